Background: an optimization exercise with open tools, aiming at a short achievable clock period and few clock cycles per item. Do not read the settings as production practice.
The RTL was checked by simulation tests, not by an equivalence proof against the original design.
Runs are listed by start time; runs that overlapped did not see each other's results, and the first one shown may already differ from the original design.
Some runs may be left out. An edit can pass the tests and still lose a function that they never use.
Power and IR drop assume default switching activity.

$ cat flow/flow/run.sh
#!/bin/bash
# The standard layout (standard.sh, synthesis unchanged), except that the
# port buffers are a plain buffer cell instead of the delay cell that
# buffer_ports picks on its own, and the resizer may change a gate's
# footprint when it sizes it. The make output goes to flow.log here; each
# ORFS step keeps its own log under orfs/logs.
set -uo pipefail
export BUFFER_PORTS_ARGS="-buffer_cell sky130_fd_sc_hd__buf_8"
bash standard.sh MATCH_CELL_FOOTPRINT=0 finish > flow.log 2>&1
$ cat flow/standard.sh
#!/bin/bash
# synth_recipe.tcl (not shown) runs the flow's synth.tcl, then flattens the netlist and writes it again
# the make line also repeats each setting of config.mk as NAME=value (left out here)
make -C /OpenROAD-flow-scripts/flow DESIGN_CONFIG=/design/flow/config.mk WORK_HOME=/design/flow/orfs CLKGATE_MAP_FILE= SYNTH_SCRIPT=/design/flow/synth_recipe.tcl "${@:-finish}"
$ cat flow/config.mk
export PLATFORM = sky130hd
export DESIGN_NAME = cache_top
export DESIGN_NICKNAME = cache_top
export VERILOG_FILES = /design/flow/design.v
export SDC_FILE = /design/flow/constraint.sdc
export NUM_CORES = 4
export LEC_CHECK = 0
export ABC_CLOCK_PERIOD_IN_PS = 1000
export CAP_MARGIN = 20
export CORE_MARGIN = 2
export CORE_UTILIZATION = 65
export SETUP_SLACK_MARGIN = 1.5
export SLEW_MARGIN = 20
export SYNTH_HIERARCHICAL = 1
export TNS_END_PERCENT = 100
$ cat flow/constraint.sdc
create_clock -name core_clock -period 6.0 [get_ports {clk}]
set_input_delay 1.2000 -clock core_clock [delete_from_list [all_inputs] [get_ports {clk}]]
set_output_delay 1.2000 -clock core_clock [all_outputs]
set_load 0.01 [all_outputs]
$ cat flow/design.v
package cache_pkg;
    typedef logic [32-1:0]   word_t;
    typedef logic [(4 * 32)-1:0]   line_t;
    typedef logic [(30 - 3 - 2)-1:0]    tag_t;
    typedef logic [3-1:0]  index_t;
    typedef logic [2-1:0] offset_t;
    typedef struct packed {
        tag_t    tag;
        index_t  index;
        offset_t offset;
    } proc_addr_t;
    typedef struct packed {
        logic                            read;
        logic                            write;
        logic [(30 - 2)-1:0] addr;
        line_t                           wdata;
    } mem_req_t;
    typedef enum logic [1:0] {
        LOOKUP,
        WRITEBACK,
        REFILL
    } cache_state_e;
endpackage
`timescale 1ns/1ps
module cache_tag_store
(
    input  logic       clk,
    input  logic       proc_reset,
    input  cache_pkg::proc_addr_t addr,
    input  logic       word_write_en,
    input  logic       refill_en,
    input  logic       wb_done,
    input  logic       refill_dirty,
    output logic [8-1:0] line_hit,
    output logic [8-1:0] dirty_bits,
    output logic [8*(30 - 3 - 2)-1:0] tags
);
    cache_pkg::tag_t tag_mem [8];
    logic [8-1:0] valid_bits;
    for (genvar i = 0; i < 8; i++) begin : g_cmp
        assign tags[i*(30 - 3 - 2) +: (30 - 3 - 2)] = tag_mem[i];
        cache_tag_cmp u_cmp (
            .valid (valid_bits[i]),
            .stored(tag_mem[i]),
            .tag   (addr.tag),
            .hit   (line_hit[i])
        );
    end
    always_ff @(posedge clk) begin
        if (proc_reset) begin
            valid_bits <= '0;
            dirty_bits <= '0;
        end else if (refill_en) begin
            valid_bits[addr.index] <= 1'b1;
            dirty_bits[addr.index] <= refill_dirty;
        end else if (wb_done) begin
            dirty_bits[addr.index] <= 1'b0;
        end else if (word_write_en) begin
            dirty_bits[addr.index] <= 1'b1;
        end
    end
    always_ff @(posedge clk) begin
        if (refill_en) begin
            tag_mem[addr.index] <= addr.tag;
        end
    end
endmodule
module cache_tag_cmp
(
    input  logic            valid,
    input  cache_pkg::tag_t stored,
    input  cache_pkg::tag_t tag,
    output logic            hit
);
    assign hit = valid && (stored == tag);
endmodule
`timescale 1ns/1ps
module cache_data_store
(
    input  logic       clk,
    input  cache_pkg::proc_addr_t addr,
    input  cache_pkg::word_t      wdata,
    input  logic       word_write_en,
    input  logic       refill_en,
    input  logic       refill_write,
    input  logic       mem_ready,
    input  cache_pkg::line_t      refill_line,
    output cache_pkg::word_t      rdata,
    output cache_pkg::line_t      victim_line
);
    cache_pkg::line_t data_mem [8];
    cache_pkg::line_t merged_line;
    for (genvar w = 0; w < 4; w++) begin : g_word
        logic [8-1:0] line_sel;
        cache_dec8 u_dec (
            .sel(addr.index),
            .en (1'b1),
            .y  (line_sel)
        );
        for (genvar b = 0; b < 32; b++) begin : g_bit
            logic [8-1:0] col;
            for (genvar i = 0; i < 8; i++) begin : g_line
                assign col[i] = data_mem[i][w*32 + b];
            end
            cache_ao8 u_ao (
                .s(line_sel),
                .d(col),
                .y(victim_line[w*32 + b])
            );
        end
    end
    logic [2*4-1:0] word_sel;
    cache_dec_word u_wdec (
        .off  (addr.offset),
        .ready(mem_ready),
        .y    (word_sel)
    );
    for (genvar b = 0; b < 32; b++) begin : g_rd
        logic [2*4-1:0] col;
        for (genvar w = 0; w < 4; w++) begin : g_w
            assign col[w]               = victim_line[w*32 + b];
            assign col[4+w]  = refill_line[w*32 + b];
        end
        cache_ao8 u_ao (
            .s(word_sel),
            .d(col),
            .y(rdata[b])
        );
    end
    always_comb begin
        merged_line = refill_line;
        if (refill_write) begin
            merged_line[addr.offset * 32 +: 32] = wdata;
        end
    end
    always_ff @(posedge clk) begin
        if (refill_en) begin
            data_mem[addr.index] <= merged_line;
        end else if (word_write_en) begin
            data_mem[addr.index][addr.offset * 32 +: 32] <= wdata;
        end
    end
endmodule
module cache_dec8
(
    input  logic [2:0] sel,
    input  logic       en,
    output logic [7:0] y
);
    always_comb begin
        for (int i = 0; i < 8; i++) begin
            y[i] = en && (sel == i[2:0]);
        end
    end
endmodule
module cache_dec_word
(
    input  logic [1:0] off,
    input  logic       ready,
    output logic [7:0] y
);
    always_comb begin
        for (int w = 0; w < 4; w++) begin
            y[w]   = !ready && (off == w[1:0]);
            y[4+w] = ready && (off == w[1:0]);
        end
    end
endmodule
module cache_ao8
(
    input  logic [7:0] s,
    input  logic [7:0] d,
    output logic       y
);
    assign y = |(s & d);
endmodule
`timescale 1ns/1ps
module cache_ctrl
(
    input  logic       read,
    input  logic       write,
    input  cache_pkg::proc_addr_t addr,
    input  logic [8-1:0] line_hit,
    input  logic [8-1:0] dirty_bits,
    input  logic [8*(30 - 3 - 2)-1:0] tags,
    input  logic       mem_ready,
    output logic       stall,
    output logic       word_write_en,
    output logic       refill_en,
    output logic       wb_done,
    output logic       mem_read,
    output logic       mem_write,
    output logic [(30 - 2)-1:0] mem_addr
);
    logic [8-1:0] line_sel;
    logic request;
    logic hit;
    logic victim_dirty;
    cache_pkg::tag_t victim_tag;
    cache_dec8 u_dec (
        .sel(addr.index),
        .en (1'b1),
        .y  (line_sel)
    );
    assign request      = read || write;
    assign hit          = |(line_sel & line_hit);
    assign victim_dirty = |(line_sel & dirty_bits);
    assign refill_en     = request && mem_ready && !victim_dirty;
    assign wb_done       = request && mem_ready && victim_dirty;
    assign word_write_en = write && hit;
    assign stall     = !hit && !(mem_ready && !victim_dirty);
    assign mem_read  = request && !hit && !victim_dirty;
    assign mem_write = request && !hit && victim_dirty;
    always_comb begin
        victim_tag = '0;
        for (int i = 0; i < 8; i++) begin
            victim_tag = victim_tag | ({(30 - 3 - 2){line_sel[i]}} & tags[i*(30 - 3 - 2) +: (30 - 3 - 2)]);
        end
    end
    assign mem_addr = {victim_dirty ? victim_tag : addr.tag, addr.index};
endmodule
`timescale 1ns/1ps
module cache_top
(
    input  logic                            clk,
    input  logic                            proc_reset,
    input  logic                            proc_read,
    input  logic                            proc_write,
    input  logic [30-1:0]     proc_addr,
    input  cache_pkg::word_t                           proc_wdata,
    output cache_pkg::word_t                           proc_rdata,
    output logic                            proc_stall,
    output logic                            mem_read,
    output logic                            mem_write,
    output logic [(30 - 2)-1:0] mem_addr,
    output cache_pkg::line_t                           mem_wdata,
    input  cache_pkg::line_t                           mem_rdata,
    input  logic                            mem_ready
);
    cache_pkg::proc_addr_t addr;
    logic [8-1:0] line_hit;
    logic [8-1:0] dirty_bits;
    logic [8*(30 - 3 - 2)-1:0] tags;
    logic  word_write_en;
    logic  refill_en;
    logic  wb_done;
    assign addr = cache_pkg::proc_addr_t'(proc_addr);
    cache_tag_store u_tag_store (
        .clk          (clk),
        .proc_reset   (proc_reset),
        .addr         (addr),
        .word_write_en(word_write_en),
        .refill_en    (refill_en),
        .wb_done      (wb_done),
        .refill_dirty (proc_write),
        .line_hit     (line_hit),
        .dirty_bits   (dirty_bits),
        .tags         (tags)
    );
    cache_data_store u_data_store (
        .clk          (clk),
        .addr         (addr),
        .wdata        (proc_wdata),
        .word_write_en(word_write_en),
        .refill_en    (refill_en),
        .refill_write (proc_write),
        .mem_ready    (mem_ready),
        .refill_line  (mem_rdata),
        .rdata        (proc_rdata),
        .victim_line  (mem_wdata)
    );
    cache_ctrl u_ctrl (
        .read         (proc_read),
        .write        (proc_write),
        .addr         (addr),
        .line_hit     (line_hit),
        .dirty_bits   (dirty_bits),
        .tags         (tags),
        .mem_ready    (mem_ready),
        .stall        (proc_stall),
        .word_write_en(word_write_en),
        .refill_en    (refill_en),
        .wb_done      (wb_done),
        .mem_read     (mem_read),
        .mem_write    (mem_write),
        .mem_addr     (mem_addr)
    );
endmodule
==> results of run 1 <==
==> routing by layer <==
layer  up-vias  share of wire (%)  global-route usage [%]
li1      14260                  -                       -
met1     17760                 32                   58.10
met2      3837                 44                   64.32
met3       700                 17                   14.87
met4         4                7.4                   23.08
met5         -              0.013                       0
==> per-stage QoR <==
| step | total power, uW | cells | hold slack, ps |
|---|---|---|---|
| floorplan | 10600 | 3058 | 425.8 |
| global placement | 11700 | 4489 | 467.5 |
| detailed placement | 11750 | 4489 | 480.8 |
| CTS | 19120 | 4732 | 498.2 |
| global route | 19630 | 4786 | 528.3 |
| finish | 19300 | 4794 | 501.1 |
==> state kept, by name, indices dropped and copies added, names as in the netlist <==
signal,cells
u_tag_store.dirty_bits,8
u_tag_store.valid_bits,8
u_tag_store.tag_mem,200
u_data_store.data_mem,1024
==> Yosys stat by module (local to each module, per instance), a selection <==
module            cells  copies in the design
cache_ao8             5                   160
cache_data_store   1400                     1
cache_dec8            8                     5
cache_dec_word        8                     1
cache_tag_cmp        34                     8
cache_tag_store     301                     1
==> repair_timing <==
action	4_1_cts	5_1_grt
cloned	13	14
pin swaps	22	51
setup endpoints to repair	1151	322
setup buffers	12	37
gates resized for setup	104	31
==> layout by cell type (no fill, tap or decap), types with 17 or more instances in the layout <==
cell type                   count
sky130_fd_sc_hd__xor2_1       128
sky130_fd_sc_hd__edfxtp_1    1224
sky130_fd_sc_hd__clkinv_1      26
sky130_fd_sc_hd__o311ai_1      30
sky130_fd_sc_hd__conb_1        40
sky130_fd_sc_hd__nand3_1       85
sky130_fd_sc_hd__nor2_4        33
sky130_fd_sc_hd__clkinv_2      25
sky130_fd_sc_hd__buf_4        132
sky130_fd_sc_hd__nand4_1      203
sky130_fd_sc_hd__nor4_1        28
sky130_fd_sc_hd__o2bb2ai_1     88
sky130_fd_sc_hd__a22oi_2       69
sky130_fd_sc_hd__mux2_4        18
sky130_fd_sc_hd__nand2_1       73
sky130_fd_sc_hd__a22oi_1      675
sky130_fd_sc_hd__xnor2_1       73
sky130_fd_sc_hd__buf_8        382
sky130_fd_sc_hd__clkbuf_1      20
sky130_fd_sc_hd__clkbuf_16    124
sky130_fd_sc_hd__nor2_1        17
==> cells by family (layout without fill, tap and decap cells) <==
group,Yosys count,after routing,share of synthesized area (%)
muxes,31,32,0.8164
and+or+nand+nor,538,558,6.531
other,2,48,0.01498
buffers and inverters,85,762,0.8138
AOI/OAI and AO/OA,911,911,14.03
DFF,1240,1240,73.97
adders and majority gates,11,11,0.2746
xor gates and xnor gates,202,202,3.545
==> worst max-delay path, stage by stage <==
cell and delay [ps]:
sky130_fd_sc_hd__clkbuf_16 220, sky130_fd_sc_hd__and4_4 340, sky130_fd_sc_hd__buf_4 180, sky130_fd_sc_hd__a22oi_1 180
sky130_fd_sc_hd__nand4_1 270, sky130_fd_sc_hd__a22oi_2 490, sky130_fd_sc_hd__nand4_1 340, sky130_fd_sc_hd__buf_8 220
==> worst max-delay path by stage <==
stage / startpoint / to
6_report: proc_addr[4] / proc_rdata[1]
5_1_grt: proc_addr[24] / u_data_store.data_mem[7][95]$_DFFE_PP_
4_1_cts: proc_addr[4] / proc_rdata[21]
3_5_place_dp: proc_addr[24] / u_data_store.data_mem[6][72]$_DFFE_PP_
3_3_place_gp: proc_addr[24] / u_data_store.data_mem[2][72]$_DFFE_PP_
2_1_floorplan: proc_addr[3] / u_data_store.data_mem[3][0]$_DFFE_PP_
==> report_power, final <==
group          switching, uW  leakage, uW  total [uW]  internal, uW
clock network           3210      0.00190        7510          4300
logic                   1200      0.00760        2010           805
registers               50.5       0.0113        9780          9730
total                   4460       0.0208       19300         14800
==> area by class of cell <==
class,instances,share of cell area [%]
Timing Repair Buffer,539,11.32
Multi-Input combinational cell,1754,22.10
Sequential cell,1240,58.36
Antenna cell,8,0.03151
Tap cell,1030,2.029
Clock inverter,80,1.363
Clock buffer,138,4.766
Inverter,5,0.02954
==> parameters.txt, run 1 <==
Parameter                              Value

Layout
  Count of filler cells inserted in the layout    3719
  Footprint of the multi-input gates    0.01404 mm2
  Fraction of layout cells with a size suffix above 1    25.59%
  Post-route cell area    0.06353 mm2
  Sequential cell area    0.03708 mm2
  Share of the core filled with cells in the final layout    83.37%
  Growth of design area from synthesis to finish    26.75%
  Net count, final    3863

Clock network
  Buffers from clock root to sink, at most    3
  Number of clock buffers inserted by TritonCTS    117
  CTS tree    built
  Buffer cell driving the clock tree root    sky130_fd_sc_hd__clkbuf_16
  Clock insertion delay at the later pin of the skew report    710 ps
  Number of buffers added to fix hold violations after cts    0
  H-tree depth    3
  Worst-path clk slew    60 ps
  Num Clock Sinks    1240

Global route
  GRT Resource Usage Total    43.65%
  Largest net degree at the start of global routing    47
  Global-route wire length before repair    243000 um
  Total grt overflow    0
  Number of global-route vias before repair    33790
  Initial antenna violation count    7

Min path
  Worst hold path class    register to register
  End point of the most critical hold path    u_tag_store.valid_bits[4]$_SDFFE_PP0P_
  Worst Hold Path Cells    2
  Hold path startpoint    u_tag_store.valid_bits[4]$_SDFFE_PP0P_

STA
  Final Hold Violating Endpoints    0
  Setup repair after global routing missed its margin    true
  Worst max-slew margin expressed relative to the limit    24.24%
  Number of pins with negative max-slew slack in the final report    0
  Shortest period the worst path allows    4674 ps
  Final number of setup-violating endpoints    0
  Share of the clock period used by the worst path after layout    77.91%
  Clock Skew    60.08 ps
  F_max    0.2139 GHz
  Total Negative Setup Slacks    0 ps
  Setup ws final    1326 ps
  Transition time at the pin with the least slew margin    1119 ps

Logic synthesis
  Synth Area per Inst    16.60 um2
  Netlist area before placement    0.05012 mm2
  Most frequent cell after synthesis    sky130_fd_sc_hd__edfxtp_1
  Area leader, netlist    sky130_fd_sc_hd__edfxtp_1
  Primary flip-flop cell chosen by synthesis mapping    sky130_fd_sc_hd__edfxtp_1
  Share of synthesized area occupied by flip-flops and latches    73.97%
  Cell variety after synth    60
  Count of state elements after synthesis    1240
  Async set-or-reset flop fraction in the synthesized netlist    0%
  Area contributors post-synth    sky130_fd_sc_hd__edfxtp_1, sky130_fd_sc_hd__a22oi_1, sky130_fd_sc_hd__nand4_1, sky130_fd_sc_hd__xor2_1, sky130_fd_sc_hd__o2bb2ai_1
  Number of flops mapped to enable cells by yosys    1224
  Commonest cells post-synth    sky130_fd_sc_hd__edfxtp_1, sky130_fd_sc_hd__a22oi_1, sky130_fd_sc_hd__nand4_1
  Synthesized instance count    3020
  Synth warnings    11
  Synth top area share    73.34%

Worst setup path
  Path type of the worst setup path    input pin to output pin
  Kind of start point of the critical path    input pin
  Cell count of the worst reg-to-reg path    11
  Register-to-register setup slack    1700 ps
  Critical path data required time    4800 ps
  FF-to-FF End    u_data_store.data_mem[0][95]$_DFFE_PP_
  Kind of end point of the critical path    output pin
  Worst path arrival time    3470 ps
  Critical-path maximum fanout    36
  Worst reg2reg path startpoint    u_tag_store.tag_mem[2][18]$_DFFE_PP_

Route
  Mean number of vias per cell    7.626
  Total vias in the final route    36560
  Number of antenna-violating nets in the routed design    0
  Total wire length after detailed routing    181100 um
  Average routed wire per standard cell    37.77 um
  Final routed DRC violation total    0
  Iteration-0 DRC Markers    6808
  Initial DRT Pass Iterations    9

Die
  Number of primary I/O pins    386
  X dimension of the die    281.7 um
  Area inside the core boundary    0.07620 mm2
  Die Span Y    281.7 um
  Cell row count    101
  Overall die area    0.07934 mm2
  Starting utilization of the core area    65.77%

Placed design
  Total of buffers placed on input and output ports    385
  HPWL after detailed placement    106400 um
  Last weighted congestion value of the routability-driven placer    0.9266
  Post-place setup slack    488.3 ps
  Placed cell areas    0.05819 mm2

Power and ir drop
  Static leakage    0.02077 uW
  Power Density    303.7 mW/mm2
  Maximum resistive drop on vdd    338.4 uV

Job
  Max_cap viols    0

Run status
  Outcome  timing/DRC/antenna clean
Testbench counts, summed over its fixed seeds: cycles 75,211, accesses 32,000.
==> run 2: changes to the inputs <==
--- a/flow/design.v
+++ b/flow/design.v
@@ -31,21 +31,50 @@
     input  logic       refill_en,
     input  logic       wb_done,
     input  logic       refill_dirty,
-    output logic [8-1:0] line_hit,
+    input  logic       load_mru,
+    output logic       mru_hit,
+    output logic [8-1:0] line_hit_n,
     output logic [8-1:0] dirty_bits,
     output logic [8*(30 - 3 - 2)-1:0] tags
 );
     cache_pkg::tag_t tag_mem [8];
     logic [8-1:0] valid_bits;
+    logic [8-1:0] line_sel;
+    cache_dec8 u_dec (
+        .sel(addr.index),
+        .en (1'b1),
+        .y  (line_sel)
+    );
     for (genvar i = 0; i < 8; i++) begin : g_cmp
         assign tags[i*(30 - 3 - 2) +: (30 - 3 - 2)] = tag_mem[i];
         cache_tag_cmp u_cmp (
             .valid (valid_bits[i]),
+            .sel   (line_sel[i]),
             .stored(tag_mem[i]),
             .tag   (addr.tag),
-            .hit   (line_hit[i])
+            .hit_n (line_hit_n[i])
         );
     end
+    logic [(30 - 2)-1:0] mru_addr;
+    logic                            mru_valid;
+    cache_mru_cmp u_mru_cmp (
+        .valid (mru_valid),
+        .stored(mru_addr),
+        .addr  ({addr.tag, addr.index}),
+        .hit   (mru_hit)
+    );
+    always_ff @(posedge clk) begin
+        if (proc_reset) begin
+            mru_valid <= 1'b0;
+        end else if (refill_en || load_mru) begin
+            mru_valid <= 1'b1;
+        end
+    end
+    always_ff @(posedge clk) begin
+        if (refill_en || load_mru) begin
+            mru_addr <= {addr.tag, addr.index};
+        end
+    end
     always_ff @(posedge clk) begin
         if (proc_reset) begin
             valid_bits <= '0;
@@ -68,11 +97,69 @@
 module cache_tag_cmp
 (
     input  logic            valid,
+    input  logic            sel,
     input  cache_pkg::tag_t stored,
     input  cache_pkg::tag_t tag,
-    output logic            hit
+    output logic            hit_n
 );
-    assign hit = valid && (stored == tag);
+    logic [26:0] match;
+    logic [8:0]  miss9;
+    logic [2:0]  match3;
+    for (genvar k = 0; k < (30 - 3 - 2); k++) begin : g_bit
+        cache_xnor2 u_x (.a(stored[k]), .b(tag[k]), .y(match[k]));
+    end
+    assign match[25] = valid;
+    assign match[26] = sel;
+    for (genvar g = 0; g < 9; g++) begin : g_l2
+        cache_nand3 u_n (.a(match[3*g]), .b(match[3*g+1]), .c(match[3*g+2]), .y(miss9[g]));
+    end
+    for (genvar g = 0; g < 3; g++) begin : g_l3
+        cache_nor3 u_n (.a(miss9[3*g]), .b(miss9[3*g+1]), .c(miss9[3*g+2]), .y(match3[g]));
+    end
+    cache_nand3 u_l4 (.a(match3[0]), .b(match3[1]), .c(match3[2]), .y(hit_n));
+endmodule
+module cache_mru_cmp
+(
+    input  logic                            valid,
+    input  logic [(30 - 2)-1:0] stored,
+    input  logic [(30 - 2)-1:0] addr,
+    output logic                            hit
+);
+    logic [27:0] match;
+    logic [8:0]  miss9;
+    logic [2:0]  match3;
+    logic        miss_a;
+    logic        miss_b;
+    for (genvar k = 0; k < (30 - 2); k++) begin : g_bit
+        cache_xnor2 u_x (.a(stored[k]), .b(addr[k]), .y(match[k]));
+    end
+    for (genvar g = 0; g < 9; g++) begin : g_l2
+        cache_nand3 u_n (.a(match[3*g]), .b(match[3*g+1]), .c(match[3*g+2]), .y(miss9[g]));
+    end
+    for (genvar g = 0; g < 3; g++) begin : g_l3
+        cache_nor3 u_n (.a(miss9[3*g]), .b(miss9[3*g+1]), .c(miss9[3*g+2]), .y(match3[g]));
+    end
+    cache_nand3 u_l4a (.a(match3[0]), .b(match3[1]), .c(match3[2]), .y(miss_a));
+    cache_nand2 u_l4b (.a(match[27]), .b(valid), .y(miss_b));
+    cache_nor2  u_l5  (.a(miss_a), .b(miss_b), .y(hit));
+endmodule
+module cache_nand2 (input logic a, input logic b, output logic y);
+    assign y = !(a && b);
+endmodule
+module cache_xnor2 (input logic a, input logic b, output logic y);
+    assign y = !(a ^ b);
+endmodule
+module cache_nand3 (input logic a, input logic b, input logic c, output logic y);
+    assign y = !(a && b && c);
+endmodule
+module cache_nor3 (input logic a, input logic b, input logic c, output logic y);
+    assign y = !(a || b || c);
+endmodule
+module cache_nand4 (input logic a, input logic b, input logic c, input logic d, output logic y);
+    assign y = !(a && b && c && d);
+endmodule
+module cache_nor2 (input logic a, input logic b, output logic y);
+    assign y = !(a || b);
 endmodule
 `timescale 1ns/1ps
 module cache_data_store
@@ -83,6 +170,7 @@
     input  logic       word_write_en,
     input  logic       refill_en,
     input  logic       refill_write,
+    input  logic       load_mru,
     input  logic       mem_ready,
     input  cache_pkg::line_t      refill_line,
     output cache_pkg::word_t      rdata,
@@ -91,42 +179,47 @@
     cache_pkg::line_t data_mem [8];
     cache_pkg::line_t merged_line;
     for (genvar w = 0; w < 4; w++) begin : g_word
-        logic [8-1:0] line_sel;
-        cache_dec8 u_dec (
-            .sel(addr.index),
-            .en (1'b1),
-            .y  (line_sel)
+        for (genvar h = 0; h < 2; h++) begin : g_half
+            logic [8-1:0] line_sel;
+            cache_dec8 u_dec (
+                .sel(addr.index),
+                .en (1'b1),
+                .y  (line_sel)
+            );
+            for (genvar b = h*16; b < h*16 + 16; b++) begin : g_bit
+                logic [8-1:0] col;
+                for (genvar i = 0; i < 8; i++) begin : g_line
+                    assign col[i] = data_mem[i][w*32 + b];
+                end
+                cache_ao8 u_ao (
+                    .s(line_sel),
+                    .d(col),
+                    .y(victim_line[w*32 + b])
+                );
+            end
+        end
+    end
+    cache_pkg::line_t mru_line;
+    for (genvar h = 0; h < 2; h++) begin : g_rd_half
+        logic [2*4-1:0] word_sel;
+        cache_dec_word u_wdec (
+            .off  (addr.offset),
+            .ready(mem_ready),
+            .y    (word_sel)
         );
-        for (genvar b = 0; b < 32; b++) begin : g_bit
-            logic [8-1:0] col;
-            for (genvar i = 0; i < 8; i++) begin : g_line
-                assign col[i] = data_mem[i][w*32 + b];
+        for (genvar b = h*16; b < h*16 + 16; b++) begin : g_rd
+            logic [2*4-1:0] col;
+            for (genvar w = 0; w < 4; w++) begin : g_w
+                assign col[w]               = mru_line[w*32 + b];
+                assign col[4+w]  = refill_line[w*32 + b];
             end
             cache_ao8 u_ao (
-                .s(line_sel),
+                .s(word_sel),
                 .d(col),
-                .y(victim_line[w*32 + b])
+                .y(rdata[b])
             );
         end
     end
-    logic [2*4-1:0] word_sel;
-    cache_dec_word u_wdec (
-        .off  (addr.offset),
-        .ready(mem_ready),
-        .y    (word_sel)
-    );
-    for (genvar b = 0; b < 32; b++) begin : g_rd
-        logic [2*4-1:0] col;
-        for (genvar w = 0; w < 4; w++) begin : g_w
-            assign col[w]               = victim_line[w*32 + b];
-            assign col[4+w]  = refill_line[w*32 + b];
-        end
-        cache_ao8 u_ao (
-            .s(word_sel),
-            .d(col),
-            .y(rdata[b])
-        );
-    end
     always_comb begin
         merged_line = refill_line;
         if (refill_write) begin
@@ -140,6 +233,15 @@
             data_mem[addr.index][addr.offset * 32 +: 32] <= wdata;
         end
     end
+    always_ff @(posedge clk) begin
+        if (refill_en) begin
+            mru_line <= merged_line;
+        end else if (load_mru) begin
+            mru_line <= victim_line;
+        end else if (word_write_en) begin
+            mru_line[addr.offset * 32 +: 32] <= wdata;
+        end
+    end
 endmodule
 module cache_dec8
 (
@@ -180,10 +282,12 @@
     input  logic       read,
     input  logic       write,
     input  cache_pkg::proc_addr_t addr,
-    input  logic [8-1:0] line_hit,
+    input  logic [8-1:0] line_hit_n,
     input  logic [8-1:0] dirty_bits,
     input  logic [8*(30 - 3 - 2)-1:0] tags,
     input  logic       mem_ready,
+    input  logic       mru_hit,
+    output logic       load_mru,
     output logic       stall,
     output logic       word_write_en,
     output logic       refill_en,
@@ -195,29 +299,58 @@
     logic [8-1:0] line_sel;
     logic request;
     logic hit;
+    logic miss;
+    logic hit_lo;
+    logic hit_hi;
     logic victim_dirty;
-    cache_pkg::tag_t victim_tag;
     cache_dec8 u_dec (
         .sel(addr.index),
         .en (1'b1),
         .y  (line_sel)
     );
     assign request      = read || write;
-    assign hit          = |(line_sel & line_hit);
+    cache_nand4 u_hit_lo (.a(line_hit_n[0]), .b(line_hit_n[1]), .c(line_hit_n[2]), .d(line_hit_n[3]), .y(hit_lo));
+    cache_nand4 u_hit_hi (.a(line_hit_n[4]), .b(line_hit_n[5]), .c(line_hit_n[6]), .d(line_hit_n[7]), .y(hit_hi));
+    cache_nor2  u_miss   (.a(hit_lo), .b(hit_hi), .y(miss));
+    assign hit          = !miss;
     assign victim_dirty = |(line_sel & dirty_bits);
     assign refill_en     = request && mem_ready && !victim_dirty;
     assign wb_done       = request && mem_ready && victim_dirty;
-    assign word_write_en = write && hit;
-    assign stall     = !hit && !(mem_ready && !victim_dirty);
-    assign mem_read  = request && !hit && !victim_dirty;
-    assign mem_write = request && !hit && victim_dirty;
-    always_comb begin
-        victim_tag = '0;
-        for (int i = 0; i < 8; i++) begin
-            victim_tag = victim_tag | ({(30 - 3 - 2){line_sel[i]}} & tags[i*(30 - 3 - 2) +: (30 - 3 - 2)]);
+    assign word_write_en = write && mru_hit;
+    assign load_mru      = request && hit && !mru_hit;
+    logic refill_done;
+    assign refill_done = request && mem_ready && !victim_dirty;
+    cache_nor2 u_stall (.a(mru_hit), .b(refill_done), .y(stall));
+    logic no_read;
+    logic no_write;
+    assign no_read  = !request || victim_dirty;
+    assign no_write = !request || !victim_dirty;
+    cache_nor3 u_mem_read  (.a(hit_lo), .b(hit_hi), .c(no_read),  .y(mem_read));
+    cache_nor3 u_mem_write (.a(hit_lo), .b(hit_hi), .c(no_write), .y(mem_write));
+    for (genvar g = 0; g < 5; g++) begin : g_addr
+        logic [8-1:0] sel;
+        logic                     dirty;
+        cache_dec8 u_dec (
+            .sel(addr.index),
+            .en (1'b1),
+            .y  (sel)
+        );
+        assign dirty = |(sel & dirty_bits);
+        for (genvar k = 5*g; k < 5*g + 5; k++) begin : g_bit
+            logic [8-1:0] col;
+            logic                     victim_bit;
+            for (genvar i = 0; i < 8; i++) begin : g_line
+                assign col[i] = tags[i*(30 - 3 - 2) + k];
+            end
+            cache_ao8 u_ao (
+                .s(sel),
+                .d(col),
+                .y(victim_bit)
+            );
+            assign mem_addr[3 + k] = dirty ? victim_bit : addr.tag[k];
         end
     end
-    assign mem_addr = {victim_dirty ? victim_tag : addr.tag, addr.index};
+    assign mem_addr[3-1:0] = addr.index;
 endmodule
 `timescale 1ns/1ps
 module cache_top
@@ -238,12 +371,14 @@
     input  logic                            mem_ready
 );
     cache_pkg::proc_addr_t addr;
-    logic [8-1:0] line_hit;
+    logic [8-1:0] line_hit_n;
     logic [8-1:0] dirty_bits;
     logic [8*(30 - 3 - 2)-1:0] tags;
     logic  word_write_en;
     logic  refill_en;
     logic  wb_done;
+    logic  mru_hit;
+    logic  load_mru;
     assign addr = cache_pkg::proc_addr_t'(proc_addr);
     cache_tag_store u_tag_store (
         .clk          (clk),
@@ -253,7 +388,9 @@
         .refill_en    (refill_en),
         .wb_done      (wb_done),
         .refill_dirty (proc_write),
-        .line_hit     (line_hit),
+        .load_mru     (load_mru),
+        .mru_hit      (mru_hit),
+        .line_hit_n   (line_hit_n),
         .dirty_bits   (dirty_bits),
         .tags         (tags)
     );
@@ -264,6 +401,7 @@
         .word_write_en(word_write_en),
         .refill_en    (refill_en),
         .refill_write (proc_write),
+        .load_mru     (load_mru),
         .mem_ready    (mem_ready),
         .refill_line  (mem_rdata),
         .rdata        (proc_rdata),
@@ -273,10 +411,12 @@
         .read         (proc_read),
         .write        (proc_write),
         .addr         (addr),
-        .line_hit     (line_hit),
+        .line_hit_n   (line_hit_n),
         .dirty_bits   (dirty_bits),
         .tags         (tags),
         .mem_ready    (mem_ready),
+        .mru_hit      (mru_hit),
+        .load_mru     (load_mru),
         .stall        (proc_stall),
         .word_write_en(word_write_en),
         .refill_en    (refill_en),
--- a/flow/config.mk
+++ b/flow/config.mk
@@ -8,8 +8,8 @@
 export ABC_CLOCK_PERIOD_IN_PS = 1000
 export CAP_MARGIN = 20
 export CORE_MARGIN = 2
-export CORE_UTILIZATION = 65
-export SETUP_SLACK_MARGIN = 1.5
+export CORE_UTILIZATION = 55
+export SETUP_SLACK_MARGIN = 2.5
 export SLEW_MARGIN = 20
 export SYNTH_HIERARCHICAL = 1
-export TNS_END_PERCENT = 100
+export TNS_END_PERCENT = 20
==> parameters.txt, run 2 <==
Parameter                              Value

Run status
  Outcome  timing/DRC/antenna clean

Clock network
  Num Clock Sinks    1397 (+13%)
  Clock insertion delay at the later pin of the skew report    790 ps (+80 ps)
  Buffer cell driving the clock tree root    sky130_fd_sc_hd__clkbuf_16
  Number of clock buffers inserted by TritonCTS    148 (+26%)
  H-tree depth    4 (+1)
  CTS tree    built
  Buffers from clock root to sink, at most    3 (unchanged)
  Worst-path clk slew    60 ps (about the same)

Placed design
  HPWL after detailed placement    149100 um (+40%)
  Post-place setup slack    1123 ps (+634.4 ps)
  Total of buffers placed on input and output ports    385 (unchanged)
  Number of cells after detailed placement    6065 (+35%)
  Last weighted congestion value of the routability-driven placer    0.9846 (+6.3%)

Power and ir drop
  Sum of internal, switching and leakage power    23840 uW (+24%)
  Maximum resistive drop on vdd    315.1 uV (-6.9%)
  Static leakage    0.02789 uW (+34%)
  Power Density    285.2 mW/mm2 (-6.1%)

Global route
  Total grt overflow    0 (unchanged)
  Number of global-route vias before repair    45600 (+35%)
  GRT Resource Usage Total    44.00% (+0.35 points)
  Largest net degree at the start of global routing    83 (+77%)
  Initial antenna violation count    20 (+13)
  Global-route wire length before repair    347700 um (+43%)

Route
  Initial DRT Pass Iterations    11 (+2)
  Final routed DRC violation total    0 (unchanged)
  Met3 wire length    43480 um (+45%)
  Total vias in the final route    50740 (+39%)
  Mean number of vias per cell    7.386 (-3.2%)
  Average routed wire per standard cell    38.40 um (+1.7%)
  Met2 routed wirelength    109500 um (+38%)
  Top routing layer used    met5
  DRT met1 WL    90220 um (+55%)
  Number of antenna-violating nets in the routed design    0 (unchanged)
  Total wire length after detailed routing    263800 um (+46%)
  Iteration-0 DRC Markers    9294 (+37%)

Die
  Cell row count    122 (+21%)
  Overall die area    0.1135 mm2 (+43%)
  Die Span Y    336.9 um (+20%)
  Number of primary I/O pins    386 (unchanged)
  X dimension of the die    336.9 um (+20%)
  Starting utilization of the core area    55.29% (-10 points)
  Area inside the core boundary    0.1102 mm2 (+45%)

Layout
  Top Registers    u_data_store.data_mem x1024, u_tag_store.tag_mem x200, u_data_store.mru_line x128
  Register containing the most flip-flops in the final layout    u_data_store.data_mem
  Most common cell after layout, fill and taps aside    sky130_fd_sc_hd__edfxtp_1
  Number of flip-flops in the largest register    1024 (unchanged)
  Share of the core filled with cells in the final layout    75.84% (-7.5 points)
  Growth of design area from synthesis to finish    37.18%
  Commonest cells after routing, fill and taps aside    sky130_fd_sc_hd__edfxtp_1, sky130_fd_sc_hd__a22oi_1, sky130_fd_sc_hd__buf_4, sky130_fd_sc_hd__buf_8, sky130_fd_sc_hd__a22oi_2
  Final std cells w/o fill    6870 (+43%)
  Fraction of layout cells with a size suffix above 1    36.09% (+11 points)
  Net count, final    5459 (+41%)

Logic synthesis
  Synth top area share    68.01% (-5.3 points)
  Area leader, netlist    sky130_fd_sc_hd__edfxtp_1
  Synthesized instance count    4093 (+36%)
  Netlist area before placement    0.06093 mm2 (+22%)
  Area contributors post-synth    sky130_fd_sc_hd__edfxtp_1, sky130_fd_sc_hd__a22oi_1, sky130_fd_sc_hd__xnor2_1, sky130_fd_sc_hd__nand4_1, sky130_fd_sc_hd__o21ai_0
  Cell variety after synth    69 (+15%)
  Share of synthesized area occupied by flip-flops and latches    68.57% (-5.4 points)
  Count of state elements after synthesis    1397 (+13%)
  Commonest cells post-synth    sky130_fd_sc_hd__edfxtp_1, sky130_fd_sc_hd__a22oi_1, sky130_fd_sc_hd__xnor2_1
  Number of flops mapped to enable cells by yosys    1380 (+13%)
  Most frequent cell after synthesis    sky130_fd_sc_hd__edfxtp_1
  Primary flip-flop cell chosen by synthesis mapping    sky130_fd_sc_hd__edfxtp_1
  Synth warnings    10 (-1)
  Async set-or-reset flop fraction in the synthesized netlist    0% (unchanged)
  Synth Area per Inst    14.89 um2 (-10%)

Worst setup path
  FF-to-FF End    u_data_store.mru_line[105]$_DFFE_PP_
  Cell type group with the largest total delay on the critical path    simple AND/OR/NAND/NOR gates
  Number of cells on the critical path    5 (-3)
  Path type of the worst setup path    input pin to output pin
  Worst path max stage delay    570 ps (+80 ps)
  Worst path arrival time    3010 ps (-460 ps)
  Kind of end point of the critical path    output pin
  Critical-path maximum fanout    15 (-58%)
  Worst reg2reg path startpoint    u_tag_store.tag_mem[4][17]$_DFFE_PP_
  Cell Chain, Critical Path    clkbuf_16 > and3b_4 > a22oi_2 > nand4_1 > buf_8
  Standard cell with the maximum stage delay on the critical path    sky130_fd_sc_hd__a22oi_2
  WP buf/inv    2 (-1)
  Register-to-register setup slack    2360 ps (+660 ps)
  Cell count of the worst reg-to-reg path    13 (+2)
  Critical path data required time    4800 ps (about the same)
  Kind of start point of the critical path    input pin

Min path
  End point of the most critical hold path    u_tag_store.mru_valid$_SDFFE_PP0P_
  Worst Hold Path Cells    1 (-1)
  Worst hold path class    register to register
  Hold path startpoint    u_tag_store.mru_valid$_SDFFE_PP0P_

STA
  Setup repair after global routing missed its margin    true
  Share of the clock period used by the worst path after layout    70.18% (-7.7 points)
  Total Negative Setup Slacks    0 ps (unchanged)
  Clock Skew    20.44 ps (-39.64 ps)
  Final Hold Violating Endpoints    0 (unchanged)
  Number of pins with negative max-slew slack in the final report    0 (unchanged)
  Setup ws final    1789 ps (+463.7 ps)
  Shortest period the worst path allows    4211 ps (-463.7 ps)
  Transition time at the pin with the least slew margin    1222 ps (+103.2 ps)
  F_max    0.2375 GHz (+11%)
  Final number of setup-violating endpoints    0 (unchanged)
  Worst max-slew margin expressed relative to the limit    18.54% (-5.7 points)

Job
  Max_cap viols    0 (unchanged)
[run 2: changes by cell type after synthesis, moves of 88 or more]
| cell | delta |
|---|---|
| sky130_fd_sc_hd__o2bb2ai_1 | -88 |
| sky130_fd_sc_hd__xor2_1 | -128 |
| sky130_fd_sc_hd__o21ai_0 | +177 |
| sky130_fd_sc_hd__edfxtp_1 | +156 |
| sky130_fd_sc_hd__nand3_1 | +88 |
| sky130_fd_sc_hd__a221oi_1 | +95 |
| sky130_fd_sc_hd__xnor2_1 | +155 |
| sky130_fd_sc_hd__o22ai_1 | +142 |
| sky130_fd_sc_hd__a22oi_1 | +108 |
[run 2: per-module statistics from Yosys, one instance, submodules excluded, a selection]
module	area, um2	flops+latches	cells inside
cache_nor3	10.01	0	1
cache_nor2	3.754	0	1
cache_dec8	96.34	0	8
cache_ctrl	603.1	0	68
cache_nand2	3.754	0	1
cache_data_store	41590	1152	2288
cache_xnor2	8.758	0	1
cache_dec_word	65.06	0	8
cache_ao8	36.28	0	5
cache_tag_store	7689	245	323
cache_nand4	6.256	0	1
[run 2: where the power goes]
| group | internal (uW) | switching [uW] |
|---|---|---|
| clock | 5100 | 3950 |
| sequential | 11200 | 157 |
| combinational | 1490 | 1990 |
| total | 17700 | 6090 |
[run 2: how the worst max path moves through the flow]
stage	startpoint	to	slack [ps]
after global placement	proc_addr[4]	u_data_store.data_mem[2][96]$_DFFE_PP_	940
after CTS	proc_addr[2]	mem_addr[6]	2060
final	proc_addr[1]	proc_rdata[30]	1790
after detailed placement	proc_addr[1]	u_data_store.data_mem[4][50]$_DFFE_PP_	1120
after floorplan	proc_addr[4]	u_data_store.mru_line[0]$_DFFE_PP_	2130
after global routing	proc_addr[0]	proc_rdata[27]	1920
[run 2: logic make-up after synthesis]
logic type	synth area share, %
compound gates	16.80
flops	68.57
simple gates	9.004
xor+xnor	3.349
buf+inv	1.296
mux	0.7372
fa+ha+maj	0.2259
other cells	0.01848
[run 2: cell type report]
class / instances / area (um2)
inverters: 12 / 51.30
repair buffers: 1038 / 13030
multi-input cells: 2656 / 22120
well taps: 1488 / 1862
diodes: 12 / 30.03
clock buffers: 180 / 3866
fillers: 6804 / 26620
flip-flops and latches: 1397 / 41780
clock inverters: 87 / 845.8
[run 2: routing by layer]
metal,global-route usage (%),vias up
met3,19.02,1129
met5,3.234,-
met1,57.11,24960
li1,-,19750
met2,61.35,4873
met4,25.25,25
[run 2: metrics by stage]
step           area (um2)  hold WS [ps]
2_1_floorplan       61650         436.4
3_3_place_gp        69900         452.1
3_5_place_dp        69950         457.6
4_1_cts             79880         471.3
5_1_grt             83570         503.3
6_report            83590         477.5
[run 2: worst register-to-register path: stages, from the launching register on]
cell and delay, ps:
sky130_fd_sc_hd__edfxtp_1 490, sky130_fd_sc_hd__xnor2_4 190, sky130_fd_sc_hd__nand3_2 130, sky130_fd_sc_hd__nor3_4 300, sky130_fd_sc_hd__nand3_2 110, sky130_fd_sc_hd__nand4_1 180
sky130_fd_sc_hd__buf_4 140, sky130_fd_sc_hd__nor2_1 80, sky130_fd_sc_hd__nor3_4 230, sky130_fd_sc_hd__clkinv_2 80, sky130_fd_sc_hd__buf_4 290, sky130_fd_sc_hd__buf_4 390
sky130_fd_sc_hd__o21ai_0 620, sky130_fd_sc_hd__o22ai_1 150
[run 2: what timing repair did]
item                        CTS  global route
gates resized for setup     407           400
setup endpoints to repair  1670          1497
cloned                       71            39
hold buffers                  0             0
setup buffers               272           144
pin swaps                   279           289
Testbench counts for the RTL of run 2, summed over its fixed seeds: cycles 77,759, accesses 32,000.
==> run 3: changes to the inputs <==
==> flow/flow/run.sh (replaced) <==
#!/bin/bash
# The standard layout (standard.sh, synthesis unchanged) with three
# changes: the port buffers are a plain buffer cell instead of the delay cell
# that buffer_ports picks on its own; the resizer may change a gate's
# footprint when it sizes it; and after global routing a greedy pass
# (upsize.tcl) gives the cells on the worst paths their best drive strength.
# The make output goes to flow.log here; each ORFS step keeps its own log
# under orfs/logs.
set -uo pipefail
here=$(cd "$(dirname "$0")" && pwd)
export BUFFER_PORTS_ARGS="-buffer_cell sky130_fd_sc_hd__buf_8"
export POST_GLOBAL_ROUTE_TCL="$here/post_grt.tcl"
bash standard.sh MATCH_CELL_FOOTPRINT=0 finish > flow.log 2>&1
==> flow/flow/post_grt.tcl (new file) <==
# After global routing and ORFS's own repair: give the cells on the worst
# paths their best drive strength with the global routing parasitics, then
# legalize, route the changed nets again and rewrite the route guides for
# detailed routing.
source [file join [file dirname [info script]] upsize.tcl]
estimate_parasitics -global_routing
report_worst_slack -max
ups_run 2 80
global_route -start_incremental
detailed_placement
global_route -end_incremental
check_placement -verbose
estimate_parasitics -global_routing
report_worst_slack -max
write_guides $::env(RESULTS_DIR)/route.guide
==> flow/flow/upsize.tcl (new file) <==
# Greedy sizing of the cells on the worst paths: each cell driving a net on
# one of the worst paths tries every drive strength of its own cell type and
# keeps the one that gives its path's endpoint the most slack without making
# the design's worst slack worse. Cell types never change, only drive strength.
proc ups_variants {cell_name} {
  if {![regexp {^(.*)_([0-9]+)$} $cell_name -> base drive]} { return {} }
  set out {}
  foreach lc [get_lib_cells */${base}_*] {
    set n [get_name $lc]
    if {![regexp "^${base}_\[0-9\]+\$" $n]} { continue }
    if {[get_property $lc dont_use]} { continue }
    lappend out $n
  }
  return $out
}

# replace_cell leaves the nets at the cell without estimated parasitics;
# estimate them again so that the timing seen is the real one
proc ups_swap {inst cell} {
  replace_cell $inst [get_lib_cells */$cell]
  foreach net [get_nets -quiet -of_objects [get_pins -of_objects $inst]] {
    est::estimate_parasitic_net $net
  }
}

proc ups_wns {} {
  return [sta::worst_slack_cmd max]
}

proc ups_end_slack {pin} {
  return [get_property $pin slack_max]
}

proc ups_run {passes paths_per_pass} {
  for {set pass 0} {$pass < $passes} {incr pass} {
    set start [ups_wns]
    set changed 0
    set work {}
    foreach pe [find_timing_paths -path_delay max -group_path_count $paths_per_pass -endpoint_path_count 1] {
      set ep [$pe pin]
      set insts {}
      foreach pin [[$pe path] pins] {
        if {[get_property $pin direction] ne "output"} { continue }
        set inst [$pin instance]
        if {$inst eq "NULL" || $inst eq ""} { continue }
        lappend insts $inst
      }
      lappend work [list $ep [lreverse $insts]]
    }
    foreach item $work {
      lassign $item ep insts
      foreach inst $insts {
        set cur [get_property $inst ref_name]
        if {[string match "*dly*" $cur] || [string match "*dl?tp*" $cur]} { continue }
        set floor [ups_wns]
        set best $cur
        set best_s [ups_end_slack $ep]
        foreach v [ups_variants $cur] {
          if {$v eq $cur} { continue }
          ups_swap $inst $v
          set s [ups_end_slack $ep]
          if {$s > $best_s + 2e-12 && [ups_wns] >= $floor - 1e-13} { set best $v; set best_s $s }
        }
        if {[get_property $inst ref_name] ne $best} {
          ups_swap $inst $best
        }
        if {$best ne $cur} { incr changed }
      }
    }
    set end [ups_wns]
    puts "upsize pass $pass: wns $start -> $end, $changed cells resized"
    if {$changed == 0} { break }
  }
}
--- a/flow/config.mk
+++ b/flow/config.mk
@@ -8,7 +8,7 @@
 export ABC_CLOCK_PERIOD_IN_PS = 1000
 export CAP_MARGIN = 20
 export CORE_MARGIN = 2
-export CORE_UTILIZATION = 55
+export CORE_UTILIZATION = 45
 export SETUP_SLACK_MARGIN = 2.5
 export SLEW_MARGIN = 20
 export SYNTH_HIERARCHICAL = 1
==> parameters.txt, run 3 <==
Parameter                              Value

Layout
  Net count, final    5497 (+0.70%)
  Top Registers    u_data_store.data_mem x1024, u_tag_store.tag_mem x200, u_data_store.mru_line x128
  Register containing the most flip-flops in the final layout    u_data_store.data_mem
  Fraction of layout cells with a size suffix above 1    37.94% (+1.9 points)
  Final std cells w/o fill    7202 (+4.8%)
  Commonest cells after routing, fill and taps aside    sky130_fd_sc_hd__edfxtp_1, sky130_fd_sc_hd__a22oi_1, sky130_fd_sc_hd__buf_4, sky130_fd_sc_hd__buf_8, sky130_fd_sc_hd__a22oi_2
  Most common cell after layout, fill and taps aside    sky130_fd_sc_hd__edfxtp_1
  Growth of design area from synthesis to finish    40.58%
  Number of flip-flops in the largest register    1024 (unchanged)

Run status
  Outcome  timing/DRC/antenna clean

Worst setup path
  Path type of the worst setup path    input pin to output pin
  End of the critical path    proc_rdata[18]
  Worst path arrival time    2970 ps (-40 ps)
  Critical-path maximum fanout    6 (-9)
  Kind of end point of the critical path    output pin
  Worst reg2reg path startpoint    u_tag_store.tag_mem[3][0]$_DFFE_PP_
  Kind of start point of the critical path    input pin
  Critical path startpoint    mem_ready
  Register-to-register setup slack    2250 ps (-110 ps)
  Cell count of the worst reg-to-reg path    12 (-1)
  FF-to-FF End    u_data_store.mru_line[122]$_DFFE_PP_
  Critical path data required time    4800 ps (about the same)

Global route
  GRT Resource Usage Total    36.91% (-7.1 points)
  Global-route wire length before repair    355900 um (+2.3%)
  Total grt overflow    0 (unchanged)
  Largest net degree at the start of global routing    144 (+73%)
  Initial antenna violation count    16 (-20%)
  Number of global-route vias before repair    45740 (+0.30%)

Die
  Starting utilization of the core area    45.15% (-10 points)
  Die Span Y    372.0 um (+10%)
  X dimension of the die    372.0 um (+10%)
  Number of primary I/O pins    386 (unchanged)
  Area inside the core boundary    0.1350 mm2 (+22%)
  Cell row count    135 (+11%)
  Overall die area    0.1384 mm2 (+22%)

Clock network
  Worst-path clk slew    60 ps (about the same)
  Num Clock Sinks    1397 (unchanged)
  Buffer count from post-CTS setup fixing    341 (+25%)
  Number of clock buffers inserted by TritonCTS    149 (+0.68%)
  H-tree depth    4 (unchanged)
  CTS tree    built
  Number of instances resized during post-cts repair    472 (+16%)
  Number of buffers added to fix hold violations after cts    0 (unchanged)
  Clock insertion delay at the later pin of the skew report    820 ps (+30 ps)
  Buffer cell driving the clock tree root    sky130_fd_sc_hd__clkbuf_16
  Buffers from clock root to sink, at most    3 (unchanged)

STA
  Final number of setup-violating endpoints    0 (unchanged)
  Setup ws final    1828 ps (+38.26 ps)
  Share of the clock period used by the worst path after layout    69.54% (-0.64 points)
  Total Negative Setup Slacks    0 ps (unchanged)
  F_max    0.2397 GHz (+0.92%)
  Transition time at the pin with the least slew margin    1143 ps (-78.67 ps)
  Worst hold-check slack    483.6 ps (+6.137 ps)
  Worst max-slew margin expressed relative to the limit    23.78% (+5.2 points)
  Shortest period the worst path allows    4172 ps (-38.26 ps)
  Clock Skew    41.67 ps (+21.23 ps)
  Final Hold Violating Endpoints    0 (unchanged)
  Number of pins with negative max-slew slack in the final report    0 (unchanged)

Route
  Mean number of vias per cell    6.940 (-6.0%)
  Total wire length after detailed routing    268600 um (+1.8%)
  Initial DRT Pass Iterations    9 (-2)
  Total vias in the final route    49980 (-1.5%)
  Average routed wire per standard cell    37.30 um (-2.9%)
  Final routed DRC violation total    0 (unchanged)
  Iteration-0 DRC Markers    8483 (-8.7%)
  Number of antenna-violating nets in the routed design    0 (unchanged)

Power and ir drop
  Maximum resistive drop on vdd    235.6 uV (-25%)
  Seq pwr share    47.0% (-0.5 points)
  Share of power burned in combinational logic    15.0% (+0.4 points)
  Fraction of power spent switching nets    25.56% (about the same)
  Psw    6160 uW (+1.1%)
  Clock network fraction of design power    38.0% (about the same)
  Pint    17940 uW (+1.1%)
  Static leakage    0.02924 uW (+4.8%)
  Power Density    281.4 mW/mm2 (-1.3%)

Logic synthesis
  Synth warnings    10 (unchanged)
  Share of synthesized cell area in full adder, half adder and majority cells    0.2259% (unchanged)
  Multiplexer area fraction after synthesis    0.7372% (unchanged)
  Cell variety after synth    69 (unchanged)
  Most frequent cell after synthesis    sky130_fd_sc_hd__edfxtp_1
  Synthesized instance count    4093 (unchanged)
  Share of synthesized area occupied by flip-flops and latches    68.57% (unchanged)
  Primary flip-flop cell chosen by synthesis mapping    sky130_fd_sc_hd__edfxtp_1
  Synth Area per Inst    14.89 um2 (unchanged)
  Synth top area share    68.01% (unchanged)
  Async set-or-reset flop fraction in the synthesized netlist    0% (unchanged)
  Netlist area before placement    0.06093 mm2 (unchanged)
  Count of state elements after synthesis    1397 (unchanged)
  Number of flops mapped to enable cells by yosys    1380 (unchanged)
  Area leader, netlist    sky130_fd_sc_hd__edfxtp_1
  Area contributors post-synth    sky130_fd_sc_hd__edfxtp_1, sky130_fd_sc_hd__a22oi_1, sky130_fd_sc_hd__xnor2_1, sky130_fd_sc_hd__nand4_1, sky130_fd_sc_hd__o21ai_0
  Share of the synthesized area in compound gates (AO/OA/AOI/OAI)    16.80% (unchanged)
  Xor and xnor fraction of the mapped netlist area    3.349% (unchanged)
  Commonest cells post-synth    sky130_fd_sc_hd__edfxtp_1, sky130_fd_sc_hd__a22oi_1, sky130_fd_sc_hd__xnor2_1
  Simple logic cell fraction of the synthesized area    9.004% (unchanged)
  Main combinational cell family by area after synthesis    compound AO/OA/AOI/OAI gates

Placed design
  Total of buffers placed on input and output ports    385 (unchanged)
  Last weighted congestion value of the routability-driven placer    0.9814 (-0.33%)
  HPWL after detailed placement    153400 um (+2.9%)
  Post-place setup slack    904.5 ps (-218.1 ps)
  Number of cells after detailed placement    6350 (+4.7%)

Job
  Max_cap viols    0 (unchanged)

Min path
  Worst hold path class    register to register
run 3: kinds of logic after synthesis:
| logic type | count (synthesis) |
|---|---|
| AOI/OAI and AO/OA | 1422 |
| DFF | 1397 |
| and+or+nand+nor | 808 |
| xor gates and xnor gates | 230 |
| buffers and inverters | 182 |
| muxes | 40 |
| adders and majority gates | 11 |
| other | 3 |
run 3: Yosys stat by module, one instance, submodules excluded, excerpt:
module | copies in the design | cells | flip-flops and latches
cache_data_store | 1 | 2288 | 1152
cache_nand4 | 2 | 1 | 0
cache_dec8 | 15 | 8 | 0
cache_nor2 | 3 | 1 | 0
cache_nor3 | 29 | 1 | 0
cache_dec_word | 2 | 8 | 0
run 3: worst min path at each step:
| stage | slack [ps] | startpoint | endpoint | cells after the start |
|---|---|---|---|---|
| detailed placement | 470 | u_tag_store.mru_valid$_SDFFE_PP0P_ | u_tag_store.mru_valid$_SDFFE_PP0P_ | 1 |
| floorplan | 440 | u_tag_store.valid_bits[0]$_SDFFE_PP0P_ | u_tag_store.valid_bits[0]$_SDFFE_PP0P_ | 2 |
| CTS | 480 | u_tag_store.mru_valid$_SDFFE_PP0P_ | u_tag_store.mru_valid$_SDFFE_PP0P_ | 1 |
| global placement | 460 | u_tag_store.mru_valid$_SDFFE_PP0P_ | u_tag_store.mru_valid$_SDFFE_PP0P_ | 1 |
| finish | 480 | u_tag_store.mru_valid$_SDFFE_PP0P_ | u_tag_store.mru_valid$_SDFFE_PP0P_ | 1 |
run 3: area by class of cell:
cell class	instances	area (um2)
Clock inverter	78	794.5
Clock buffer	185	3959
Timing Repair Buffer	1079	12950
Antenna cell	18	45.04
Inverter	12	72.57
Tap cell	1781	2228
Sequential cell	1397	41780
Multi-Input combinational cell	2652	23830
Fill cell	9716	49300
run 3: worst max-delay path, cell delays in order:
cell and delay (ps):
sky130_fd_sc_hd__buf_12 120, sky130_fd_sc_hd__buf_12 140, sky130_fd_sc_hd__buf_12 130, sky130_fd_sc_hd__and3_4 220, sky130_fd_sc_hd__a22oi_2 670, sky130_fd_sc_hd__nand4_4 270, sky130_fd_sc_hd__buf_1 200
run 3: per-layer routing:
metal  global-route usage (%)  wire length (um)  up-vias  part of all wire (%)
li1                         -                 -    19850                     -
met4                    19.84             17840        4                   6.6
met5                   0.1049                66        -                 0.025
met3                    15.63             39710      919                    15
met2                    52.85            115000     4221                    43
met1                    47.39             95960    24990                    36
run 3: per-stage QoR:
stage	power, uW	area [um2]	util [%]
after floorplan	12540	61650	-
after global placement	14090	70190	52.01
after detailed placement	14120	70220	52.03
after CTS	23670	81440	60.34
final	24100	85660	63.47
run 3: power by group through the flow:
| stage | Clock [uW] | Sequential (uW) | Combinational, uW |
|---|---|---|---|
| 3_3_place_gp | 0 | 11500 | 2620 |
| 3_5_place_dp | 0 | 11500 | 2640 |
| 2_1_floorplan | 0 | 11400 | 1100 |
| 4_1_cts | 9180 | 11300 | 3200 |
| 6_report | 9170 | 11300 | 3600 |
==> run 4: changes to the inputs <==
--- a/flow/config.mk
+++ b/flow/config.mk
@@ -8,7 +8,7 @@
 export ABC_CLOCK_PERIOD_IN_PS = 1000
 export CAP_MARGIN = 20
 export CORE_MARGIN = 2
-export CORE_UTILIZATION = 45
+export CORE_UTILIZATION = 40
 export SETUP_SLACK_MARGIN = 2.5
 export SLEW_MARGIN = 20
 export SYNTH_HIERARCHICAL = 1
==> parameters.txt, run 4 <==
Parameter                              Value

Die
  Overall die area    0.1555 mm2 (+12%)
  Area inside the core boundary    0.1515 mm2 (+12%)
  Die Span Y    394.3 um (+6.0%)
  Starting utilization of the core area    40.21% (-4.9 points)
  X dimension of the die    394.3 um (+6.0%)
  Cell row count    143 (+5.9%)
  Number of primary I/O pins    386 (unchanged)

Route
  Average routed wire per standard cell    36.43 um (-2.3%)
  Final routed DRC violation total    0 (unchanged)
  Total vias in the final route    50390 (+0.82%)
  Total wire length after detailed routing    271000 um (+0.89%)
  Mean number of vias per cell    6.775 (-2.4%)
  Number of antenna-violating nets in the routed design    0 (unchanged)
  Iteration-0 DRC Markers    9489 (+12%)
  Initial DRT Pass Iterations    12 (+3)

STA
  Transition time at the pin with the least slew margin    1191 ps (+47.57 ps)
  Worst max-slew margin expressed relative to the limit    20.42% (-3.4 points)
  Clock Skew    45.09 ps (+3.419 ps)
  F_max    0.2445 GHz (+2.0%)
  Final Hold Violating Endpoints    0 (unchanged)
  Total Negative Setup Slacks    0 ps (unchanged)
  Final number of setup-violating endpoints    0 (unchanged)
  Share of the clock period used by the worst path after layout    68.15% (-1.4 points)
  Setup ws final    1911 ps (+83.24 ps)
  Number of pins with negative max-slew slack in the final report    0 (unchanged)
  Shortest period the worst path allows    4089 ps (-83.24 ps)

Power and ir drop
  Power Density    276.6 mW/mm2 (-1.7%)
  Sum of internal, switching and leakage power    23940 uW (-0.68%)
  Static leakage    0.02943 uW (+0.65%)
  Maximum resistive drop on vdd    221.7 uV (-5.9%)

Global route
  GRT Resource Usage Total    32.65% (-4.3 points)
  Global-route wire length before repair    359900 um (+1.1%)
  Number of global-route vias before repair    45870 (+0.29%)
  Initial antenna violation count    21 (+5)
  Total grt overflow    0 (unchanged)
  Largest net degree at the start of global routing    93 (-35%)

Logic synthesis
  Cell variety after synth    69 (unchanged)
  Share of synthesized area occupied by flip-flops and latches    68.57% (unchanged)
  Synth warnings    10 (unchanged)
  Count of state elements after synthesis    1397 (unchanged)
  Synth top area share    68.01% (unchanged)
  Async set-or-reset flop fraction in the synthesized netlist    0% (unchanged)
  Most frequent cell after synthesis    sky130_fd_sc_hd__edfxtp_1
  Synthesized instance count    4093 (unchanged)
  Commonest cells post-synth    sky130_fd_sc_hd__edfxtp_1, sky130_fd_sc_hd__a22oi_1, sky130_fd_sc_hd__xnor2_1
  Number of flops mapped to enable cells by yosys    1380 (unchanged)
  Synth Area per Inst    14.89 um2 (unchanged)
  Primary flip-flop cell chosen by synthesis mapping    sky130_fd_sc_hd__edfxtp_1
  Area leader, netlist    sky130_fd_sc_hd__edfxtp_1
  Area contributors post-synth    sky130_fd_sc_hd__edfxtp_1, sky130_fd_sc_hd__a22oi_1, sky130_fd_sc_hd__xnor2_1, sky130_fd_sc_hd__nand4_1, sky130_fd_sc_hd__o21ai_0
  Netlist area before placement    0.06093 mm2 (unchanged)

Clock network
  H-tree depth    4 (unchanged)
  Number of instances resized during post-cts repair    665 (+41%)
  Buffer cell driving the clock tree root    sky130_fd_sc_hd__clkbuf_16
  Buffers from clock root to sink, at most    3 (unchanged)
  Worst-path clk slew    60 ps (about the same)
  CTS tree    built
  Number of buffers added to fix hold violations after cts    0 (unchanged)
  Clock insertion delay at the later pin of the skew report    830 ps (about the same)
  Buffer count from post-CTS setup fixing    372 (+9.1%)
  Number of clock buffers inserted by TritonCTS    147 (-1.3%)
  Num Clock Sinks    1397 (unchanged)

Min path
  Worst hold path class    register to register
  Hold path startpoint    u_tag_store.mru_valid$_SDFFE_PP0P_

Job
  Max_cap viols    0 (unchanged)

Placed design
  Last weighted congestion value of the routability-driven placer    0.9566 (-2.5%)
  HPWL after detailed placement    156800 um (+2.2%)
  Number of cells after detailed placement    6579 (+3.6%)
  Total of buffers placed on input and output ports    385 (unchanged)
  Post-place setup slack    922.6 ps (+18.08 ps)

Layout
  Most common cell after layout, fill and taps aside    sky130_fd_sc_hd__edfxtp_1
  Top Registers    u_data_store.data_mem x1024, u_tag_store.tag_mem x200, u_data_store.mru_line x128
  Commonest cells after routing, fill and taps aside    sky130_fd_sc_hd__edfxtp_1, sky130_fd_sc_hd__a22oi_1, sky130_fd_sc_hd__buf_4, sky130_fd_sc_hd__a22oi_2, sky130_fd_sc_hd__buf_6
  Net count, final    5480 (-0.31%)
  Number of flip-flops in the largest register    1024 (unchanged)
  Final std cells w/o fill    7438 (+3.3%)
  Register containing the most flip-flops in the final layout    u_data_store.data_mem
  Fraction of layout cells with a size suffix above 1    39.29% (+1.3 points)
  Growth of design area from synthesis to finish    42.05%

Worst setup path
  Critical path data required time    4800 ps (about the same)
  Critical-path maximum fanout    8 (+2)
  Worst reg2reg path startpoint    u_tag_store.dirty_bits[3]$_SDFFE_PP0P_
  Cell Chain, Critical Path    clkbuf_16 > and3b_4 > buf_4 > a22oi_1 > nand4_1 > buf_8
  Kind of start point of the critical path    input pin
  Critical path startpoint    proc_addr[0]
  Path type of the worst setup path    input pin to output pin
  Standard cell with the maximum stage delay on the critical path    sky130_fd_sc_hd__a22oi_1
  Worst path arrival time    2890 ps (-80 ps)
  Kind of end point of the critical path    output pin
  Worst path max stage delay    450 ps (-220 ps)

Run status
  Outcome  timing/DRC/antenna clean
## run 4: report_power, final
| group | switching [uW] | internal (uW) | total (uW) |
|---|---|---|---|
| sequential | 173 | 11200 | 11300 |
| clock | 3890 | 5090 | 8980 |
| combinational | 2080 | 1540 | 3620 |
| total | 6140 | 17800 | 23900 |
## run 4: through the flow
step | utilization, % | hold WS, ps | area [um2]
2_1_floorplan | - | 436.4 | 61650
6_report | 57.12 | 468.0 | 86560
4_1_cts | 54.60 | 471.0 | 82740
3_3_place_gp | 46.42 | 463.2 | 70350
3_5_place_dp | 46.43 | 457.4 | 70360
## run 4: cells by family after synthesis
group	synth area share, %
flip-flops	68.57
other	0.01848
adder cells (fa/ha/maj)	0.2259
AND/OR/NAND/NOR	9.004
AO/OA/AOI/OAI	16.80
XOR/XNOR	3.349
multiplexers	0.7372
buffers and inverters	1.296
## run 4: modules after synthesis, one instance, submodules excluded, a selection
module | flip-flops and latches | cells inside | times used
cache_ctrl | 0 | 68 | 1
cache_data_store | 1152 | 2288 | 1
cache_dec8 | 0 | 8 | 15
cache_nand3 | 0 | 1 | 90
cache_tag_store | 245 | 323 | 1
cache_xnor2 | 0 | 1 | 228
## run 4: worst paths after layout
kind / cells past startpoint / endpoint / slack (ps)
setup / recovery: 6 / proc_rdata[8] / 1910
hold / removal: 1 / u_tag_store.mru_valid$_SDFFE_PP0P_ / 470
hold reg to reg: 1 / u_tag_store.mru_valid$_SDFFE_PP0P_ / 470
setup reg to reg: 12 / u_data_store.mru_line[90]$_DFFE_PP_ / 2280
## run 4: worst max-delay path, delay by kind of cell
family,cells,cell delay [ps]
buffers and inverters,3,540
and+or+nand+nor,2,680
AOI/OAI and AO/OA,1,450
## run 4: cell type report
class	count	area (um2)
timing repair buffer	1068	13180
clock inverter	76	691.9
antenna	17	42.54
tap	2030	2540
sequential	1397	41780
fill	11680	64990
inverter	12	60.06
clock buffer	190	3955
multi-input combinational	2648	24300
## run 4: per-layer routing
| metal | global-route usage (%) | part of all wire (%) | vias up |
|---|---|---|---|
| met5 | 0.7081 | 0.083 | - |
| met4 | 17.91 | 6.8 | 12 |
| met3 | 13.58 | 15 | 920 |
| met2 | 45.77 | 42 | 4468 |
| met1 | 42.62 | 36 | 25190 |
| li1 | - | - | 19810 |
==> run 5: changes to the inputs <==
--- a/flow/config.mk
+++ b/flow/config.mk
@@ -8,7 +8,7 @@
 export ABC_CLOCK_PERIOD_IN_PS = 1000
 export CAP_MARGIN = 20
 export CORE_MARGIN = 2
-export CORE_UTILIZATION = 40
+export CORE_UTILIZATION = 50
 export SETUP_SLACK_MARGIN = 2.5
 export SLEW_MARGIN = 20
 export SYNTH_HIERARCHICAL = 1
==> parameters.txt, run 5 <==
Parameter                              Value

Power and ir drop
  Share of power burned in combinational logic    14.4% (-0.7 points)
  Static leakage    0.02815 uW (-4.4%)
  Pint    17430 uW (-2.0%)
  Psw    5914 uW (-3.7%)
  Seq pwr share    48.5% (+1.1 points)
  Clock network fraction of design power    37.0% (-0.5 points)
  Power Density    277.6 mW/mm2 (+0.37%)
  Maximum resistive drop on vdd    297.3 uV (+34%)
  Sum of internal, switching and leakage power    23350 uW (-2.5%)
  Fraction of power spent switching nets    25.33% (-0.33 points)

Global route
  Global-route wire length before repair    339100 um (-5.8%)
  Number of global-route vias before repair    44430 (-3.1%)
  GRT Resource Usage Total    38.28% (+5.6 points)
  Total grt overflow    0 (unchanged)
  Largest net degree at the start of global routing    129 (+39%)
  Initial antenna violation count    12 (-43%)

Die
  Starting utilization of the core area    50.19% (+10 points)
  Number of primary I/O pins    386 (unchanged)
  X dimension of the die    353.1 um (-10%)
  Die Span Y    353.1 um (-10%)
  Cell row count    128 (-10%)
  Area inside the core boundary    0.1214 mm2 (-20%)
  Overall die area    0.1247 mm2 (-20%)

Job
  Max_cap viols    0 (unchanged)

Logic synthesis
  Cell variety after synth    69 (unchanged)
  Count of state elements after synthesis    1397 (unchanged)
  Synth warnings    10 (unchanged)
  Async set-or-reset flop fraction in the synthesized netlist    0% (unchanged)
  Synth Area per Inst    14.89 um2 (unchanged)
  Area contributors post-synth    sky130_fd_sc_hd__edfxtp_1, sky130_fd_sc_hd__a22oi_1, sky130_fd_sc_hd__xnor2_1, sky130_fd_sc_hd__nand4_1, sky130_fd_sc_hd__o21ai_0
  Number of flops mapped to enable cells by yosys    1380 (unchanged)
  Most frequent cell after synthesis    sky130_fd_sc_hd__edfxtp_1
  Commonest cells post-synth    sky130_fd_sc_hd__edfxtp_1, sky130_fd_sc_hd__a22oi_1, sky130_fd_sc_hd__xnor2_1
  Synthesized instance count    4093 (unchanged)
  Netlist area before placement    0.06093 mm2 (unchanged)
  Primary flip-flop cell chosen by synthesis mapping    sky130_fd_sc_hd__edfxtp_1
  Share of synthesized area occupied by flip-flops and latches    68.57% (unchanged)
  Area leader, netlist    sky130_fd_sc_hd__edfxtp_1
  Synth top area share    68.01% (unchanged)

Run status
  Outcome  timing/DRC/antenna clean

Layout
  Number of flip-flops in the largest register    1024 (unchanged)
  Fraction of layout cells with a size suffix above 1    36.80% (-2.5 points)
  Net count, final    5399 (-1.5%)
  Top Registers    u_data_store.data_mem x1024, u_tag_store.tag_mem x200, u_data_store.mru_line x128
  Final std cells w/o fill    6936 (-6.7%)
  Share of the core filled with cells in the final layout    69.28% (+12 points)
  Count of filler cells inserted in the layout    8401 (-28%)
  Register containing the most flip-flops in the final layout    u_data_store.data_mem
  Most common cell after layout, fill and taps aside    sky130_fd_sc_hd__edfxtp_1
  Commonest cells after routing, fill and taps aside    sky130_fd_sc_hd__edfxtp_1, sky130_fd_sc_hd__a22oi_1, sky130_fd_sc_hd__buf_4, sky130_fd_sc_hd__a22oi_2, sky130_fd_sc_hd__buf_8
  Growth of design area from synthesis to finish    38.02%

Route
  Average routed wire per standard cell    36.97 um (+1.5%)
  Mean number of vias per cell    7.112 (+5.0%)
  Initial DRT Pass Iterations    8 (-4)
  Final routed DRC violation total    0 (unchanged)
  Iteration-0 DRC Markers    8176 (-14%)
  Number of antenna-violating nets in the routed design    0 (unchanged)
  Total vias in the final route    49330 (-2.1%)
  Total wire length after detailed routing    256400 um (-5.4%)

STA
  Final number of setup-violating endpoints    0 (unchanged)
  F_max    0.2513 GHz (+2.8%)
  Final Hold Violating Endpoints    0 (unchanged)
  Worst hold-check slack    468.4 ps (+0.4210 ps)
  Shortest period the worst path allows    3979 ps (-110.0 ps)
  Worst max-slew margin expressed relative to the limit    19.01% (-1.4 points)
  Transition time at the pin with the least slew margin    1212 ps (+21.42 ps)
  Number of pins with negative max-slew slack in the final report    0 (unchanged)
  Share of the clock period used by the worst path after layout    66.32% (-1.8 points)
  Clock Skew    28.35 ps (-16.74 ps)
  Total Negative Setup Slacks    0 ps (unchanged)

Worst setup path
  Kind of end point of the critical path    output pin
  Standard cell with the maximum stage delay on the critical path    sky130_fd_sc_hd__nor4b_4
  Worst path max stage delay    510 ps (+60 ps)
  Worst path arrival time    2780 ps (-110 ps)
  Critical path data required time    4800 ps (about the same)
  Worst reg2reg path startpoint    u_tag_store.tag_mem[7][1]$_DFFE_PP_
  End of the critical path    mem_wdata[103]
  Most frequent cell on the critical path    sky130_fd_sc_hd__buf_12
  Critical path startpoint    proc_addr[2]
  Cell count of the worst reg-to-reg path    14 (+2)
  Cell Chain, Critical Path    clkbuf_16 > buf_12 > nor4b_4 > buf_12 > a22oi_4 > nand4_2 > buf_8 > buf_6
  Path type of the worst setup path    input pin to output pin
  FF-to-FF End    u_data_store.mru_line[118]$_DFFE_PP_
  Register-to-register setup slack    2330 ps (+50 ps)
  Critical-path maximum fanout    8 (unchanged)
  Kind of start point of the critical path    input pin

Placed design
  Total of buffers placed on input and output ports    385 (unchanged)
  HPWL after detailed placement    150100 um (-4.3%)
  Number of cells after detailed placement    6194 (-5.9%)
  Last weighted congestion value of the routability-driven placer    0.9474 (-0.96%)

Min path
  Worst hold path class    register to register
  Worst Hold Path Cells    1 (unchanged)

Clock network
  Worst-path clk slew    60 ps (about the same)
  Num Clock Sinks    1397 (unchanged)
  Clock insertion delay at the later pin of the skew report    780 ps (-50 ps)
  Number of buffers added to fix hold violations after cts    0 (unchanged)
  Buffer count from post-CTS setup fixing    264 (-29%)
  Buffer cell driving the clock tree root    sky130_fd_sc_hd__clkbuf_16
  H-tree depth    4 (unchanged)
  Buffers from clock root to sink, at most    3 (unchanged)
  Number of instances resized during post-cts repair    451 (-32%)
  CTS tree    built
  Number of clock buffers inserted by TritonCTS    145 (-1.4%)
-- run 5: power groups by stage --
stage	clock network [uW]	logic [uW]	registers, uW
floorplan	0	1100	11400
global placement	0	2560	11500
detailed placement	0	2590	11500
CTS	8670	3020	11300
finish	8650	3370	11300
-- run 5: worst min path at each step --
stage	start	end	slack, ps
2_1_floorplan	u_tag_store.valid_bits[0]$_SDFFE_PP0P_	u_tag_store.valid_bits[0]$_SDFFE_PP0P_	440
3_3_place_gp	u_tag_store.mru_valid$_SDFFE_PP0P_	u_tag_store.mru_valid$_SDFFE_PP0P_	450
3_5_place_dp	u_tag_store.mru_valid$_SDFFE_PP0P_	u_tag_store.mru_valid$_SDFFE_PP0P_	450
4_1_cts	u_tag_store.mru_valid$_SDFFE_PP0P_	u_tag_store.mru_valid$_SDFFE_PP0P_	470
6_report	u_tag_store.mru_valid$_SDFFE_PP0P_	u_tag_store.mru_valid$_SDFFE_PP0P_	470
-- run 5: final cells by class --
type                       count  area, um2  area share, %
clock buffer                 176       3819          4.541
multi-input combinational   2656      23640          28.11
clock inverter                80      635.6         0.7558
timing repair buffer         981      12100          14.39
tap                         1625       2033          2.418
inverter                      12      65.06        0.07736
sequential                  1397      41780          49.68
antenna                        9      22.52        0.02678
-- run 5: routing by layer --
metal	wire, um	share of wire (%)	vias up	global-route usage, %
met5	26	0.010	-	0
met4	16830	6.6	4	20.03
met3	36440	14	815	11.98
met2	110000	43	4040	54.94
met1	93120	36	24830	52.40
li1	-	-	19640	-
-- run 5: modules after synthesis, one instance, submodules excluded, a selection --
module / cell area [um2] / times used / flops+latches / cells inside
cache_nand3: 5.005 / 90 / 0 / 1
cache_nand4: 6.256 / 2 / 0 / 1
cache_xnor2: 8.758 / 228 / 0 / 1
cache_nor2: 3.754 / 3 / 0 / 1
cache_dec8: 96.34 / 15 / 0 / 8
cache_data_store: 41590 / 1 / 1152 / 2288
cache_nor3: 10.01 / 29 / 0 / 1
cache_ao8: 36.28 / 185 / 0 / 5
cache_dec_word: 65.06 / 2 / 0 / 8
-- run 5: logic make-up after synthesis --
kind of cell | synth area share [%]
AOI/OAI and AO/OA | 16.80
xor gates and xnor gates | 3.349
adders and majority gates | 0.2259
buffers and inverters | 1.296
DFF | 68.57
muxes | 0.7372
other | 0.01848
and+or+nand+nor | 9.004
-- run 5: critical path, delay by kind of cell --
kind                   cells  cell delay, ps
buffers and inverters      5             820
AND/OR/NAND/NOR            2             600
AO/OA/AOI/OAI              1             100
-- run 5: stage by stage --
stage	area [um2]	worst slack [ps]
2_1_floorplan	61650	2127
3_3_place_gp	69990	997.3
3_5_place_dp	70000	958.0
4_1_cts	79890	2055
6_report	84100	2021
==> run 6: changes to the inputs <==
--- a/flow/design.v
+++ b/flow/design.v
@@ -201,23 +201,22 @@
     end
     cache_pkg::line_t mru_line;
     for (genvar h = 0; h < 2; h++) begin : g_rd_half
-        logic [2*4-1:0] word_sel;
-        cache_dec_word u_wdec (
-            .off  (addr.offset),
-            .ready(mem_ready),
-            .y    (word_sel)
-        );
+        logic [4-1:0] copy_sel;
+        logic [4-1:0] refill_sel;
+        cache_dec4 u_cdec (.sel(addr.offset), .y(copy_sel));
+        cache_dec4 u_rdec (.sel(addr.offset), .y(refill_sel));
         for (genvar b = h*16; b < h*16 + 16; b++) begin : g_rd
-            logic [2*4-1:0] col;
+            logic [4-1:0] copy_col;
+            logic [4-1:0] refill_col;
+            logic                    copy_word;
+            logic                    refill_word;
             for (genvar w = 0; w < 4; w++) begin : g_w
-                assign col[w]               = mru_line[w*32 + b];
-                assign col[4+w]  = refill_line[w*32 + b];
+                assign copy_col[w]   = mru_line[w*32 + b];
+                assign refill_col[w] = refill_line[w*32 + b];
             end
-            cache_ao8 u_ao (
-                .s(word_sel),
-                .d(col),
-                .y(rdata[b])
-            );
+            cache_ao4 u_cao (.s(copy_sel),   .d(copy_col),   .y(copy_word));
+            cache_ao4 u_rao (.s(refill_sel), .d(refill_col), .y(refill_word));
+            cache_mux2 u_mux (.s(mem_ready), .a(copy_word), .b(refill_word), .y(rdata[b]));
         end
     end
     always_comb begin
@@ -255,19 +254,34 @@
         end
     end
 endmodule
-module cache_dec_word
+module cache_dec4
 (
-    input  logic [1:0] off,
-    input  logic       ready,
-    output logic [7:0] y
+    input  logic [1:0] sel,
+    output logic [3:0] y
 );
     always_comb begin
         for (int w = 0; w < 4; w++) begin
-            y[w]   = !ready && (off == w[1:0]);
-            y[4+w] = ready && (off == w[1:0]);
+            y[w] = (sel == w[1:0]);
         end
     end
 endmodule
+module cache_ao4
+(
+    input  logic [3:0] s,
+    input  logic [3:0] d,
+    output logic       y
+);
+    assign y = |(s & d);
+endmodule
+module cache_mux2
+(
+    input  logic s,
+    input  logic a,
+    input  logic b,
+    output logic y
+);
+    assign y = s ? b : a;
+endmodule
 module cache_ao8
 (
     input  logic [7:0] s,
==> parameters.txt, run 6 <==
Parameter                              Value

Route
  Average routed wire per standard cell    38.80 um (+5.0%)
  Total vias in the final route    50260 (+1.9%)
  Total wire length after detailed routing    273300 um (+6.6%)
  Number of antenna-violating nets in the routed design    0 (unchanged)
  Iteration-0 DRC Markers    8394 (+2.7%)
  Final routed DRC violation total    0 (unchanged)
  Initial DRT Pass Iterations    8 (unchanged)
  Mean number of vias per cell    7.134 (+0.31%)

STA
  Worst hold-check slack    475.6 ps (+7.202 ps)
  Share of the clock period used by the worst path after layout    66.61% (+0.29 points)
  Final Hold Violating Endpoints    0 (unchanged)
  Worst max-slew margin expressed relative to the limit    11.26% (-7.8 points)
  F_max    0.2502 GHz (-0.43%)
  Clock Skew    32.19 ps (+3.845 ps)
  Total Negative Setup Slacks    0 ps (unchanged)
  Transition time at the pin with the least slew margin    1328 ps (+116.0 ps)
  Number of pins with negative max-slew slack in the final report    0 (unchanged)
  Final number of setup-violating endpoints    0 (unchanged)
  Shortest period the worst path allows    3996 ps (+17.11 ps)

Global route
  Met3 usage    18.35% (+6.4 points)
  GRT Resource Usage Total    41.77% (+3.5 points)
  Number of global-route vias before repair    46240 (+4.1%)
  Total grt overflow    0 (unchanged)
  Met2 capacity usage during global routing    57.22% (+2.3 points)
  Largest net degree at the start of global routing    102 (-21%)
  Met1 GRT Util    56.70% (+4.3 points)
  Initial antenna violation count    27 (+15)
  Global-route wire length before repair    366100 um (+7.9%)
  Top Usage Layer GRT    met2

Logic synthesis
  Synth warnings    10 (unchanged)
  Number of flops mapped to enable cells by yosys    1380 (unchanged)
  Synthesized instance count    4157 (+1.6%)
  Commonest cells post-synth    sky130_fd_sc_hd__edfxtp_1, sky130_fd_sc_hd__a22oi_1, sky130_fd_sc_hd__xnor2_1
  Area contributors post-synth    sky130_fd_sc_hd__edfxtp_1, sky130_fd_sc_hd__a22oi_1, sky130_fd_sc_hd__xnor2_1, sky130_fd_sc_hd__nand4_1, sky130_fd_sc_hd__o21ai_0
  Async set-or-reset flop fraction in the synthesized netlist    0% (unchanged)
  Area leader, netlist    sky130_fd_sc_hd__edfxtp_1
  Netlist area before placement    0.06143 mm2 (+0.81%)
  Count of state elements after synthesis    1397 (unchanged)
  Cell variety after synth    70 (+1.4%)
  Synth top area share    67.46% (-0.55 points)
  Share of synthesized area occupied by flip-flops and latches    68.01% (-0.55 points)
  Most frequent cell after synthesis    sky130_fd_sc_hd__edfxtp_1
  Synth Area per Inst    14.78 um2 (-0.74%)
  Primary flip-flop cell chosen by synthesis mapping    sky130_fd_sc_hd__edfxtp_1

Layout
  Register containing the most flip-flops in the final layout    u_data_store.data_mem
  Net count, final    5494 (+1.8%)
  Commonest cells after routing, fill and taps aside    sky130_fd_sc_hd__edfxtp_1, sky130_fd_sc_hd__a22oi_1, sky130_fd_sc_hd__buf_4, sky130_fd_sc_hd__buf_8, sky130_fd_sc_hd__a22oi_2
  Final std cells w/o fill    7045 (+1.6%)
  Fraction of layout cells with a size suffix above 1    37.37% (+0.57 points)
  Share of the core filled with cells in the final layout    69.66% (+0.38 points)
  Growth of design area from synthesis to finish    38.20%
  Most common cell after layout, fill and taps aside    sky130_fd_sc_hd__edfxtp_1
  Number of flip-flops in the largest register    1024 (unchanged)
  Top Registers    u_data_store.data_mem x1024, u_tag_store.tag_mem x200, u_data_store.mru_line x128

Min path
  Worst hold path class    register to register

Placed design
  HPWL after detailed placement    163400 um (+8.9%)
  Number of cells after detailed placement    6289 (+1.5%)
  Last weighted congestion value of the routability-driven placer    1.029 (+8.6%)
  Total of buffers placed on input and output ports    385 (unchanged)

Clock network
  Num Clock Sinks    1397 (unchanged)
  Number of buffers added to fix hold violations after cts    0 (unchanged)
  Buffer count from post-CTS setup fixing    331 (+25%)
  H-tree depth    4 (unchanged)
  Number of clock buffers inserted by TritonCTS    151 (+4.1%)
  Number of instances resized during post-cts repair    606 (+34%)
  Clock insertion delay at the later pin of the skew report    810 ps (+30 ps)
  Worst-path clk slew    60 ps (about the same)
  Buffer cell driving the clock tree root    sky130_fd_sc_hd__clkbuf_16
  Buffers from clock root to sink, at most    3 (unchanged)
  CTS tree    built

Worst setup path
  Cell Chain, Critical Path    buf_12 > clkbuf_16 > buf_8 > and4b_4 > buf_12 > a22oi_4 > nand4_2 > buf_6 > buf_6
  Critical-path maximum fanout    8 (unchanged)
  Worst path max stage delay    250 ps (-260 ps)
  Path type of the worst setup path    input pin to output pin
  Standard cell with the maximum stage delay on the critical path    sky130_fd_sc_hd__and4b_4
  Kind of end point of the critical path    output pin
  Critical path data required time    4800 ps (about the same)
  Kind of start point of the critical path    input pin
  Worst path arrival time    2800 ps (+20 ps)

Die
  Overall die area    0.1257 mm2 (+0.80%)
  X dimension of the die    354.5 um (+0.40%)
  Cell row count    128 (unchanged)
  Number of primary I/O pins    386 (unchanged)
  Die Span Y    354.5 um (+0.40%)
  Starting utilization of the core area    50.40% (+0.21 points)
  Area inside the core boundary    0.1219 mm2 (+0.40%)

Power and ir drop
  Maximum resistive drop on vdd    313.2 uV (+5.3%)
  Power Density    285.5 mW/mm2 (+2.9%)
  Static leakage    0.02926 uW (+4.0%)
  Sum of internal, switching and leakage power    24240 uW (+3.8%)

Run status
  Outcome  timing/DRC/antenna clean

Job
  Max_cap viols    0 (unchanged)
## run 6: changes by cell type after synthesis, sizes merged
cell and change:
nand2 +64, mux2 +32, nand4 -32, and3b -6, nor3b -6, and2 +4, and2b +4, nor2 +4
nor2b +4, and3 -2, nor3 -2
## run 6: where the power goes
group	total [uW]	leakage (uW)	switching (uW)	internal, uW
clock network	9330	0.00237	4030	5300
registers	11400	0.0125	191	11200
logic	3550	0.0144	2060	1490
total	24200	0.0293	6280	18000
## run 6: Yosys stat by module, one instance, submodules excluded, excerpt
module | flip-flops and latches | cells
cache_nor3 | 0 | 1
cache_ctrl | 0 | 68
cache_data_store | 1152 | 2288
cache_mux2 | 0 | 1
cache_ao8 | 0 | 5
cache_nand3 | 0 | 1
## run 6: layer usage
| layer | vias to the layer above | wire (um) |
|---|---|---|
| met5 | - | 124 |
| met4 | 14 | 16510 |
| met3 | 841 | 44710 |
| met2 | 4356 | 112600 |
| met1 | 25210 | 99380 |
| li1 | 19840 | - |
## run 6: final cells by class
| cell class | instances | area, um2 |
|---|---|---|
| clock inverter | 90 | 894.6 |
| timing repair buffer | 1002 | 12260 |
| antenna | 9 | 22.52 |
| sequential | 1397 | 41790 |
| fill | 8260 | 36980 |
| clock buffer | 186 | 3974 |
| inverter | 12 | 57.56 |
| tap | 1625 | 2033 |
| multi-input combinational | 2724 | 23860 |
## run 6: worst paths after layout
path | slack (ps) | startpoint | cells past startpoint | endpoint
setup / recovery | 2000 | proc_addr[4] | 9 | mem_wdata[101]
hold / removal | 480 | u_tag_store.mru_valid$_SDFFE_PP0P_ | 1 | u_tag_store.mru_valid$_SDFFE_PP0P_
setup reg to reg | 2340 | u_tag_store.dirty_bits[5]$_SDFFE_PP0P_ | 9 | u_data_store.mru_line[118]$_DFFE_PP_
hold reg to reg | 480 | u_tag_store.mru_valid$_SDFFE_PP0P_ | 1 | u_tag_store.mru_valid$_SDFFE_PP0P_
## run 6: logic make-up (layout without fill, tap and decap cells)
kind of cell    count (synthesis)  count (layout)  share of synthesized area, %
xor+xnor                      230             230                         3.322
buf+inv                       182            1290                         1.285
simple gates                  840             867                         8.956
other cells                     3             129                       0.01833
compound gates               1422            1422                         16.67
flops                        1397            1397                         68.01
mux                            72              74                         1.513
fa+ha+maj                      11              11                        0.2240
## run 6: critical path: cells and delay by family
family | cells | cell delay (ps)
buf+inv | 6 | 960
simple gates | 2 | 390
compound gates | 1 | 210
## run 6: per-stage QoR
step	cell area (um2)	setup WS, ps
after global placement	70700	398.9
after CTS	82580	2005
after floorplan	62150	2127
after detailed placement	70750	384.4
final	84900	2004
Testbench counts for the RTL of run 6, summed over its fixed seeds: cycles 77,759, accesses 32,000.
==> run 7: changes to the inputs <==
--- a/flow/design.v
+++ b/flow/design.v
@@ -201,22 +201,23 @@
     end
     cache_pkg::line_t mru_line;
     for (genvar h = 0; h < 2; h++) begin : g_rd_half
-        logic [4-1:0] copy_sel;
-        logic [4-1:0] refill_sel;
-        cache_dec4 u_cdec (.sel(addr.offset), .y(copy_sel));
-        cache_dec4 u_rdec (.sel(addr.offset), .y(refill_sel));
+        logic [2*4-1:0] word_sel;
+        cache_dec_word u_wdec (
+            .off  (addr.offset),
+            .ready(mem_ready),
+            .y    (word_sel)
+        );
         for (genvar b = h*16; b < h*16 + 16; b++) begin : g_rd
-            logic [4-1:0] copy_col;
-            logic [4-1:0] refill_col;
-            logic                    copy_word;
-            logic                    refill_word;
+            logic [2*4-1:0] col;
             for (genvar w = 0; w < 4; w++) begin : g_w
-                assign copy_col[w]   = mru_line[w*32 + b];
-                assign refill_col[w] = refill_line[w*32 + b];
+                assign col[w]               = mru_line[w*32 + b];
+                assign col[4+w]  = refill_line[w*32 + b];
             end
-            cache_ao4 u_cao (.s(copy_sel),   .d(copy_col),   .y(copy_word));
-            cache_ao4 u_rao (.s(refill_sel), .d(refill_col), .y(refill_word));
-            cache_mux2 u_mux (.s(mem_ready), .a(copy_word), .b(refill_word), .y(rdata[b]));
+            cache_ao8 u_ao (
+                .s(word_sel),
+                .d(col),
+                .y(rdata[b])
+            );
         end
     end
     always_comb begin
@@ -254,34 +255,19 @@
         end
     end
 endmodule
-module cache_dec4
+module cache_dec_word
 (
-    input  logic [1:0] sel,
-    output logic [3:0] y
+    input  logic [1:0] off,
+    input  logic       ready,
+    output logic [7:0] y
 );
     always_comb begin
         for (int w = 0; w < 4; w++) begin
-            y[w] = (sel == w[1:0]);
+            y[w]   = !ready && (off == w[1:0]);
+            y[4+w] = ready && (off == w[1:0]);
         end
     end
 endmodule
-module cache_ao4
-(
-    input  logic [3:0] s,
-    input  logic [3:0] d,
-    output logic       y
-);
-    assign y = |(s & d);
-endmodule
-module cache_mux2
-(
-    input  logic s,
-    input  logic a,
-    input  logic b,
-    output logic y
-);
-    assign y = s ? b : a;
-endmodule
 module cache_ao8
 (
     input  logic [7:0] s,
--- a/flow/flow/post_grt.tcl
+++ b/flow/flow/post_grt.tcl
@@ -5,7 +5,7 @@
 source [file join [file dirname [info script]] upsize.tcl]
 estimate_parasitics -global_routing
 report_worst_slack -max
-ups_run 2 80
+ups_run 3 80
 global_route -start_incremental
 detailed_placement
 global_route -end_incremental
--- a/flow/config.mk
+++ b/flow/config.mk
@@ -9,6 +9,7 @@
 export CAP_MARGIN = 20
 export CORE_MARGIN = 2
 export CORE_UTILIZATION = 50
+export PLACE_DENSITY = 0.55
 export SETUP_SLACK_MARGIN = 2.5
 export SLEW_MARGIN = 20
 export SYNTH_HIERARCHICAL = 1
==> parameters.txt, run 7 <==
Parameter                              Value

Die
  Die Span Y    353.1 um (-0.40%)
  X dimension of the die    353.1 um (-0.40%)
  Starting utilization of the core area    50.19% (-0.21 points)
  Cell row count    128 (unchanged)
  Number of primary I/O pins    386 (unchanged)
  Overall die area    0.1247 mm2 (-0.80%)
  Area inside the core boundary    0.1214 mm2 (-0.39%)

Worst setup path
  Critical-path maximum fanout    8 (unchanged)
  Kind of start point of the critical path    input pin
  Path type of the worst setup path    input pin to output pin
  Worst path arrival time    2790 ps (about the same)
  Critical path data required time    4800 ps (about the same)
  Cell count of the worst reg-to-reg path    9 (unchanged)
  Register-to-register setup slack    2270 ps (-70 ps)
  Worst reg2reg path startpoint    u_tag_store.dirty_bits[4]$_SDFFE_PP0P_
  Kind of end point of the critical path    output pin
  FF-to-FF End    u_data_store.data_mem[5][106]$_DFFE_PP_

Route
  Met2 routed wirelength    114200 um (+1.4%)
  Top routing layer used    met5
  Number of antenna-violating nets in the routed design    0 (unchanged)
  Iteration-0 DRC Markers    8304 (-1.1%)
  Final routed DRC violation total    0 (unchanged)
  Met3 wire length    35110 um (-21%)
  DRT met1 WL    95210 um (-4.2%)
  Mean number of vias per cell    7.137 (about the same)
  Average routed wire per standard cell    37.47 um (-3.4%)
  Initial DRT Pass Iterations    7 (-1)
  Total wire length after detailed routing    262400 um (-4.0%)
  Total vias in the final route    49990 (-0.54%)

Logic synthesis
  Async set-or-reset flop fraction in the synthesized netlist    0% (unchanged)
  Cell variety after synth    69 (-1.4%)
  Count of state elements after synthesis    1397 (unchanged)
  Share of synthesized area occupied by flip-flops and latches    68.57% (+0.55 points)
  Area leader, netlist    sky130_fd_sc_hd__edfxtp_1
  Netlist area before placement    0.06093 mm2 (-0.81%)
  Synth top area share    68.01% (+0.55 points)
  Most frequent cell after synthesis    sky130_fd_sc_hd__edfxtp_1
  Synthesized instance count    4093 (-1.5%)
  Primary flip-flop cell chosen by synthesis mapping    sky130_fd_sc_hd__edfxtp_1
  Synth warnings    10 (unchanged)
  Number of flops mapped to enable cells by yosys    1380 (unchanged)
  Commonest cells post-synth    sky130_fd_sc_hd__edfxtp_1, sky130_fd_sc_hd__a22oi_1, sky130_fd_sc_hd__xnor2_1
  Area contributors post-synth    sky130_fd_sc_hd__edfxtp_1, sky130_fd_sc_hd__a22oi_1, sky130_fd_sc_hd__xnor2_1, sky130_fd_sc_hd__nand4_1, sky130_fd_sc_hd__o21ai_0
  Synth Area per Inst    14.89 um2 (+0.74%)

Clock network
  Clock insertion delay at the later pin of the skew report    820 ps (about the same)
  Number of instances resized during post-cts repair    574 (-5.3%)
  Buffers from clock root to sink, at most    3 (unchanged)
  CTS tree    built
  Num Clock Sinks    1397 (unchanged)
  Worst-path clk slew    60 ps (about the same)
  H-tree depth    4 (unchanged)
  Number of clock buffers inserted by TritonCTS    152 (+0.66%)
  Buffer cell driving the clock tree root    sky130_fd_sc_hd__clkbuf_16
  Number of buffers added to fix hold violations after cts    0 (unchanged)
  Buffer count from post-CTS setup fixing    325 (-1.8%)

Power and ir drop
  Clock network fraction of design power    38.8% (+0.3 points)
  Psw    6192 uW (-1.5%)
  Maximum resistive drop on vdd    333.4 uV (+6.5%)
  Power Density    280.4 mW/mm2 (-1.8%)
  Sum of internal, switching and leakage power    24240 uW (about the same)
  Fraction of power spent switching nets    25.54% (-0.38 points)
  Static leakage    0.02966 uW (+1.4%)
  Seq pwr share    46.8% (about the same)
  Share of power burned in combinational logic    14.4% (-0.3 points)
  Pint    18050 uW (+0.54%)

Layout
  Number of flip-flops in the largest register    1024 (unchanged)
  Count of filler cells inserted in the layout    8196 (-0.77%)
  Net count, final    5455 (-0.71%)
  Top Registers    u_data_store.data_mem x1024, u_tag_store.tag_mem x200, u_data_store.mru_line x128
  Most common cell after layout, fill and taps aside    sky130_fd_sc_hd__edfxtp_1
  Share of the core filled with cells in the final layout    71.21% (+1.6 points)
  Register containing the most flip-flops in the final layout    u_data_store.data_mem
  Growth of design area from synthesis to finish    41.87%
  Fraction of layout cells with a size suffix above 1    39.91% (+2.5 points)
  Post-route cell area    0.08645 mm2 (+1.8%)
  Commonest cells after routing, fill and taps aside    sky130_fd_sc_hd__edfxtp_1, sky130_fd_sc_hd__a22oi_1, sky130_fd_sc_hd__buf_4, sky130_fd_sc_hd__a22oi_2, sky130_fd_sc_hd__buf_6

Global route
  Global-route wire length before repair    349100 um (-4.6%)
  Initial antenna violation count    15 (-44%)
  GRT Resource Usage Total    39.54% (-2.2 points)
  Largest net degree at the start of global routing    115 (+13%)
  Number of global-route vias before repair    45820 (-0.93%)
  Total grt overflow    0 (unchanged)

STA
  Share of the clock period used by the worst path after layout    66.51% (-0.094 points)
  Total Negative Setup Slacks    0 ps (unchanged)
  Final Hold Violating Endpoints    0 (unchanged)
  Transition time at the pin with the least slew margin    1159 ps (-169.5 ps)
  Shortest period the worst path allows    3991 ps (-5.640 ps)
  Worst max-slew margin expressed relative to the limit    22.56% (+11 points)
  Final number of setup-violating endpoints    0 (unchanged)
  Clock Skew    33.41 ps (+1.223 ps)
  F_max    0.2506 GHz (+0.14%)
  Setup ws final    2009 ps (+5.640 ps)
  Number of pins with negative max-slew slack in the final report    0 (unchanged)

Placed design
  Total of buffers placed on input and output ports    385 (unchanged)
  HPWL after detailed placement    151600 um (-7.2%)
  Placed cell areas    0.07012 mm2 (-0.89%)
  Post-place setup slack    975.4 ps (+590.9 ps)
  Last weighted congestion value of the routability-driven placer    0.9668 (-6.1%)

Job
  Max_cap viols    0 (unchanged)

Min path
  Worst Hold Path Cells    1 (unchanged)
  Hold path startpoint    u_tag_store.mru_valid$_SDFFE_PP0P_
  Worst hold path class    register to register
  End point of the most critical hold path    u_tag_store.mru_valid$_SDFFE_PP0P_

Run status
  Outcome  timing/DRC/antenna clean
run 7: cell types whose count changed in the layout (fill, tap and decap cells not counted), moves of 26 or more:
cell and change:
sky130_fd_sc_hd__nand4_4 +37, sky130_fd_sc_hd__buf_6 +68, sky130_fd_sc_hd__a22oi_4 +31, sky130_fd_sc_hd__nand2_1 -64
sky130_fd_sc_hd__a22oi_1 -103, sky130_fd_sc_hd__buf_8 -46, sky130_fd_sc_hd__buf_4 -26, sky130_fd_sc_hd__a22oi_2 +72
run 7: stage by stage:
| stage | instances | hold slack [ps] |
|---|---|---|
| 6_report | 7004 | 466.8 |
| 4_1_cts | 6883 | 467.4 |
| 3_5_place_dp | 6206 | 453.8 |
| 3_3_place_gp | 6205 | 448.0 |
| 2_1_floorplan | 4210 | 436.4 |
run 7: critical path, stage by stage:
cell                      delay (ps)
sky130_fd_sc_hd__buf_12          130
sky130_fd_sc_hd__buf_8           160
sky130_fd_sc_hd__buf_8           120
sky130_fd_sc_hd__nor4b_4         350
sky130_fd_sc_hd__buf_6           180
sky130_fd_sc_hd__buf_12          170
sky130_fd_sc_hd__a22oi_4          90
sky130_fd_sc_hd__nand4_2         110
sky130_fd_sc_hd__buf_8           140
sky130_fd_sc_hd__buf_6           100
run 7: per-module statistics from Yosys, one instance, submodules excluded, excerpt:
module / copies in the design / flip-flops and latches / area (um2) / cells
cache_xnor2: 228 / 0 / 8.758 / 1
cache_ao8: 185 / 0 / 36.28 / 5
cache_data_store: 1 / 1152 / 41590 / 2288
cache_ctrl: 1 / 0 / 603.1 / 68
cache_dec_word: 2 / 0 / 65.06 / 8
cache_nor2: 3 / 0 / 3.754 / 1
cache_nand4: 2 / 0 / 6.256 / 1
cache_nor3: 29 / 0 / 10.01 / 1
cache_nand2: 1 / 0 / 3.754 / 1
cache_tag_store: 1 / 245 / 7689 / 323
cache_nand3: 90 / 0 / 5.005 / 1
cache_dec8: 15 / 0 / 96.34 / 8
run 7: cells by family (layout without fill, tap and decap cells):
group / after synthesis / after routing / synth area share, %
compound gates: 1422 / 1422 / 16.80
flops: 1397 / 1397 / 68.57
simple gates: 808 / 830 / 9.004
xor+xnor: 230 / 230 / 3.349
buf+inv: 182 / 1318 / 1.296
mux: 40 / 41 / 0.7372
fa+ha+maj: 11 / 11 / 0.2259
other cells: 3 / 130 / 0.01848
run 7: cell type report:
class	count	area (um2)	share of cell area, %
Timing Repair Buffer	1032	12780	14.78
Sequential cell	1397	41780	48.33
Tap cell	1625	2033	2.352
Clock buffer	184	4030	4.662
Clock inverter	90	895.9	1.036
Multi-Input combinational cell	2654	24860	28.75
Antenna cell	10	25.02	0.02895
Inverter	12	51.30	0.05934
run 7: routing by layer:
layer | up-vias | global-route usage (%)
met5 | - | 0
met3 | 871 | 12.81
met1 | 25240 | 52.73
li1 | 19760 | -
met4 | 14 | 21.50
met2 | 4102 | 57.61
run 7: power groups by stage:
stage	logic, uW	registers, uW	clock network, uW
after floorplan	1100	11400	0
after global placement	2590	11500	0
after detailed placement	2610	11500	0
after CTS	3140	11300	9400
final	3490	11300	9410
run 7: worst max path at each step:
stage	from	end	slack, ps	cells after the start
6_report	proc_addr[4]	mem_wdata[7]	2010	10
4_1_cts	proc_addr[2]	mem_write	2010	9
3_3_place_gp	proc_addr[3]	mem_wdata[65]	540	6
2_1_floorplan	proc_addr[4]	u_data_store.mru_line[0]$_DFFE_PP_	2130	11
3_5_place_dp	proc_addr[3]	u_data_store.mru_line[47]$_DFFE_PP_	980	12
Testbench counts for the RTL of run 7, summed over its fixed seeds: cycles 77,759, accesses 32,000.
==> run 8: changes to the inputs <==
--- a/flow/design.v
+++ b/flow/design.v
@@ -201,23 +201,22 @@
     end
     cache_pkg::line_t mru_line;
     for (genvar h = 0; h < 2; h++) begin : g_rd_half
-        logic [2*4-1:0] word_sel;
-        cache_dec_word u_wdec (
-            .off  (addr.offset),
-            .ready(mem_ready),
-            .y    (word_sel)
-        );
+        logic [4-1:0] copy_sel;
+        logic [4-1:0] refill_sel;
+        cache_dec4 u_cdec (.sel(addr.offset), .y(copy_sel));
+        cache_dec4 u_rdec (.sel(addr.offset), .y(refill_sel));
         for (genvar b = h*16; b < h*16 + 16; b++) begin : g_rd
-            logic [2*4-1:0] col;
+            logic [4-1:0] copy_col;
+            logic [4-1:0] refill_col;
+            logic                    copy_word;
+            logic                    refill_word;
             for (genvar w = 0; w < 4; w++) begin : g_w
-                assign col[w]               = mru_line[w*32 + b];
-                assign col[4+w]  = refill_line[w*32 + b];
+                assign copy_col[w]   = mru_line[w*32 + b];
+                assign refill_col[w] = refill_line[w*32 + b];
             end
-            cache_ao8 u_ao (
-                .s(word_sel),
-                .d(col),
-                .y(rdata[b])
-            );
+            cache_ao4 u_cao (.s(copy_sel),   .d(copy_col),   .y(copy_word));
+            cache_ao4 u_rao (.s(refill_sel), .d(refill_col), .y(refill_word));
+            cache_mux2 u_mux (.s(mem_ready), .a(copy_word), .b(refill_word), .y(rdata[b]));
         end
     end
     always_comb begin
@@ -255,19 +254,34 @@
         end
     end
 endmodule
-module cache_dec_word
+module cache_dec4
 (
-    input  logic [1:0] off,
-    input  logic       ready,
-    output logic [7:0] y
+    input  logic [1:0] sel,
+    output logic [3:0] y
 );
     always_comb begin
         for (int w = 0; w < 4; w++) begin
-            y[w]   = !ready && (off == w[1:0]);
-            y[4+w] = ready && (off == w[1:0]);
+            y[w] = (sel == w[1:0]);
         end
     end
 endmodule
+module cache_ao4
+(
+    input  logic [3:0] s,
+    input  logic [3:0] d,
+    output logic       y
+);
+    assign y = |(s & d);
+endmodule
+module cache_mux2
+(
+    input  logic s,
+    input  logic a,
+    input  logic b,
+    output logic y
+);
+    assign y = s ? b : a;
+endmodule
 module cache_ao8
 (
     input  logic [7:0] s,
--- a/flow/flow/post_grt.tcl
+++ b/flow/flow/post_grt.tcl
@@ -5,7 +5,7 @@
 source [file join [file dirname [info script]] upsize.tcl]
 estimate_parasitics -global_routing
 report_worst_slack -max
-ups_run 3 80
+ups_run 2 80
 global_route -start_incremental
 detailed_placement
 global_route -end_incremental
--- a/flow/config.mk
+++ b/flow/config.mk
@@ -8,8 +8,7 @@
 export ABC_CLOCK_PERIOD_IN_PS = 1000
 export CAP_MARGIN = 20
 export CORE_MARGIN = 2
-export CORE_UTILIZATION = 50
-export PLACE_DENSITY = 0.55
+export CORE_UTILIZATION = 47
 export SETUP_SLACK_MARGIN = 2.5
 export SLEW_MARGIN = 20
 export SYNTH_HIERARCHICAL = 1
==> parameters.txt, run 8 <==
Parameter                              Value

Die
  Area inside the core boundary    0.1296 mm2 (+6.8%)
  Starting utilization of the core area    47.38% (-2.8 points)
  Cell row count    132 (+3.1%)
  X dimension of the die    365.5 um (+3.5%)
  Overall die area    0.1336 mm2 (+7.2%)
  Number of primary I/O pins    386 (unchanged)
  Die Span Y    365.5 um (+3.5%)

Logic synthesis
  Count of state elements after synthesis    1397 (unchanged)
  Synth Area per Inst    14.78 um2 (-0.74%)
  Netlist area before placement    0.06143 mm2 (+0.81%)
  Synth warnings    10 (unchanged)
  Number of flops mapped to enable cells by yosys    1380 (unchanged)
  Share of synthesized area occupied by flip-flops and latches    68.01% (-0.55 points)
  Commonest cells post-synth    sky130_fd_sc_hd__edfxtp_1, sky130_fd_sc_hd__a22oi_1, sky130_fd_sc_hd__xnor2_1
  Most frequent cell after synthesis    sky130_fd_sc_hd__edfxtp_1
  Primary flip-flop cell chosen by synthesis mapping    sky130_fd_sc_hd__edfxtp_1
  Cell variety after synth    70 (+1.4%)
  Synth top area share    67.46% (-0.55 points)
  Area contributors post-synth    sky130_fd_sc_hd__edfxtp_1, sky130_fd_sc_hd__a22oi_1, sky130_fd_sc_hd__xnor2_1, sky130_fd_sc_hd__nand4_1, sky130_fd_sc_hd__o21ai_0
  Area leader, netlist    sky130_fd_sc_hd__edfxtp_1
  Synthesized instance count    4157 (+1.6%)
  Async set-or-reset flop fraction in the synthesized netlist    0% (unchanged)

STA
  F_max    0.2481 GHz (-0.98%)
  Number of pins with negative max-slew slack in the final report    0 (unchanged)
  Transition time at the pin with the least slew margin    1310 ps (+151.7 ps)
  Share of the clock period used by the worst path after layout    67.17% (+0.66 points)
  Shortest period the worst path allows    4030 ps (+39.44 ps)
  Total Negative Setup Slacks    0 ps (unchanged)
  Final Hold Violating Endpoints    0 (unchanged)
  Final number of setup-violating endpoints    0 (unchanged)
  Worst max-slew margin expressed relative to the limit    12.45% (-10 points)
  Clock Skew    45.17 ps (+11.76 ps)

Global route
  Global-route wire length before repair    350300 um (+0.34%)
  Initial antenna violation count    14 (-1)
  Number of global-route vias before repair    45380 (-0.95%)
  Largest net degree at the start of global routing    139 (+21%)
  GRT Resource Usage Total    37.64% (-1.9 points)
  Total grt overflow    0 (unchanged)

Power and ir drop
  Static leakage    0.02866 uW (-3.4%)
  Power Density    285.5 mW/mm2 (+1.8%)
  Maximum resistive drop on vdd    270.9 uV (-19%)

Route
  Final routed DRC violation total    0 (unchanged)
  Number of antenna-violating nets in the routed design    0 (unchanged)
  Mean number of vias per cell    6.978 (-2.2%)
  Total wire length after detailed routing    265100 um (+1.0%)
  Initial DRT Pass Iterations    7 (unchanged)
  Total vias in the final route    49750 (-0.47%)
  Iteration-0 DRC Markers    7975 (-4.0%)
  Average routed wire per standard cell    37.18 um (-0.77%)

Clock network
  Worst-path clk slew    70 ps (about the same)
  Buffer cell driving the clock tree root    sky130_fd_sc_hd__clkbuf_16
  CTS tree    built
  Buffer count from post-CTS setup fixing    261 (-20%)
  Clock insertion delay at the later pin of the skew report    820 ps (about the same)
  Number of buffers added to fix hold violations after cts    0 (unchanged)
  Num Clock Sinks    1397 (unchanged)
  H-tree depth    4 (unchanged)
  Number of instances resized during post-cts repair    480 (-16%)
  Number of clock buffers inserted by TritonCTS    150 (-1.3%)
  Buffers from clock root to sink, at most    3 (unchanged)

Min path
  Worst Hold Path Cells    1 (unchanged)
  Hold path startpoint    u_tag_store.mru_valid$_SDFFE_PP0P_
  End point of the most critical hold path    u_tag_store.mru_valid$_SDFFE_PP0P_
  Worst hold path class    register to register

Run status
  Outcome  timing/DRC/antenna clean

Layout
  Post-route cell area    0.08430 mm2 (-2.5%)
  Most common cell after layout, fill and taps aside    sky130_fd_sc_hd__edfxtp_1
  Register containing the most flip-flops in the final layout    u_data_store.data_mem
  Net count, final    5479 (+0.44%)
  Commonest cells after routing, fill and taps aside    sky130_fd_sc_hd__edfxtp_1, sky130_fd_sc_hd__a22oi_1, sky130_fd_sc_hd__buf_4, sky130_fd_sc_hd__buf_8, sky130_fd_sc_hd__a22oi_2
  Sequential cell area    0.04178 mm2 (about the same)
  Top Registers    u_data_store.data_mem x1024, u_tag_store.tag_mem x200, u_data_store.mru_line x128
  Number of flip-flops in the largest register    1024 (unchanged)
  Fraction of layout cells with a size suffix above 1    36.74% (-3.2 points)
  Count of filler cells inserted in the layout    9287 (+13%)
  Footprint of the multi-input gates    0.02353 mm2 (-5.3%)
  Growth of design area from synthesis to finish    37.23%

Job
  Max_cap viols    0 (unchanged)

Worst setup path
  Register-to-register setup slack    2320 ps (+50 ps)
  Worst path arrival time    2830 ps (+40 ps)
  Path type of the worst setup path    input pin to output pin
  Cell count of the worst reg-to-reg path    8 (-1)
  Kind of start point of the critical path    input pin
  FF-to-FF End    u_data_store.mru_line[22]$_DFFE_PP_
  Worst reg2reg path startpoint    u_tag_store.dirty_bits[2]$_SDFFE_PP0P_
  Critical-path maximum fanout    16 (+8)
  Kind of end point of the critical path    output pin
  Critical path data required time    4800 ps (about the same)

Placed design
  Placed cell areas    0.07094 mm2 (+1.2%)
  Last weighted congestion value of the routability-driven placer    1.021 (+5.6%)
  HPWL after detailed placement    161500 um (+6.5%)
  Total of buffers placed on input and output ports    385 (unchanged)
## run 8: cell types whose count changed in the layout (fill, tap and decap cells not counted), moves of 27 or more
cell / before / now
sky130_fd_sc_hd__a22oi_1: 424 / 538
sky130_fd_sc_hd__buf_8: 251 / 280
sky130_fd_sc_hd__nand4_4: 62 / 35
sky130_fd_sc_hd__a22oi_2: 325 / 266
sky130_fd_sc_hd__nand2_1: 76 / 140
sky130_fd_sc_hd__buf_12: 92 / 62
sky130_fd_sc_hd__a22oi_4: 103 / 48
sky130_fd_sc_hd__buf_6: 271 / 213
sky130_fd_sc_hd__buf_4: 335 / 362
## run 8: logic make-up after synthesis
| kind of cell | after synthesis | synth area share (%) |
|---|---|---|
| buf+inv | 182 | 1.285 |
| compound gates | 1422 | 16.67 |
| simple gates | 840 | 8.956 |
| mux | 72 | 1.513 |
| flops | 1397 | 68.01 |
| other cells | 3 | 0.01833 |
| fa+ha+maj | 11 | 0.2240 |
| xor+xnor | 230 | 3.322 |
## run 8: worst max-delay path by stage
| stage | startpoint | endpoint | slack [ps] | cells past startpoint |
|---|---|---|---|---|
| 3_5_place_dp | proc_addr[2] | u_data_store.mru_line[57]$_DFFE_PP_ | 600 | 11 |
| 4_1_cts | proc_addr[2] | mem_addr[13] | 2010 | 8 |
| 2_1_floorplan | proc_addr[4] | u_data_store.mru_line[0]$_DFFE_PP_ | 2130 | 11 |
| 6_report | proc_addr[4] | mem_wdata[121] | 1970 | 8 |
| 3_3_place_gp | proc_addr[2] | u_data_store.mru_line[57]$_DFFE_PP_ | 640 | 11 |
## run 8: area by class of cell
class / instances / area share (%)
diodes: 4 / 0.01187
clock buffers: 180 / 4.662
clock inverters: 83 / 1.008
inverters: 12 / 0.1009
multi-input cells: 2723 / 27.91
flip-flops and latches: 1397 / 49.56
well taps: 1742 / 2.586
repair buffers: 989 / 14.16
## run 8: per-stage QoR
| stage | hold WS (ps) | cells | worst slack (ps) | total power (uW) | utilization [%] |
|---|---|---|---|---|---|
| after floorplan | 436.4 | 4274 | 2127 | 12610 | - |
| after global placement | 447.4 | 6410 | 641.4 | 14240 | 54.69 |
| after detailed placement | 458.2 | 6411 | 597.9 | 14270 | 54.72 |
| after CTS | 473.6 | 6999 | 2012 | 23730 | 62.46 |
| final | 475.3 | 7130 | 1970 | 24070 | 65.02 |
## run 8: modules after synthesis (local to each module, per instance), excerpt
module,area (um2),times used,cells,flip-flops and latches
cache_nor3,10.01,29,1,0
cache_dec4,26.28,4,4,0
cache_nand3,5.005,90,1,0
cache_nor2,3.754,3,1,0
cache_ctrl,603.1,1,68,0
cache_tag_store,7689,1,323,245
cache_data_store,41590,1,2288,1152
cache_ao8,36.28,153,5,0
cache_xnor2,8.758,228,1,0
cache_nand4,6.256,2,1,0
cache_dec8,96.34,15,8,0
cache_nand2,3.754,1,1,0
cache_ao4,18.77,64,3,0
## run 8: routing by layer
layer	global-route usage, %	vias to the layer above	share of wire [%]
met2	52.73	3957	42
met1	50.71	25220	38
li1	-	19830	-
met3	16.08	727	15
met5	0	-	0.051
met4	16.86	20	5.5
## run 8: worst max-delay path, stage by stage
cell and delay [ps]:
sky130_fd_sc_hd__buf_16 160, sky130_fd_sc_hd__buf_12 150, sky130_fd_sc_hd__clkbuf_16 170, sky130_fd_sc_hd__and4b_4 570, sky130_fd_sc_hd__a22oi_2 160, sky130_fd_sc_hd__nand4_2 120
sky130_fd_sc_hd__buf_6 130, sky130_fd_sc_hd__buf_6 100
## run 8: where the power goes
part / internal, uW / switching [uW] / total [uW]
clock: 5210 / 4000 / 9210
combinational: 1490 / 2030 / 3510
sequential: 11200 / 180 / 11300
total: 17900 / 6210 / 24100
Testbench counts for the RTL of run 8, summed over its fixed seeds: cycles 77,759, accesses 32,000.

-- separate check: timing with driven ports --
In the flow no input, the clock included, has a driving cell. The finished layouts below were timed again as built, in two steps. Step 1 sets driving cells, clkbuf_16 on the clock port and buf_2 on the other inputs (assumed; they add their load-dependent delay and slew). Step 2 times the ports against the registers' clock, not the clock port: input delays grow and output delays shrink by t, the midpoint of the rising clock arrivals with the driver on. Three values: no drivers, after step 1, after step 2; two values: the first two.
| run | t, ns | setup WS [ns] | hold WS [ns] | worst setup path after step 2 | worst data-port slew with drivers (ns) |
|---|---|---|---|---|---|
| run 1 | 0.747 | 1.326 / 1.082 / 0.677 | 0.501 / 0.501 / 0.501 | input to register | 0.32 |
| run 2 | 0.871 | 1.789 / 1.257 / 0.858 | 0.477 / 0.477 / 0.477 | input to register | 0.87 |
| run 3 | 0.887 | 1.828 / 1.444 / 0.820 | 0.484 / 0.484 / 0.484 | input to register | 0.70 |
| run 4 | 0.888 | 1.911 / 1.415 / 0.936 | 0.468 / 0.468 / 0.468 | input to register | 0.55 |
| run 5 | 0.847 | 2.021 / 1.521 / 0.885 | 0.468 / 0.468 / 0.468 | input to register | 0.63 |
| run 6 | 0.883 | 2.004 / 1.371 / 0.811 | 0.476 / 0.476 / 0.476 | input to register | 0.86 |
| run 7 | 0.881 | 2.009 / 1.542 / 0.909 | 0.467 / 0.467 / 0.467 | input to register | 0.60 |
| run 8 | 0.881 | 1.970 / 1.540 / 0.916 | 0.475 / 0.475 / 0.475 | input to register | 0.51 |
After both steps setup and hold are still met in every run listed. For run 6, which loses most, drivers alone change the setup slack by -0.633 ns; drivers and shift together by -1.193 ns.
